Source: an optimization exercise on an open RTL-to-GDS flow (aim: small area). Production flows keep margins and buffers that such runs may drop. In this exercise RTL edits were held to simulation tests only and were not proved equivalent to the original. Runs are listed by start time; runs that overlapped did not see each other's results, and the first one shown may already differ from the original design. Not every run is shown, and edits may drop behaviour that the tests do not exercise. Power figures rest on the tool's default switching activity, not on a simulated workload.

### flow/design.v
module icache_nb #(
    parameter int NUM_LINES       = 32,
    parameter int MAX_OUTSTANDING = 2,
    parameter int MEM_TAG_BITS    = 4
) (
    input  logic                                 clock,
    input  logic                                 reset,
    input  logic [63:0]                          proc2Icache_addr,
    input  logic [MEM_TAG_BITS-1:0]              Imem2proc_response,
    input  logic [63:0]                          Imem2proc_data,
    input  logic [MEM_TAG_BITS-1:0]              Imem2proc_tag,
    output logic [1:0]                           proc2Imem_command,
    output logic [63:0]                          proc2Imem_addr,
    output logic [63:0]                          Icache_data_out,
    output logic                                 Icache_valid_out,
    output logic [$clog2(MAX_OUTSTANDING+1)-1:0] outstanding_count
);
    localparam int IDX_W  = $clog2(NUM_LINES);
    localparam int TAG_W  = 13 - IDX_W;
    localparam int CNT_W  = $clog2(MAX_OUTSTANDING + 1);
    localparam int SLOT_W = (MAX_OUTSTANDING > 1) ? $clog2(MAX_OUTSTANDING) : 1;
    localparam logic [1:0] BUS_NONE = 2'd0;
    localparam logic [1:0] BUS_LOAD = 2'd1;
    logic [NUM_LINES-1:0] line_valid;
    logic [TAG_W-1:0]     line_tag  [NUM_LINES];
    logic [63:0]          line_data [NUM_LINES];
    logic [MAX_OUTSTANDING-1:0] ent_valid;
    logic [MEM_TAG_BITS-1:0]    ent_memtag [MAX_OUTSTANDING];
    logic [IDX_W-1:0]           ent_idx    [MAX_OUTSTANDING];
    logic [TAG_W-1:0]           ent_tag    [MAX_OUTSTANDING];
    logic [IDX_W-1:0]  cur_idx;
    logic [TAG_W-1:0]  cur_tag;
    logic              array_hit, cur_pending, have_free, fill_hit, bypass;
    logic [SLOT_W-1:0] free_slot, fill_slot;
    logic              req_valid, alloc;
    logic [IDX_W-1:0]  req_idx;
    logic [TAG_W-1:0]  req_tag;
    logic [63:0]       req_addr;
    logic              unused_addr_bits;
    assign cur_idx          = proc2Icache_addr[3 +: IDX_W];
    assign cur_tag          = proc2Icache_addr[15 -: TAG_W];
    assign unused_addr_bits = ^proc2Icache_addr[2:0];
    always_comb begin
        array_hit   = line_valid[cur_idx] && (line_tag[cur_idx] == cur_tag);
        cur_pending = 1'b0;
        have_free   = 1'b0;
        free_slot   = '0;
        fill_hit    = 1'b0;
        fill_slot   = '0;
        for (int i = 0; i < MAX_OUTSTANDING; i++) begin
            if (ent_valid[i] && ent_idx[i] == cur_idx && ent_tag[i] == cur_tag)
                cur_pending = 1'b1;
            if (!ent_valid[i] && !have_free) begin
                have_free = 1'b1;
                free_slot = SLOT_W'(i);
            end
            if (ent_valid[i] && Imem2proc_tag != '0 &&
                ent_memtag[i] == Imem2proc_tag && !fill_hit) begin
                fill_hit  = 1'b1;
                fill_slot = SLOT_W'(i);
            end
        end
        bypass = fill_hit && ent_idx[fill_slot] == cur_idx &&
                 ent_tag[fill_slot] == cur_tag;
        req_valid = 1'b0;
        req_idx   = cur_idx;
        req_tag   = cur_tag;
        req_addr  = 64'd0;
        if (!array_hit && !cur_pending && have_free) begin
            req_valid = 1'b1;
            req_addr  = {proc2Icache_addr[63:3], 3'b000};
        end
    end
    assign alloc = reset && req_valid && (Imem2proc_response != '0);
    assign proc2Imem_command = (reset && req_valid) ? BUS_LOAD : BUS_NONE;
    assign proc2Imem_addr    = (reset && req_valid) ? req_addr : 64'd0;
    assign Icache_valid_out  = reset && (array_hit || bypass);
    assign Icache_data_out   = !reset ? 64'd0 :
                               bypass ? Imem2proc_data : line_data[cur_idx];
    always_ff @(posedge clock) begin
        if (!reset) begin
            line_valid        <= '0;
            ent_valid         <= '0;
            outstanding_count <= '0;
        end else begin
            if (fill_hit) begin
                line_valid[ent_idx[fill_slot]] <= 1'b1;
                ent_valid[fill_slot]           <= 1'b0;
            end
            if (alloc)
                ent_valid[free_slot] <= 1'b1;
            outstanding_count <= outstanding_count + CNT_W'(alloc) - CNT_W'(fill_hit);
        end
    end
    always_ff @(posedge clock) begin
        if (fill_hit) begin
            line_tag[ent_idx[fill_slot]]  <= ent_tag[fill_slot];
            line_data[ent_idx[fill_slot]] <= Imem2proc_data;
        end
        if (alloc) begin
            ent_memtag[free_slot] <= Imem2proc_response;
            ent_idx[free_slot]    <= req_idx;
            ent_tag[free_slot]    <= req_tag;
        end
    end
endmodule
### flow/run.sh
#!/bin/bash
# synth_recipe.tcl (not shown) runs the flow's synth.tcl, then flattens the netlist and writes it again
# the make line also repeats each setting of config.mk as NAME=value (left out here)
make -C /OpenROAD-flow-scripts/flow DESIGN_CONFIG=/design/flow/config.mk WORK_HOME=/design/flow/orfs CLKGATE_MAP_FILE= SYNTH_SCRIPT=/design/flow/synth_recipe.tcl finish
### flow/config.mk
export PLATFORM = sky130hd
export DESIGN_NAME = icache_nb
export DESIGN_NICKNAME = icache_nb
export VERILOG_FILES = /design/flow/design.v
export SDC_FILE = /design/flow/constraint.sdc
export NUM_CORES = 4
export LEC_CHECK = 0
export CAP_MARGIN = 20
export CORE_MARGIN = 2
export CORE_UTILIZATION = 40
export SETUP_SLACK_MARGIN = 0.3
export SLEW_MARGIN = 20
### flow/constraint.sdc
create_clock -name core_clock -period 7.5 [get_ports {clock}]
set_input_delay 1.5000 -clock core_clock [delete_from_list [all_inputs] [get_ports {clock}]]
set_output_delay 1.5000 -clock core_clock [all_outputs]
set_load 0.01 [all_outputs]
==> results of run 1 <==
==> state kept, by name (all words and copies together), names as in the netlist <==
signal and count:
line_data 2048, line_tag 256, line_valid 32, ent_tag 16, ent_idx 10, ent_memtag 8, ent_valid 2, outstanding_count 2
==> through the flow <==
step,total power [mW],util [%]
detailed placement,16.4,43.5
global route,28.7,47.0
CTS,28.1,46.9
global placement,16.4,43.5
finish,27.9,47.0
floorplan,15.7,-
==> power groups by stage <==
stage               Clock, mW  Combinational (mW)  Sequential, mW
floorplan                   0               0.828            14.9
global placement            0                1.49            14.9
detailed placement          0                1.51            14.9
CTS                      12.0                1.52            14.6
global route             12.5                1.62            14.6
finish                   11.7                1.52            14.6
==> timing repair <==
item	CTS	global route
cloned	0	3
hold buffers	0	0
pin swaps	3	4
setup buffers	4	5
gates resized for setup	28	37
setup endpoints to repair	47	67
==> cell usage after synthesis, types with 3 or more instances <==
cell,n
sky130_fd_sc_hd__buf_1,9
sky130_fd_sc_hd__nor3_2,3
sky130_fd_sc_hd__a22oi_1,25
sky130_fd_sc_hd__nor3_1,8
sky130_fd_sc_hd__ha_1,6
sky130_fd_sc_hd__clkbuf_1,141
sky130_fd_sc_hd__dfxtp_1,36
sky130_fd_sc_hd__mux2i_1,55
sky130_fd_sc_hd__o21ai_0,31
sky130_fd_sc_hd__nand2_1,194
sky130_fd_sc_hd__mux2_2,6
sky130_fd_sc_hd__edfxtp_1,2338
sky130_fd_sc_hd__xnor2_1,27
sky130_fd_sc_hd__o311ai_0,65
sky130_fd_sc_hd__nand4_1,8
sky130_fd_sc_hd__o31ai_1,5
sky130_fd_sc_hd__a221oi_1,4
sky130_fd_sc_hd__buf_2,73
sky130_fd_sc_hd__buf_6,9
sky130_fd_sc_hd__o21a_1,6
sky130_fd_sc_hd__o211a_1,64
sky130_fd_sc_hd__xor2_1,22
sky130_fd_sc_hd__inv_1,9
sky130_fd_sc_hd__and3_1,15
sky130_fd_sc_hd__mux4_2,687
sky130_fd_sc_hd__nor2_1,44
sky130_fd_sc_hd__o22ai_1,6
sky130_fd_sc_hd__and2_1,69
sky130_fd_sc_hd__a21boi_0,3
sky130_fd_sc_hd__nor2b_1,5
sky130_fd_sc_hd__nor4_1,8
sky130_fd_sc_hd__buf_4,10
sky130_fd_sc_hd__nand3_1,30
sky130_fd_sc_hd__a21oi_1,13
sky130_fd_sc_hd__a211oi_1,3
==> layer usage <==
layer	routed length [microns]	vias to the layer above	GRT usage (%)	share of wire [%]
met5	0	-	0	0
met2	116000	2031	32.3	48
li1	-	18300	-	-
met3	20000	311	3.59	8.3
met4	4670	0	4.82	1.9
met1	101000	25000	28.8	42
==> layout make-up <==
type                       count  area [sq um]  share of cell area, %
antenna                        1          2.50                0.00232
clock inverter               154          1560                   1.44
timing repair buffer         447          4680                   4.33
tap                         3026          3790                   3.50
multi-input combinational   1451         20900                   19.3
clock buffer                 291          6180                   5.71
sequential                  2374         70900                   65.6
inverter                       9          43.8                 0.0405
==> critical path, stage by stage <==
cell	delay, ps
sky130_fd_sc_hd__clkdlybuf4s50_1	460
sky130_fd_sc_hd__buf_4	310
sky130_fd_sc_hd__nor2b_1	140
sky130_fd_sc_hd__buf_4	230
sky130_fd_sc_hd__a22oi_1	220
sky130_fd_sc_hd__a21oi_1	100
sky130_fd_sc_hd__nor4_1	610
sky130_fd_sc_hd__xnor2_1	120
sky130_fd_sc_hd__and3_1	200
sky130_fd_sc_hd__nand4_1	190
sky130_fd_sc_hd__and3_1	210
sky130_fd_sc_hd__buf_6	290
sky130_fd_sc_hd__and2_1	260
sky130_fd_sc_hd__clkdlybuf4s50_1	570
==> worst paths after layout <==
path / start / endpoint / depth (start not counted)
setup / recovery: proc2Icache_addr[5] / proc2Imem_addr[53] / 14
hold / removal: line_valid[10] / line_valid[10] / 2
setup reg to reg: ent_memtag[0][2] / line_data[7][7] / 12
hold reg to reg: line_valid[10] / line_valid[10] / 2
==> logic make-up after synthesis <==
| family | synth area share, % |
|---|---|
| compound gates | 2.17 |
| other cells | 0.00405 |
| buf+inv | 1.23 |
| mux | 17.4 |
| fa+ha+maj | 0.0811 |
| simple gates | 2.02 |
| flops | 76.6 |
| xor+xnor | 0.463 |
==> notes.md, run 1 <==
run status -> timing/DRC/antenna clean
count of mapped cells out of synthesis -> 4,072
number of placed cells counting well taps -> 7,293
post-layout instance area -> 0.108 sq mm
worst-margin pin slew -> 1080 ps
iteration count of the initial detailed-routing pass -> 5
number of buffers inserted by port buffering -> 263
die height -> 485 microns
proportion of power drawn by flip-flops and latches -> 52.4%
width of the chip -> 485 microns
clock sink total -> 2,374
startpoint-to-endpoint class of the critical path -> in2out
Primary FF master, synth -> sky130_fd_sc_hd__edfxtp_1
critical path capture point type -> output pin
unrepaired setup endpoints after global routing -> false
worst path required time -> 6000 ps
Yosys Warn Count -> 2
pwr dens -> 258 mW/mm^2
number of max-slew violations in the final report -> 0
area added between synthesis and finish -> 16.7%
worst-path fanout max -> 65
CTS Root Buffer Type -> sky130_fd_sc_hd__clkbuf_16
mean instance size in the synthesized netlist -> 22.7 sq um
placed cell area -> 0.100 sq mm
largest clock skew in the final design -> 54.9 ps
num rows -> 176
leftover overflow at the end of global routing -> 0
setup slack after placement -> 36.2 ps
switching fraction of total power -> 21.1%
number of design rule violations left after detail routing -> 0
global-route usage over all layers -> 20.2%
starting density of the core -> 40.2%
count of vias placed by the detailed router -> 45,700
clock tree from TritonCTS -> done
highest-count cells in the layout ignoring fill and taps -> 2,338 x sky130_fd_sc_hd__edfxtp_1, 687 x sky130_fd_sc_hd__mux4_2, 241 x sky130_fd_sc_hd__clkbuf_16
final worst hold slack -> 448 ps
Setup violations, final -> 0
global placer's final weighted congestion -> 0.776
latest clock arrival within the worst-skew pair -> 890 ps
total I/O pin count -> 271
max-cap violations -> 0
netlist area before placement -> 0.0926 sq mm
wire length of the first global-routing pass -> 341 mm
vias in the first global route -> 46,100
Wirelength per Cell -> 31.1 microns
CTS H-Tree Depth -> 4
overall routed net length -> 241 mm
Rel. slew slack -> 28.0%
number of antenna violations at the first check in global routing -> 11
Psw -> 5.88 mW
Seq cells post-synth -> 2,374
count of flip-flops with a built-in enable after synthesis -> 2,338
proportion of synthesized chip area in sequential cells -> 76.6%
NumNets Final -> 4,664
Synth top area share -> 75.8%
main area contributors after synthesis -> sky130_fd_sc_hd__edfxtp_1 76%, sky130_fd_sc_hd__mux4_2 17%, sky130_fd_sc_hd__nand2_1 0.79%, sky130_fd_sc_hd__dfxtp_1 0.78%, sky130_fd_sc_hd__o211a_1 0.69%
peak supply drop -> 0.000221 V
Vias per Instance -> 5.89
static leakage -> 33.9 nW
proportion of layout cells with a drive suffix above 1 -> 27.9%
filler cell count in the final layout -> 18,700
final worst path period share -> 92.9%
setup slack on the worst flop-to-flop path -> 3070 ps
number of routed nets with antenna violations -> 0
most frequent standard cell in the layout excluding fill and tap cells -> sky130_fd_sc_hd__edfxtp_1
number of buffers created by CTS -> 237
Clk pwr share -> 42.1%
number of endpoints with negative hold slack in the final report -> 0
placeable core area -> 0.230 sq mm
share of async-settable or async-resettable flops after synthesis -> 0%
maximum clock frequency -> 144 MHz
type of element launching the critical path -> primary input
setup_tns -> 0 ps
cell internal pwr -> 22.0 mW
die area -> 0.235 sq mm
Bufs on Longest Clock Path -> 3
cell type contributing the most total cell area after synthesis -> sky130_fd_sc_hd__edfxtp_1
number of cells in the finished layout apart from fillers -> 7,753
post-DP HPWL -> 119 mm
worst-case setup margin in the final layout -> 536 ps
number of violations reported at the end of detailed-routing iteration 0 -> 5,262
maximum number of pins on one net before global-route repair -> 108
clk slew on worst S/H paths -> 60 ps
Comb power frac -> 5.4%
CP Data Arrival Time -> 5460 ps
post-layout minimum cycle time -> 6960 ps
Hold Path Class -> reg2reg
post-synth cell types -> 60
==> run 2, diff against run 1 <==
==> flow/design.v (replaced) <==
module icache_nb_hold (
    input  logic q, w, wn, dn,
    output logic d
);
    assign d = ~((q | w) & (wn | dn));
endmodule
module icache_nb_aoi222 (
    input  logic a0, b0, a1, b1, a2, b2,
    output logic y
);
    assign y = ~((a0 & b0) | (a1 & b1) | (a2 & b2));
endmodule
module icache_nb_rd #(
    parameter int N = 33
) (
    input  logic [N-1:0] s,
    input  logic [N-1:0] d,
    output logic         y
);
    localparam int G = (N + 2) / 3;
    logic [3*G-1:0] ss, dd;
    logic [G-1:0]   t;
    assign ss = (3*G)'(s);
    assign dd = (3*G)'(d);
    for (genvar g = 0; g < G; g++) begin : grp
        icache_nb_aoi222 u (
            .a0(ss[3*g]),   .b0(dd[3*g]),
            .a1(ss[3*g+1]), .b1(dd[3*g+1]),
            .a2(ss[3*g+2]), .b2(dd[3*g+2]),
            .y(t[g]));
    end
    assign y = ~&t;
endmodule
module icache_nb (
    input  logic        clock,
    input  logic        reset,
    input  logic [63:0] proc2Icache_addr,
    input  logic [3:0]  Imem2proc_response,
    input  logic [63:0] Imem2proc_data,
    input  logic [3:0]  Imem2proc_tag,
    output logic [1:0]  proc2Imem_command,
    output logic [63:0] proc2Imem_addr,
    output logic [63:0] Icache_data_out,
    output logic        Icache_valid_out,
    output logic [1:0]  outstanding_count
);
    logic        par;                  
    logic [31:0] line_valid;
    logic [7:0]  line_tag  [32];       
    logic [63:0] line_data [32];       
    logic [1:0]  ent_valid;
    logic [3:0]  ent_memtag [2];
    logic [12:0] ent_line   [2];       
    logic [12:0] cur_line;
    logic [4:0]  cur_idx;
    logic [7:0]  cur_tag;
    logic [31:0] sel, dsel;
    assign cur_line = proc2Icache_addr[15:3];
    assign cur_idx  = cur_line[4:0];
    assign cur_tag  = cur_line[12:5];
    always_comb
        for (int i = 0; i < 32; i++)
            sel[i] = (cur_idx == 5'(i));
    logic [7:0] tag_rd;
    logic       valid_rd;
    for (genvar b = 0; b < 8; b++) begin : tag_read
        logic [31:0] col;
        for (genvar i = 0; i < 32; i++) begin : c
            assign col[i] = line_tag[i][b];
        end
        icache_nb_rd #(.N(32)) u (.s(sel), .d(col), .y(tag_rd[b]));
    end
    icache_nb_rd #(.N(32)) valid_read (.s(sel), .d(line_valid), .y(valid_rd));
    logic array_hit;
    assign array_hit = valid_rd && (tag_rd == (cur_tag ^ {8{par}}));
    logic [1:0] match_line, fill_m;
    always_comb
        for (int i = 0; i < 2; i++) begin
            match_line[i] = ent_line[i] == cur_line;
            fill_m[i]     = ent_valid[i] && ent_memtag[i] == Imem2proc_tag &&
                            Imem2proc_tag != 4'd0;
        end
    logic        cur_pending, have_free, free_slot, fill_hit, fill_slot, bypass;
    logic [12:0] fill_line;
    assign cur_pending = |(ent_valid & match_line);
    assign have_free   = ~&ent_valid;
    assign free_slot   = ent_valid[0];
    assign fill_hit    = |fill_m;
    assign fill_slot   = ~fill_m[0];
    assign fill_line   = fill_slot ? ent_line[1] : ent_line[0];
    assign bypass      = fill_slot ? (fill_m[1] & match_line[1])
                                   : (fill_m[0] & match_line[0]);
    logic req_valid, alloc;
    assign req_valid = !array_hit && !cur_pending && have_free;
    assign alloc     = reset && req_valid && (Imem2proc_response != 4'd0);
    assign proc2Imem_command = {1'b0, reset && req_valid};
    assign proc2Imem_addr    = {proc2Icache_addr[63:3], 3'b000};
    assign Icache_valid_out  = reset && (array_hit || bypass);
    assign outstanding_count = {&ent_valid, ^ent_valid};
    logic [63:0] fdat_n;
    logic [7:0]  ftag_n;
    assign fdat_n = Imem2proc_data ^ {64{par}};
    assign ftag_n = fill_line[12:5] ^ {8{par}};
    assign dsel = sel & {32{~bypass}};
    logic [63:0] data_rd;
    for (genvar b = 0; b < 64; b++) begin : data_read
        logic [31:0] col;
        for (genvar i = 0; i < 32; i++) begin : c
            assign col[i] = line_data[i][b];
        end
        icache_nb_rd #(.N(33)) u (.s({bypass, dsel}), .d({fdat_n[b], col}), .y(data_rd[b]));
    end
    assign Icache_data_out = data_rd ^ {64{par}};
    logic [31:0] wr, wr_n;
    always_comb
        for (int i = 0; i < 32; i++) begin
            wr[i]   = fill_hit && (fill_line[4:0] == 5'(i));
            wr_n[i] = ~wr[i];
        end
    logic [63:0] data_nx [32];
    logic [7:0]  tag_nx  [32];
    for (genvar i = 0; i < 32; i++) begin : line
        for (genvar b = 0; b < 64; b++) begin : d
            icache_nb_hold u (.q(line_data[i][b]), .w(wr[i]), .wn(wr_n[i]),
                              .dn(fdat_n[b]), .d(data_nx[i][b]));
        end
        for (genvar b = 0; b < 8; b++) begin : t
            icache_nb_hold u (.q(line_tag[i][b]), .w(wr[i]), .wn(wr_n[i]),
                              .dn(ftag_n[b]), .d(tag_nx[i][b]));
        end
    end
    always_ff @(posedge clock) begin
        par <= reset && !par;
        for (int i = 0; i < 32; i++) begin
            line_data[i] <= data_nx[i];
            line_tag[i]  <= tag_nx[i];
        end
    end
    always_ff @(posedge clock) begin
        if (!reset) begin
            line_valid <= '0;
            ent_valid  <= '0;
        end else begin
            line_valid <= line_valid | wr;
            for (int i = 0; i < 2; i++)
                if (fill_m[i]) ent_valid[i] <= 1'b0;
            if (alloc)
                ent_valid[free_slot] <= 1'b1;
        end
    end
    always_ff @(posedge clock)
        if (alloc) begin
            ent_memtag[free_slot] <= Imem2proc_response;
            ent_line[free_slot]   <= cur_line;
        end
endmodule
--- a/flow/config.mk
+++ b/flow/config.mk
@@ -10,3 +10,3 @@
 export CORE_UTILIZATION = 40
-export SETUP_SLACK_MARGIN = 0.3
 export SLEW_MARGIN = 20
+export SYNTH_HIERARCHICAL = 1
==> run 2 against run 1 <==
  * Area after synthesis down 18%
  * Clock-buffer cell count grew 33
  * Via count increased by 57%
  * Synthesized cell count up 56%
  * Fmax decreased by 7.2%
  * Critical path type unchanged
  * Largest power group unchanged
  * Largest cell class unchanged
  * The layout now fails its checks (setup timing)
  * Non-clock buffer count grew 244
==> notes.md, run 2 <==
critical path capture point type -> output pin
highest-count cells in the layout ignoring fill and taps -> 2,338 x sky130_fd_sc_hd__dfxtp_1, 2,304 x sky130_fd_sc_hd__o22ai_1, 803 x sky130_fd_sc_hd__a222oi_1
die area -> 0.194 sq mm (-18%)
area added between synthesis and finish -> 24.7%
number of cells in the finished layout apart from fillers -> 9,901 (+28%)
largest clock skew in the final design -> 46.3 ps (-8.64 ps)
setup slack after placement -> -75.0 ps (-111 ps)
Bufs on Longest Clock Path -> 3 (unchanged)
maximum number of pins on one net before global-route repair -> 74 (-31%)
unrepaired setup endpoints after global routing -> true
count of flip-flops with a built-in enable after synthesis -> 34 (-99%)
num rows -> 160 (-9.1%)
number of routed nets with antenna violations -> 0 (unchanged)
leftover overflow at the end of global routing -> 0 (unchanged)
layout check failures -> setup timing
worst-margin pin slew -> 1270 ps (+185 ps)
vias in the first global route -> 68,600 (+49%)
netlist area before placement -> 0.0760 sq mm (-18%)
count of vias placed by the detailed router -> 71,600 (+57%)
worst path required time -> 6000 ps (about the same)
wire length of the first global-routing pass -> 463 mm (+36%)
startpoint-to-endpoint class of the critical path -> in2out
clk slew on worst S/H paths -> 60 ps (about the same)
width of the chip -> 440 microns (-9.3%)
run status -> complete, but fails checks
placeable core area -> 0.190 sq mm (-18%)
final worst path period share -> 100% (+7.2 points)
Wirelength per Cell -> 32.4 microns (+4.3%)
Synth top area share -> 61.6% (-14 points)
worst-case setup margin in the final layout -> -6.82 ps (-543 ps)
total design power -> 27.4 mW (-1.6%)
most instantiated cells after synthesis -> 2,339 x sky130_fd_sc_hd__dfxtp_1, 2,304 x sky130_fd_sc_hd__o22ai_1, 803 x sky130_fd_sc_hd__a222oi_1, 155 x sky130_fd_sc_hd__nand4_1, 132 x sky130_fd_sc_hd__xor2_1
met3 wire length -> 40.7 mm (+100%)
mean instance size in the synthesized netlist -> 11.9 sq um (-47%)
number of max-slew violations in the final report -> 0 (unchanged)
post-DP HPWL -> 187 mm (+58%)
most frequent standard cell in the layout excluding fill and tap cells -> sky130_fd_sc_hd__dfxtp_1
number of buffers inserted by port buffering -> 167 (-37%)
clock tree from TritonCTS -> done
NumNets Final -> 7,338 (+57%)
maximum clock frequency -> 133 MHz (-7.2%)
number of hold buffers added after cts -> 0 (unchanged)
max-cap violations -> 0 (unchanged)
Rel. slew slack -> 15.6% (-12 points)
latest clock arrival within the worst-skew pair -> 900 ps (about the same)
main area contributors after synthesis -> sky130_fd_sc_hd__dfxtp_1 62%, sky130_fd_sc_hd__o22ai_1 19%, sky130_fd_sc_hd__a222oi_1 11%, sky130_fd_sc_hd__xor2_1 1.5%, sky130_fd_sc_hd__edfxtp_1 1.3%
CTS Root Buffer Type -> sky130_fd_sc_hd__clkbuf_16
post-layout minimum cycle time -> 7510 ps (+543 ps)
worst-path fanout max -> 14 (-78%)
starting density of the core -> 40.1% (-0.13 points)
CP Data Arrival Time -> 6010 ps (+550 ps)
number of design rule violations left after detail routing -> 0 (unchanged)
pwr dens -> 289 mW/mm^2 (+12%)
detailed-route wire length on metal 1 -> 121 mm (+21%)
peak supply drop -> 0.000207 V (-6.3%)
number of endpoints with negative hold slack in the final report -> 0 (unchanged)
static leakage -> 35.0 nW (+3.4%)
Max Used Layer -> met5
Detail Route met2 WL -> 141 mm (+22%)
iteration count of the initial detailed-routing pass -> 19 (+14)
number of antenna violations at the first check in global routing -> 10 (-1)
Seq cells post-synth -> 2,373 (-0.042%)
proportion of layout cells with a drive suffix above 1 -> 15.2% (-13 points)
post-synth cell types -> 62 (+3.3%)
total I/O pin count -> 271 (unchanged)
cell type contributing the most total cell area after synthesis -> sky130_fd_sc_hd__dfxtp_1
setup_tns -> -6.82 ps (-6.82 ps)
Vias per Instance -> 7.23 (+23%)
number of placed cells counting well taps -> 9,475 (+30%)
post-layout instance area -> 0.0948 sq mm (-12%)
cell with the most instances after synthesis -> sky130_fd_sc_hd__dfxtp_1
Hold Path Class -> reg2reg
share of async-settable or async-resettable flops after synthesis -> 0% (unchanged)
Primary FF master, synth -> sky130_fd_sc_hd__dfxtp_1
proportion of synthesized chip area in sequential cells -> 62.9% (-14 points)
max reg flops -> 2,048 (unchanged)
Yosys Warn Count -> 13 (+11)
global placer's final weighted congestion -> 0.857 (+11%)
number of violations reported at the end of detailed-routing iteration 0 -> 12,700 (+140%)
Util after Layout -> 50.0% (+3.0 points)
die height -> 440 microns (-9.3%)
CTS H-Tree Depth -> 4 (unchanged)
Setup violations, final -> 1 (+1)
count of mapped cells out of synthesis -> 6,368 (+56%)
placed cell area -> 0.0866 sq mm (-14%)
number of buffers created by CTS -> 226 (-4.6%)
type of element launching the critical path -> primary input
overall routed net length -> 321 mm (+33%)
final worst hold slack -> 442 ps (-6.29 ps)
clock sink total -> 2,373 (-0.042%)
global-route usage over all layers -> 31.7% (+12 points)
run 2: cell count changes after synthesis, sizes merged, moves of 75 or more:
cell and change:
a222oi +803, clkbuf -121, dfxtp +2303, edfxtp -2304, mux4 -687, nand2 -138, nand4 +148, o22ai +2299
or3 +75, xor2 +110
run 2: cell families (layout without fill, tap and decap cells):
group | count (synthesis) | in the layout | synth area share (%)
other | 10 | 26 | 0.0494
AOI/OAI and AO/OA | 3163 | 3163 | 30.1
buffers and inverters | 124 | 1130 | 0.979
and+or+nand+nor | 506 | 506 | 3.62
xor gates and xnor gates | 175 | 175 | 2.03
muxes | 16 | 16 | 0.276
DFF | 2373 | 2373 | 62.9
adders and majority gates | 1 | 1 | 0.0165
run 2: layout make-up:
cell class | count | area (sq um)
clock buffers | 324 | 6600
repair buffers | 691 | 7070
clock inverters | 91 | 1210
flip-flops and latches | 2373 | 47800
diodes | 4 | 10.0
well taps | 2511 | 3140
multi-input cells | 3883 | 28800
fillers | 16600 | 94800
inverters | 24 | 140
run 2: routing by layer:
metal	global-route usage [%]	vias to the layer above
met5	0	-
met4	17.0	10
met3	9.02	1072
met2	48.2	5100
met1	40.6	35700
li1	-	29700
run 2: final timing paths:
path                             from                   to  slack (ps)  cells past startpoint
setup / recovery  proc2Icache_addr[3]  Icache_data_out[27]          -7                     17
hold / removal        line_tag[23][6]      line_tag[23][6]         440                      1
setup reg to reg     ent_memtag[0][0]    line_data[20][26]        3140                     10
hold reg to reg       line_tag[23][6]      line_tag[23][6]         440                      1
run 2: timing repair:
action                                  in CTS  in global routing
gates resized for setup                      6                 49
pin swaps                                    3                 63
setup buffers                                0                  3
endpoints found under the setup margin      18                 63
run 2: power by group:
part / internal, mW / leakage (nW) / total, mW / switching [mW]
clock: 6.85 / 3.83 / 11.9 / 5.07
combinational: 0.770 / 9.62 / 1.86 / 1.09
sequential: 13.3 / 21.6 / 13.6 / 0.347
total: 20.9 / 35.0 / 27.4 / 6.50
run 2: Yosys stat by module, one instance, submodules excluded, a selection:
module,flops+latches,cells,times used,cell area [sq um]
icache_nb,2373,2960,1,51800
icache_nb_aoi222,0,1,803,10.0
icache_nb_hold,0,1,2304,6.26
run 2: critical path, cell delays in order:
cell and delay, ps:
sky130_fd_sc_hd__clkdlybuf4s50_1 600, sky130_fd_sc_hd__xnor2_2 160, sky130_fd_sc_hd__nand4_1 150, sky130_fd_sc_hd__nor4_2 300, sky130_fd_sc_hd__buf_4 170, sky130_fd_sc_hd__nand3_1 130, sky130_fd_sc_hd__buf_4 200, sky130_fd_sc_hd__nand3b_1 140
sky130_fd_sc_hd__buf_12 180, sky130_fd_sc_hd__nor2_4 150, sky130_fd_sc_hd__buf_12 210, sky130_fd_sc_hd__buf_12 180, sky130_fd_sc_hd__a222oi_1 400, sky130_fd_sc_hd__nand4_1 270, sky130_fd_sc_hd__or3_1 500, sky130_fd_sc_hd__xor2_1 170
sky130_fd_sc_hd__clkdlybuf4s50_1 550
==> run 3, diff against run 2 <==
--- a/flow/design.v
+++ b/flow/design.v
@@ -103,3 +103,3 @@
     assign ftag_n = fill_line[12:5] ^ {8{par}};
-    assign dsel = sel & {32{~bypass}};
+    assign dsel = sel & {32{~cur_pending}};
     logic [63:0] data_rd;
==> flow/flow/run.sh (new file) <==
#!/bin/bash
# Own layout flow: the standard ORFS layout (standard.sh, unchanged
# synthesis) with plain buffers on the ports instead of delay cells.
# Each tool's output goes to a log file in the work folder.
set -euo pipefail
export BUFFER_PORTS_ARGS="-buffer_cell sky130_fd_sc_hd__buf_1"
bash standard.sh > standard_flow.log 2>&1
==> flow/standard.sh (new file) <==
#!/bin/bash
# synth_recipe.tcl (not shown) runs the flow's synth.tcl, then flattens the netlist and writes it again
# the make line also repeats each setting of config.mk as NAME=value (left out here)
make -C /OpenROAD-flow-scripts/flow DESIGN_CONFIG=/design/flow/config.mk WORK_HOME=/design/flow/orfs CLKGATE_MAP_FILE= SYNTH_SCRIPT=/design/flow/synth_recipe.tcl "${@:-finish}"
--- a/flow/config.mk
+++ b/flow/config.mk
@@ -7,6 +7,8 @@
 export LEC_CHECK = 0
-export CAP_MARGIN = 20
+export CAP_MARGIN = 0
 export CORE_MARGIN = 2
-export CORE_UTILIZATION = 40
-export SLEW_MARGIN = 20
+export CORE_UTILIZATION = 65
+export CTS_CLUSTER_DIAMETER = 100
+export CTS_CLUSTER_SIZE = 30
+export SLEW_MARGIN = 0
 export SYNTH_HIERARCHICAL = 1
removed: flow/run.sh
==> run 3 against run 2 <==
  * The layout fails its checks (capacitance limit, slew limit)
  * Sequential power is essentially flat
  * Cell area decreased by 12%
  * Worst hold slack improved by 6.5 ps
  * Routed wire length fell by 5.4%
  * Final cell count down 16%
  * Clock power shrank about 50%
  * First-iteration DRC count increased by 9.0%
  * Register-to-register slack worse by 220 ps
  * Highest routed layer unchanged
==> notes.md, run 3 <==
switching fraction of total power -> 24.4% (+0.65 points)
total I/O pin count -> 271 (unchanged)
most frequent standard cell in the layout excluding fill and tap cells -> sky130_fd_sc_hd__dfxtp_1
Clk pwr share -> 28.3% (-15 points)
clock tree from TritonCTS -> done
starting density of the core -> 65.5% (+25 points)
clock sink total -> 2,373 (unchanged)
Hold Crit Start -> line_data[27][51]
run status -> complete, but fails checks
highest-count cells in the layout ignoring fill and taps -> 2,338 x sky130_fd_sc_hd__dfxtp_1, 2,305 x sky130_fd_sc_hd__o22ai_1, 803 x sky130_fd_sc_hd__a222oi_1
post-synth cell types -> 64 (+3.2%)
iteration count of the initial detailed-routing pass -> 13 (-6)
destination of the worst register-to-register timing path -> line_data[31][23]
type of element launching the critical path -> primary input
setup slack on the worst flop-to-flop path -> 2920 ps (-220 ps)
number of violations reported at the end of detailed-routing iteration 0 -> 13,800 (+9.0%)
CTS Root Buffer Type -> sky130_fd_sc_hd__clkbuf_16
peak supply drop -> 0.000220 V (+6.2%)
die height -> 346 microns (-21%)
wire length of the first global-routing pass -> 438 mm (-5.5%)
startpoint of the most critical register-to-register path -> ent_memtag[0][3]
cell internal pwr -> 16.1 mW (-23%)
netlist area before placement -> 0.0761 sq mm (about the same)
number of cells upsized or downsized after cts -> 0 (-6)
proportion of synthesized chip area in sequential cells -> 62.9% (about the same)
worst-path fanout max -> 19 (+5)
overall routed net length -> 303 mm (-5.4%)
Wirelength per Cell -> 36.5 microns (+13%)
CP Data Arrival Time -> 5910 ps (-100 ps)
number of cells in the finished layout apart from fillers -> 8,321 (-16%)
filler cell count in the final layout -> 8,465 (-49%)
layout check failures -> capacitance limit, slew limit
proportion of layout cells with a drive suffix above 1 -> 8.06% (-7.1 points)
critical path capture point type -> output pin
Hold Path Cell Cnt -> 1 (unchanged)
setup slack after placement -> 335 ps (+410 ps)
largest clock skew in the final design -> 29.1 ps (-17.2 ps)
static leakage -> 29.8 nW (-15%)
proportion of power drawn by flip-flops and latches -> 64.0% (+14 points)
leftover overflow at the end of global routing -> 0 (unchanged)
count of vias placed by the detailed router -> 71,200 (-0.56%)
global-route usage over all layers -> 48.2% (+17 points)
global placer's final weighted congestion -> 0.889 (+3.7%)
worst-margin pin slew -> 1530 ps (+265 ps)
number of placed cells counting well taps -> 8,214 (-13%)
Yosys Warn Count -> 13 (unchanged)
CTS H-Tree Depth -> 3 (-1)
number of max-slew violations in the final report -> 64 (+64)
placeable core area -> 0.116 sq mm (-39%)
final worst hold slack -> 449 ps (+6.53 ps)
setup_tns -> 0 ps (+6.82 ps)
max reg flops -> 2,048 (unchanged)
Comb power frac -> 7.7% (+0.9 points)
number of design rule violations left after detail routing -> 0 (unchanged)
cell count of the worst reg-to-reg path -> 9 (-1)
number of post-CTS setup repair buffers -> 0 (unchanged)
max-cap violations -> 3 (+3)
Bufs on Longest Clock Path -> 3 (unchanged)
most instantiated cells after synthesis -> 2,339 x sky130_fd_sc_hd__dfxtp_1, 2,305 x sky130_fd_sc_hd__o22ai_1, 803 x sky130_fd_sc_hd__a222oi_1, 151 x sky130_fd_sc_hd__nand4_1, 140 x sky130_fd_sc_hd__xor2_1
vias in the first global route -> 66,900 (-2.5%)
num rows -> 125 (-22%)
count of flip-flops with a built-in enable after synthesis -> 34 (unchanged)
unrepaired setup endpoints after global routing -> false
pwr dens -> 254 mW/mm^2 (-12%)
number of hold buffers added after cts -> 0 (unchanged)
NumNets Final -> 6,920 (-5.7%)
cell with the most instances after synthesis -> sky130_fd_sc_hd__dfxtp_1
number of buffers inserted by port buffering -> 167 (unchanged)
area added between synthesis and finish -> 9.87%
Synth top area share -> 61.5% (about the same)
share of async-settable or async-resettable flops after synthesis -> 0% (unchanged)
post-DP HPWL -> 163 mm (-13%)
number of antenna violations at the first check in global routing -> 9 (-1)
Seq cells post-synth -> 2,373 (unchanged)
Psw -> 5.18 mW (-20%)
number of routed nets with antenna violations -> 0 (unchanged)
final worst path period share -> 98.8% (-1.3 points)
startpoint-to-endpoint class of the critical path -> in2out
worst path required time -> 6000 ps (about the same)
destination of the worst hold path -> line_data[27][51]
post-layout minimum cycle time -> 7410 ps (-99.6 ps)
Rel. slew slack -> -2.28% (-18 points)
Hold Path Class -> reg2reg
die area -> 0.120 sq mm (-38%)
number of endpoints with negative hold slack in the final report -> 0 (unchanged)
latest clock arrival within the worst-skew pair -> 770 ps (-130 ps)
number of buffers created by CTS -> 89 (-61%)
width of the chip -> 346 microns (-21%)
Setup violations, final -> 0 (-1)
cell type contributing the most total cell area after synthesis -> sky130_fd_sc_hd__dfxtp_1
worst-case setup margin in the final layout -> 92.8 ps (+99.6 ps)
maximum number of pins on one net before global-route repair -> 74 (unchanged)
Primary FF master, synth -> sky130_fd_sc_hd__dfxtp_1
Vias per Instance -> 8.56 (+18%)
clk slew on worst S/H paths -> 110 ps (+50 ps)
count of mapped cells out of synthesis -> 6,367 (-0.016%)
maximum clock frequency -> 135 MHz (+1.3%)
main area contributors after synthesis -> sky130_fd_sc_hd__dfxtp_1 62%, sky130_fd_sc_hd__o22ai_1 19%, sky130_fd_sc_hd__a222oi_1 11%, sky130_fd_sc_hd__xor2_1 1.6%, sky130_fd_sc_hd__edfxtp_1 1.3%
mean instance size in the synthesized netlist -> 12.0 sq um (+0.11%)
run 3: kinds of logic (layout without fill, tap and decap cells):
family | after synthesis | count (layout) | share of synthesized area, %
flops | 2373 | 2373 | 62.9
mux | 16 | 16 | 0.258
other cells | 10 | 32 | 0.0493
simple gates | 490 | 490 | 3.61
xor+xnor | 174 | 174 | 2.00
buf+inv | 134 | 542 | 1.03
fa+ha+maj | 1 | 1 | 0.0164
compound gates | 3169 | 3169 | 30.2
run 3: through the flow:
stage               total power [mW]  instance area [sq um]  utilization, %
floorplan                       14.8                  76200               -
global placement                15.4                  81300            69.9
detailed placement              15.4                  81300            69.9
CTS                             21.1                  83600            71.9
global route                    21.7                  83600            71.9
finish                          21.2                  83600            72.0
run 3: power groups by stage:
stage | combinational (mW) | sequential, mW | clock, mW
after CTS | 1.58 | 13.6 | 5.94
after detailed placement | 1.58 | 13.9 | 0
after global routing | 1.71 | 13.7 | 6.38
after floorplan | 1.06 | 13.8 | 0
final | 1.64 | 13.6 | 6.00
after global placement | 1.53 | 13.8 | 0
run 3: critical path, cell delays in order:
cell and delay [ps]:
sky130_fd_sc_hd__buf_1 410, sky130_fd_sc_hd__xnor2_1 190, sky130_fd_sc_hd__nand4_1 110, sky130_fd_sc_hd__nor4_1 500, sky130_fd_sc_hd__a31o_2 330, sky130_fd_sc_hd__or2_2 460, sky130_fd_sc_hd__nor2_4 280, sky130_fd_sc_hd__buf_4 330
sky130_fd_sc_hd__a222oi_1 340, sky130_fd_sc_hd__nand4_1 230, sky130_fd_sc_hd__or3_1 460, sky130_fd_sc_hd__xor2_1 530, sky130_fd_sc_hd__buf_1 220
run 3: cell type report:
class / count / area [sq um] / area share [%]
diodes: 10 / 25.0 / 0.0299
clock buffers: 93 / 2270 / 2.72
clock inverters: 4 / 63.8 / 0.0763
inverters: 28 / 165 / 0.197
multi-input cells: 3872 / 28600 / 34.2
flip-flops and latches: 2373 / 47800 / 57.2
well taps: 1524 / 1910 / 2.28
repair buffers: 417 / 2740 / 3.28
run 3: per-module statistics from Yosys, one instance, submodules excluded, excerpt:
module	copies in the design	cells inside
icache_nb_aoi222	803	1
icache_nb_hold	2304	1
icache_nb	1	2959
run 3: routing by layer:
layer / GRT usage [%] / share of wire [%] / wire [microns]
met1: 61.8 / 35 / 106000
met2: 69.2 / 41 / 125000
met3: 18.0 / 16 / 50000
met4: 29.3 / 7.4 / 22500
met5: 0.440 / 0.086 / 262
run 3: worst max path at each step:
stage	from	to	slack, ps
after floorplan	proc2Icache_addr[5]	Icache_data_out[0]	200
after global placement	proc2Icache_addr[5]	Icache_data_out[32]	360
after detailed placement	proc2Icache_addr[5]	Icache_data_out[32]	340
after CTS	proc2Icache_addr[5]	Icache_data_out[32]	320
after global routing	proc2Icache_addr[5]	Icache_data_out[32]	30
final	proc2Icache_addr[5]	Icache_data_out[37]	90
==> run 4, diff against run 3 <==
--- a/flow/design.v
+++ b/flow/design.v
@@ -19,13 +19,18 @@
 );
-    localparam int G = (N + 2) / 3;
-    logic [3*G-1:0] ss, dd;
-    logic [G-1:0]   t;
-    assign ss = (3*G)'(s);
-    assign dd = (3*G)'(d);
-    for (genvar g = 0; g < G; g++) begin : grp
+    localparam int G3 = N / 3;           
+    localparam int R  = N - 3 * G3;      
+    logic [G3:0] t;
+    for (genvar g = 0; g < G3; g++) begin : grp
         icache_nb_aoi222 u (
-            .a0(ss[3*g]),   .b0(dd[3*g]),
-            .a1(ss[3*g+1]), .b1(dd[3*g+1]),
-            .a2(ss[3*g+2]), .b2(dd[3*g+2]),
+            .a0(s[3*g]),   .b0(d[3*g]),
+            .a1(s[3*g+1]), .b1(d[3*g+1]),
+            .a2(s[3*g+2]), .b2(d[3*g+2]),
             .y(t[g]));
+    end
+    if (R == 2) begin : rest2
+        assign t[G3] = ~((s[N-2] & d[N-2]) | (s[N-1] & d[N-1]));
+    end else if (R == 1) begin : rest1
+        assign t[G3] = ~(s[N-1] & d[N-1]);
+    end else begin : rest0
+        assign t[G3] = 1'b1;
     end
--- a/flow/config.mk
+++ b/flow/config.mk
@@ -7,3 +7,3 @@
 export LEC_CHECK = 0
-export CAP_MARGIN = 0
+export CAP_MARGIN = 20
 export CORE_MARGIN = 2
@@ -12,3 +12,4 @@
 export CTS_CLUSTER_SIZE = 30
-export SLEW_MARGIN = 0
+export SETUP_SLACK_MARGIN = 0.3
+export SLEW_MARGIN = 20
 export SYNTH_HIERARCHICAL = 1
==> run 4 against run 3 <==
  * Now clean on timing, DRC and antenna
  * Clock-buffer cell count grew 1
  * Sequential power is essentially flat
  * Worst setup slack improved by 170 ps
  * Clock skew decreased by 0.92 ps
  * Core utilization grew 0.43 points
  * First-iteration DRC count up 10%
  * Power increased by 0.18%
  * Worst hold slack worse by 3.7 ps
  * Non-clock buffer count grew 60
  * Global-route usage rose by 1.3 points
==> notes.md, run 4 <==
Wirelength per Cell -> 37.2 microns (+2.0%)
total I/O pin count -> 271 (unchanged)
startpoint-to-endpoint class of the critical path -> in2out
number of violations reported at the end of detailed-routing iteration 0 -> 15,300 (+10%)
total design power -> 21.3 mW (+0.18%)
Rel. slew slack -> 11.5% (+14 points)
latest clock arrival within the worst-skew pair -> 770 ps (about the same)
Psw -> 5.21 mW (+0.59%)
wire length of the first global-routing pass -> 447 mm (+2.2%)
number of cells in the finished layout apart from fillers -> 8,366 (+0.54%)
run status -> timing/DRC/antenna clean
iteration count of the initial detailed-routing pass -> 14 (+1)
cell with the most instances after synthesis -> sky130_fd_sc_hd__dfxtp_1
largest clock skew in the final design -> 28.1 ps (-0.917 ps)
max reg flops -> 2,048 (unchanged)
CTS Root Buffer Type -> sky130_fd_sc_hd__clkbuf_16
worst-path fanout max -> 26 (+7)
setup slack after placement -> 240 ps (-95.4 ps)
leftover overflow at the end of global routing -> 0 (unchanged)
overall routed net length -> 311 mm (+2.6%)
switching fraction of total power -> 24.5% (+0.099 points)
type of element launching the critical path -> primary input
most frequent standard cell in the layout excluding fill and tap cells -> sky130_fd_sc_hd__dfxtp_1
Bufs on Longest Clock Path -> 3 (unchanged)
number of max-slew violations in the final report -> 0 (-100%)
proportion of power drawn by flip-flops and latches -> 63.9% (about the same)
NumNets Final -> 6,962 (+0.61%)
number of design rule violations left after detail routing -> 0 (unchanged)
clk slew on worst S/H paths -> 70 ps (-40 ps)
CP Data Arrival Time -> 5740 ps (-170 ps)
Hold Path Class -> reg2reg
number of hold buffers added after cts -> 0 (unchanged)
number of buffers inserted by port buffering -> 167 (unchanged)
unrepaired setup endpoints after global routing -> false
Seq cells post-synth -> 2,373 (unchanged)
clock tree from TritonCTS -> done
mean instance size in the synthesized netlist -> 12.0 sq um (+0.12%)
setup_tns -> 0 ps (unchanged)
post-layout instance area -> 0.0841 sq mm (+0.59%)
number of antenna violations at the first check in global routing -> 9 (unchanged)
CTS H-Tree Depth -> 3 (unchanged)
Clk pwr share -> 28.5% (+0.2 points)
share of async-settable or async-resettable flops after synthesis -> 0% (unchanged)
peak supply drop -> 0.000220 V (about the same)
number of routed nets with antenna violations -> 0 (unchanged)
count of mapped cells out of synthesis -> 6,358 (-0.14%)
cell internal pwr -> 16.1 mW (about the same)
vias in the first global route -> 67,900 (+1.5%)
starting density of the core -> 65.5% (about the same)
global placer's final weighted congestion -> 0.891 (+0.30%)
count of flip-flops with a built-in enable after synthesis -> 34 (unchanged)
width of the chip -> 346 microns (about the same)
Setup violations, final -> 0 (unchanged)
Comb power frac -> 7.6% (about the same)
netlist area before placement -> 0.0761 sq mm (about the same)
die height -> 346 microns (about the same)
post-layout minimum cycle time -> 7240 ps (-171 ps)
proportion of synthesized chip area in sequential cells -> 62.9% (about the same)
placed cell area -> 0.0816 sq mm (+0.43%)
critical path capture point type -> output pin
placeable core area -> 0.116 sq mm (unchanged)
area added between synthesis and finish -> 10.5%
pwr dens -> 253 mW/mm^2 (-0.41%)
number of endpoints with negative hold slack in the final report -> 0 (unchanged)
Primary FF master, synth -> sky130_fd_sc_hd__dfxtp_1
main area contributors after synthesis -> sky130_fd_sc_hd__dfxtp_1 62%, sky130_fd_sc_hd__o22ai_1 19%, sky130_fd_sc_hd__a222oi_1 10%, sky130_fd_sc_hd__xor2_1 1.6%, sky130_fd_sc_hd__edfxtp_1 1.3%
max-cap violations -> 0 (-3)
static leakage -> 30.2 nW (+1.2%)
number of placed cells counting well taps -> 8,252 (+0.46%)
num rows -> 125 (unchanged)
proportion of layout cells with a drive suffix above 1 -> 9.16% (+1.1 points)
final worst path period share -> 96.5% (-2.3 points)
most instantiated cells after synthesis -> 2,339 x sky130_fd_sc_hd__dfxtp_1, 2,305 x sky130_fd_sc_hd__o22ai_1, 794 x sky130_fd_sc_hd__a222oi_1, 151 x sky130_fd_sc_hd__nand4_1, 140 x sky130_fd_sc_hd__xor2_1
highest-count cells in the layout ignoring fill and taps -> 2,338 x sky130_fd_sc_hd__dfxtp_1, 2,305 x sky130_fd_sc_hd__o22ai_1, 794 x sky130_fd_sc_hd__a222oi_1
post-synth cell types -> 66 (+3.1%)
count of vias placed by the detailed router -> 72,200 (+1.4%)
clock sink total -> 2,373 (unchanged)
number of buffers created by CTS -> 89 (unchanged)
worst-case setup margin in the final layout -> 263 ps (+171 ps)
maximum clock frequency -> 138 MHz (+2.4%)
Vias per Instance -> 8.63 (+0.87%)
Yosys Warn Count -> 13 (unchanged)
die area -> 0.120 sq mm (about the same)
cell type contributing the most total cell area after synthesis -> sky130_fd_sc_hd__dfxtp_1
post-DP HPWL -> 172 mm (+5.4%)
maximum number of pins on one net before global-route repair -> 73 (-1.4%)
worst-margin pin slew -> 1320 ps (-206 ps)
global-route usage over all layers -> 49.5% (+1.3 points)
worst path required time -> 6000 ps (about the same)
Synth top area share -> 61.5% (about the same)
## run 4: cells by family after synthesis
family	after synthesis	share of synthesized area [%]
simple gates	490	3.66
fa+ha+maj	1	0.0164
other cells	1	0.00493
buf+inv	134	1.03
xor+xnor	174	2.00
flops	2373	62.9
compound gates	3169	30.2
mux	16	0.258
## run 4: metrics by stage
step	util (%)	hold WS, ps
after detailed placement	70.2	436
after global placement	70.2	428
after CTS	72.3	447
after floorplan	-	421
after global routing	72.4	459
final	72.4	445
## run 4: layout make-up
type                    count  area, sq um
flip-flops and latches   2373        47800
fillers                  8396        32100
well taps                1524         1910
diodes                      9         22.5
clock inverters             7          101
multi-input cells        3854        28600
clock buffers              94         2270
repair buffers            477         3260
inverters                  28          165
## run 4: routing by layer
metal | wire length [microns] | vias to the layer above | global-route usage (%)
met1 | 107000 | 34900 | 63.4
met5 | 211 | - | 0.520
met4 | 23500 | 18 | 30.6
li1 | - | 28700 | -
met3 | 54100 | 1697 | 19.8
met2 | 126000 | 6893 | 69.8
## run 4: worst paths after layout
path	startpoint	to	slack, ps	depth (start not counted)
hold / removal	line_data[25][18]	line_data[25][18]	440	1
setup / recovery	proc2Icache_addr[3]	Icache_data_out[62]	260	12
setup reg to reg	ent_memtag[0][2]	line_data[29][29]	3070	9
hold reg to reg	line_data[25][18]	line_data[25][18]	440	1
## run 4: Yosys stat by module, one instance, submodules excluded, excerpt
| module | flip-flops and latches | cells | cell area, sq um |
|---|---|---|---|
| icache_nb_aoi222 | 0 | 1 | 10.0 |
| icache_nb | 2373 | 2959 | 51900 |
| icache_nb_hold | 0 | 1 | 6.26 |
## run 4: power groups by stage
stage | logic [mW] | registers, mW | clock network [mW]
2_1_floorplan | 1.05 | 13.8 | 0
3_3_place_gp | 1.51 | 13.8 | 0
3_5_place_dp | 1.56 | 13.9 | 0
4_1_cts | 1.56 | 13.6 | 5.98
5_1_grt | 1.70 | 13.7 | 6.42
6_report | 1.63 | 13.6 | 6.05
## run 4: timing repair
| action | in CTS | in global routing |
|---|---|---|
| endpoints found under the hold margin | 0 | 0 |
| endpoints found under the setup margin | 23 | 42 |
| setup buffers | 0 | 0 |
| gates resized for setup | 4 | 6 |
| pin swaps | 0 | 2 |
## run 4: critical path, stage by stage
cell,delay (ps)
sky130_fd_sc_hd__clkdlybuf4s15_2,450
sky130_fd_sc_hd__xor2_1,270
sky130_fd_sc_hd__nor4_2,100
sky130_fd_sc_hd__a31o_4,330
sky130_fd_sc_hd__or2_2,480
sky130_fd_sc_hd__nor2_4,940
sky130_fd_sc_hd__buf_4,600
sky130_fd_sc_hd__a222oi_1,180
sky130_fd_sc_hd__nand4_1,130
sky130_fd_sc_hd__or3_1,390
sky130_fd_sc_hd__xor2_1,170
sky130_fd_sc_hd__buf_1,160
==> run 5, diff against run 4 <==
--- a/flow/config.mk
+++ b/flow/config.mk
@@ -9,3 +9,3 @@
 export CORE_MARGIN = 2
-export CORE_UTILIZATION = 65
+export CORE_UTILIZATION = 72
 export CTS_CLUSTER_DIAMETER = 100
==> run 5 against run 4 <==
  * Highest routed layer unchanged
  * Sequential share of layout area rose by 0.26 points
  * Clock power barely moved
  * Critical path depth rose by 2
  * Largest cell class unchanged
==> notes.md, run 5 <==
unrepaired setup endpoints after global routing -> false
count of mapped cells out of synthesis -> 6,358 (unchanged)
number of post-CTS setup repair buffers -> 0 (unchanged)
Bufs on Longest Clock Path -> 3 (unchanged)
placed cell area -> 0.0811 sq mm (-0.59%)
most instantiated cells after synthesis -> 2,339 x sky130_fd_sc_hd__dfxtp_1, 2,305 x sky130_fd_sc_hd__o22ai_1, 794 x sky130_fd_sc_hd__a222oi_1, 151 x sky130_fd_sc_hd__nand4_1, 140 x sky130_fd_sc_hd__xor2_1
NumNets Final -> 6,913 (-0.70%)
number of endpoints with negative hold slack in the final report -> 0 (unchanged)
cell count of the worst reg-to-reg path -> 8 (-1)
setup slack on the worst flop-to-flop path -> 3050 ps (-20 ps)
proportion of synthesized chip area in sequential cells -> 62.9% (unchanged)
post-layout instance area -> 0.0837 sq mm (-0.45%)
startpoint of the most critical register-to-register path -> ent_memtag[0][0]
worst-case setup margin in the final layout -> 281 ps (+17.6 ps)
Top cell by count, worst path -> sky130_fd_sc_hd__nand4_1
proportion of layout cells with a drive suffix above 1 -> 8.49% (-0.67 points)
CTS Root Buffer Type -> sky130_fd_sc_hd__clkbuf_16
CP Data Arrival Time -> 5720 ps (-20 ps)
post-synth cell types -> 66 (unchanged)
Bufs and invs on worst path -> 4 (+1)
count of flip-flops with a built-in enable after synthesis -> 34 (unchanged)
iteration count of the initial detailed-routing pass -> 14 (unchanged)
most frequent standard cell in the layout excluding fill and tap cells -> sky130_fd_sc_hd__dfxtp_1
starting density of the core -> 72.4% (+6.9 points)
wire length of the first global-routing pass -> 436 mm (-2.5%)
cell with the most instances after synthesis -> sky130_fd_sc_hd__dfxtp_1
clock tree from TritonCTS -> done
highest-count cells in the layout ignoring fill and taps -> 2,338 x sky130_fd_sc_hd__dfxtp_1, 2,305 x sky130_fd_sc_hd__o22ai_1, 794 x sky130_fd_sc_hd__a222oi_1
leftover overflow at the end of global routing -> 0 (unchanged)
destination of the worst register-to-register timing path -> line_data[6][31]
number of cells in the finished layout apart from fillers -> 8,183 (-2.2%)
Wirelength per Cell -> 36.9 microns (-0.91%)
post-DP HPWL -> 163 mm (-5.1%)
vias in the first global route -> 68,700 (+1.1%)
mean instance size in the synthesized netlist -> 12.0 sq um (unchanged)
setup_tns -> 0 ps (unchanged)
number of routed nets with antenna violations -> 0 (unchanged)
chain of cells forming the critical path -> buf_2 -> buf_4 -> xnor2_1 -> nand4_1 -> nor3_1 -> a31o_2 -> or2_2 -> nor2_4 -> buf_12 -> a222oi_1 -> nand4_1 -> or3_1 -> xor2_1 -> buf_1
Psw -> 5.18 mW (-0.45%)
width of the chip -> 329 microns (-4.9%)
Setup violations, final -> 0 (unchanged)
netlist area before placement -> 0.0761 sq mm (unchanged)
proportion of power drawn by flip-flops and latches -> 63.9% (about the same)
run status -> timing/DRC/antenna clean
number of violations reported at the end of detailed-routing iteration 0 -> 17,200 (+13%)
maximum cell stage delay along the critical path -> 1010 ps (+70 ps)
worst-margin pin slew -> 1330 ps (+9.97 ps)
peak supply drop -> 0.000276 V (+25%)
die height -> 329 microns (-4.9%)
area added between synthesis and finish -> 10.0%
number of max-slew violations in the final report -> 0 (unchanged)
static leakage -> 29.9 nW (-0.77%)
Clk pwr share -> 28.4% (about the same)
maximum clock frequency -> 139 MHz (+0.24%)
Seq cells post-synth -> 2,373 (unchanged)
cell type group with the largest total delay on the critical path -> simple AND/OR/NAND/NOR gates
Seq. cell area -> 0.0478 sq mm (unchanged)
max-cap violations -> 0 (unchanged)
clock sink total -> 2,373 (unchanged)
maximum number of pins on one net before global-route repair -> 74 (+1.4%)
global-route usage over all layers -> 53.3% (+3.8 points)
Critical Path Sink -> Icache_data_out[61]
cell type contributing the most total cell area after synthesis -> sky130_fd_sc_hd__dfxtp_1
switching fraction of total power -> 24.3% (-0.14 points)
largest clock skew in the final design -> 36.9 ps (+8.72 ps)
type of element launching the critical path -> primary input
Worst path depth -> 14 (+2)
total I/O pin count -> 271 (unchanged)
Yosys Warn Count -> 13 (unchanged)
Hold Path Class -> reg2reg
number of buffers inserted by port buffering -> 167 (unchanged)
setup slack after placement -> 287 ps (+47.4 ps)
worst path required time -> 6000 ps (about the same)
Vias per Instance -> 8.86 (+2.6%)
global placer's final weighted congestion -> 0.928 (+4.1%)
main area contributors after synthesis -> sky130_fd_sc_hd__dfxtp_1 62%, sky130_fd_sc_hd__o22ai_1 19%, sky130_fd_sc_hd__a222oi_1 10%, sky130_fd_sc_hd__xor2_1 1.6%, sky130_fd_sc_hd__edfxtp_1 1.3%
CP Launch Point -> proc2Icache_addr[7]
die area -> 0.108 sq mm (-9.6%)
CTS H-Tree Depth -> 3 (unchanged)
number of hold buffers added after cts -> 0 (unchanged)
Rel. slew slack -> 11.1% (-0.46 points)
count of vias placed by the detailed router -> 72,500 (+0.40%)
placeable core area -> 0.105 sq mm (-9.5%)
cell internal pwr -> 16.1 mW (+0.28%)
max reg flops -> 2,048 (unchanged)
clk slew on worst S/H paths -> 100 ps (+30 ps)
filler cell count in the final layout -> 6,707 (-20%)
area taken by multi-input logic gates -> 0.0286 sq mm (about the same)
post-layout minimum cycle time -> 7220 ps (-17.6 ps)
num rows -> 119 (-4.8%)
Synth top area share -> 61.5% (unchanged)
latest clock arrival within the worst-skew pair -> 770 ps (about the same)
cell with the biggest individual delay on the critical path -> sky130_fd_sc_hd__nor2_4
number of design rule violations left after detail routing -> 0 (unchanged)
worst-path fanout max -> 35 (+35%)
share of async-settable or async-resettable flops after synthesis -> 0% (unchanged)
number of antenna violations at the first check in global routing -> 15 (+6)
Primary FF master, synth -> sky130_fd_sc_hd__dfxtp_1
overall routed net length -> 302 mm (-3.1%)
number of buffers created by CTS -> 89 (unchanged)
startpoint-to-endpoint class of the critical path -> in2out
Comb power frac -> 7.7% (about the same)
final worst path period share -> 96.3% (-0.23 points)
critical path capture point type -> output pin
pwr dens -> 254 mW/mm^2 (+0.56%)
number of placed cells counting well taps -> 8,068 (-2.2%)
## run 5: worst reg2reg max path, cell delays in order (launching register included)
cell and delay [ps]:
sky130_fd_sc_hd__edfxtp_1 410, sky130_fd_sc_hd__and2_1 200, sky130_fd_sc_hd__a21oi_4 180, sky130_fd_sc_hd__or2_1 150, sky130_fd_sc_hd__buf_4 370, sky130_fd_sc_hd__mux2i_1 930
sky130_fd_sc_hd__nand2_4 660, sky130_fd_sc_hd__inv_4 1080, sky130_fd_sc_hd__o22ai_1 300
## run 5: worst min-delay path by stage
| stage | startpoint | endpoint | cells after the start |
|---|---|---|---|
| 2_1_floorplan | line_data[0][0] | line_data[0][0] | 1 |
| 3_3_place_gp | line_data[3][12] | line_data[3][12] | 1 |
| 3_5_place_dp | line_data[0][28] | line_data[0][28] | 1 |
| 4_1_cts | line_data[24][51] | line_data[24][51] | 1 |
| 5_1_grt | line_data[19][38] | line_data[19][38] | 1 |
| 6_report | line_data[19][35] | line_data[19][35] | 1 |
## run 5: power groups by stage
stage                     clock network, mW  logic (mW)  registers (mW)
after global routing                   6.40        1.71            13.7
after global placement                    0        1.50            13.8
after floorplan                           0        1.05            13.8
final                                  6.05        1.65            13.6
after CTS                              5.95        1.57            13.6
after detailed placement                  0        1.56            13.9
## run 5: cell type report
class,instances,share of cell area (%)
diodes,11,0.0329
multi-input cells,3854,34.1
inverters,28,0.206
clock buffers,95,2.79
flip-flops and latches,2373,57.1
clock inverters,3,0.0657
well taps,1391,2.08
repair buffers,428,3.57
## run 5: metrics by stage
| step | total power, mW | util, % | hold WS [ps] |
|---|---|---|---|
| after floorplan | 14.8 | - | 421 |
| after global placement | 15.3 | 77.1 | 428 |
| after detailed placement | 15.4 | 77.2 | 436 |
| after CTS | 21.1 | 79.5 | 451 |
| after global routing | 21.8 | 79.6 | 457 |
| final | 21.3 | 79.7 | 449 |
## run 5: routing by layer
layer  global-route usage (%)  part of all wire, %
met1                     66.3                   33
met2                     75.3                   40
met3                     23.2                   18
met4                     34.6                  8.2
met5                     1.00                0.092
## run 5: per-module statistics from Yosys (local to each module, per instance), a selection
| module | flops+latches | area [sq um] |
|---|---|---|
| icache_nb_hold | 0 | 6.26 |
| icache_nb_aoi222 | 0 | 10.0 |
| icache_nb | 2373 | 51900 |
## run 5: cell families after synthesis
group / after synthesis / share of synthesized area [%]
AO/OA/AOI/OAI: 3169 / 30.2
XOR/XNOR: 174 / 2.00
adder cells (fa/ha/maj): 1 / 0.0164
buffers and inverters: 134 / 1.03
flip-flops: 2373 / 62.9
multiplexers: 16 / 0.258
other: 1 / 0.00493
AND/OR/NAND/NOR: 490 / 3.66
## run 5: what timing repair did
item	4_1_cts	5_1_grt
resized for setup	3	7
hold endpoints to repair	0	0
endpoints found under the setup margin	11	54
pin swaps	0	1
==> run 6, diff against run 5 <==
--- a/flow/config.mk
+++ b/flow/config.mk
@@ -12,3 +12,3 @@
 export CTS_CLUSTER_SIZE = 30
-export SETUP_SLACK_MARGIN = 0.3
+export SETUP_SLACK_MARGIN = 0.2
 export SLEW_MARGIN = 20
==> run 6 against run 5 <==
  * Global-route usage up 0.54 points
  * Clock power about the same
  * Clock skew about the same
  * Worst hold slack about the same
  * Critical path type unchanged
  * Largest power group unchanged
==> notes.md, run 6 <==
wire length of the first global-routing pass -> 440 mm (+0.92%)
final worst path period share -> 97.2% (+0.94 points)
latest clock arrival within the worst-skew pair -> 780 ps (about the same)
Hold Path Class -> reg2reg
area taken by multi-input logic gates -> 0.0286 sq mm (about the same)
number of buffers created by CTS -> 89 (unchanged)
vias in the first global route -> 69,000 (+0.52%)
iteration count of the initial detailed-routing pass -> 14 (unchanged)
maximum number of pins on one net before global-route repair -> 74 (unchanged)
static leakage -> 30.0 nW (+0.19%)
die area -> 0.108 sq mm (unchanged)
CTS Root Buffer Type -> sky130_fd_sc_hd__clkbuf_16
number of design rule violations left after detail routing -> 0 (unchanged)
chain of cells forming the critical path -> clkbuf_2 -> xnor2_1 -> nand4_1 -> nor4_1 -> a31o_2 -> or2_2 -> nor2_4 -> buf_4 -> a222oi_1 -> nand4_1 -> or3_1 -> xor2_1 -> buf_1
met2 usage -> 76.0% (+0.70 points)
total I/O pin count -> 271 (unchanged)
Synth top area share -> 61.5% (unchanged)
number of max-slew violations in the final report -> 0 (unchanged)
number of hold buffers added after cts -> 0 (unchanged)
post-DP HPWL -> 163 mm (about the same)
CTS H-Tree Depth -> 3 (unchanged)
cell with the biggest individual delay on the critical path -> sky130_fd_sc_hd__a222oi_1
Hold Crit Start -> line_data[24][26]
die height -> 329 microns (unchanged)
clk slew on worst S/H paths -> 110 ps (about the same)
worst path required time -> 6000 ps (about the same)
netlist area before placement -> 0.0761 sq mm (unchanged)
number of endpoints with negative hold slack in the final report -> 0 (unchanged)
type of element launching the critical path -> primary input
Vias per Instance -> 8.93 (+0.76%)
max-cap violations -> 0 (unchanged)
num rows -> 119 (unchanged)
main area contributors after synthesis -> sky130_fd_sc_hd__dfxtp_1 62%, sky130_fd_sc_hd__o22ai_1 19%, sky130_fd_sc_hd__a222oi_1 10%, sky130_fd_sc_hd__xor2_1 1.6%, sky130_fd_sc_hd__edfxtp_1 1.3%
startpoint-to-endpoint class of the critical path -> in2out
final worst hold slack -> 449 ps (+0.126 ps)
run status -> timing/DRC/antenna clean
global-route layer with the greatest usage -> met2
count of vias placed by the detailed router -> 73,200 (+0.92%)
setup slack on the worst flop-to-flop path -> 2880 ps (-170 ps)
startpoint of the most critical register-to-register path -> ent_memtag[0][3]
leftover overflow at the end of global routing -> 0 (unchanged)
Seq. cell area -> 0.0478 sq mm (unchanged)
largest clock skew in the final design -> 36.7 ps (-0.180 ps)
NumNets Final -> 6,923 (+0.14%)
most frequent standard cell in the layout excluding fill and tap cells -> sky130_fd_sc_hd__dfxtp_1
critical path capture point type -> output pin
pwr dens -> 254 mW/mm^2 (-0.14%)
most instantiated cells after synthesis -> 2,339 x sky130_fd_sc_hd__dfxtp_1, 2,305 x sky130_fd_sc_hd__o22ai_1, 794 x sky130_fd_sc_hd__a222oi_1, 151 x sky130_fd_sc_hd__nand4_1, 140 x sky130_fd_sc_hd__xor2_1
filler cell count in the final layout -> 6,612 (-1.4%)
count of mapped cells out of synthesis -> 6,358 (unchanged)
global-route usage over all layers -> 53.8% (+0.54 points)
Bufs and invs on worst path -> 3 (-1)
number of buffers inserted by port buffering -> 167 (unchanged)
highest-count cells in the layout ignoring fill and taps -> 2,338 x sky130_fd_sc_hd__dfxtp_1, 2,305 x sky130_fd_sc_hd__o22ai_1, 794 x sky130_fd_sc_hd__a222oi_1
proportion of layout cells with a drive suffix above 1 -> 8.64% (+0.15 points)
Yosys Warn Count -> 13 (unchanged)
destination of the worst register-to-register timing path -> line_data[6][59]
Rel. slew slack -> 11.4% (+0.29 points)
clock tree from TritonCTS -> done
number of cells upsized or downsized after cts -> 0 (-3)
Wirelength per Cell -> 37.0 microns (+0.31%)
max reg flops -> 2,048 (unchanged)
global placer's final weighted congestion -> 0.902 (-2.8%)
cell type group with the largest total delay on the critical path -> simple AND/OR/NAND/NOR gates
Setup violations, final -> 0 (unchanged)
worst-path fanout max -> 25 (-29%)
peak supply drop -> 0.000266 V (-3.6%)
clock sink total -> 2,373 (unchanged)
cell with the most instances after synthesis -> sky130_fd_sc_hd__dfxtp_1
number of post-CTS setup repair buffers -> 0 (unchanged)
maximum cell stage delay along the critical path -> 610 ps (-400 ps)
cell count of the worst reg-to-reg path -> 9 (+1)
starting density of the core -> 72.4% (unchanged)
number of antenna violations at the first check in global routing -> 13 (-2)
share of async-settable or async-resettable flops after synthesis -> 0% (unchanged)
Top cell by count, worst path -> sky130_fd_sc_hd__nand4_1
area added between synthesis and finish -> 10.1% (about the same)
unrepaired setup endpoints after global routing -> false
width of the chip -> 329 microns (unchanged)
number of violations reported at the end of detailed-routing iteration 0 -> 17,000 (-1.0%)
Seq cells post-synth -> 2,373 (unchanged)
number of routed nets with antenna violations -> 0 (unchanged)
GR Layer Usage met1 -> 67.2% (+0.94 points)
Bufs on Longest Clock Path -> 3 (unchanged)
count of flip-flops with a built-in enable after synthesis -> 34 (unchanged)
destination of the worst hold path -> line_data[24][26]
cell type contributing the most total cell area after synthesis -> sky130_fd_sc_hd__dfxtp_1
CP Data Arrival Time -> 5790 ps (+70 ps)
setup_tns -> 0 ps (unchanged)
post-layout minimum cycle time -> 7290 ps (+70.5 ps)
Primary FF master, synth -> sky130_fd_sc_hd__dfxtp_1
placeable core area -> 0.105 sq mm (unchanged)
Hold Path Cell Cnt -> 1 (unchanged)
post-synth cell types -> 66 (unchanged)
met3 Usage GRT -> 22.4% (-0.78 points)
maximum clock frequency -> 137 MHz (-0.97%)
proportion of synthesized chip area in sequential cells -> 62.9% (unchanged)
overall routed net length -> 303 mm (+0.47%)
mean instance size in the synthesized netlist -> 12.0 sq um (unchanged)
worst-margin pin slew -> 1330 ps (-7.43 ps)
[run 6: changes by cell type in the layout (fill, tap and decap cells not counted), sizes merged]
cell and delta:
diode +3, clkbuf +2, buf +7, inv +1
[run 6: worst max-delay path by stage]
stage | from | end | cells past startpoint | slack [ps]
4_1_cts | proc2Icache_addr[6] | Icache_data_out[32] | 13 | 240
5_1_grt | proc2Icache_addr[14] | Icache_data_out[53] | 13 | 210
6_report | proc2Icache_addr[5] | Icache_data_out[53] | 13 | 210
3_3_place_gp | proc2Icache_addr[6] | Icache_data_out[32] | 13 | 250
2_1_floorplan | proc2Icache_addr[5] | Icache_data_out[0] | 11 | 200
3_5_place_dp | proc2Icache_addr[6] | Icache_data_out[32] | 13 | 260
[run 6: modules after synthesis, one instance, submodules excluded, excerpt]
module,times used,flip-flops and latches,area (sq um),cells inside
icache_nb_aoi222,794,0,10.0,1
icache_nb,1,2373,51900,2959
icache_nb_hold,2304,0,6.26,1
[run 6: layer usage]
metal	wire length (microns)	up-vias
met5	84	-
met4	26900	6
met3	54800	2038
met2	122000	7649
met1	98900	34900
li1	-	28600
[run 6: cell families after synthesis]
kind of cell	count (synthesis)	share of synthesized area (%)
compound gates	3169	30.2
xor+xnor	174	2.00
fa+ha+maj	1	0.0164
buf+inv	134	1.03
flops	2373	62.9
mux	16	0.258
other cells	1	0.00493
simple gates	490	3.66
[run 6: final cells by class]
class / instances / share of cell area [%]
inverter: 28 / 0.203
timing repair buffer: 438 / 3.62
multi-input combinational: 3854 / 34.1
tap: 1391 / 2.08
sequential: 2373 / 57.1
clock buffer: 94 / 2.76
antenna: 14 / 0.0418
clock inverter: 4 / 0.0732
[run 6: power by group]
part | total (mW) | switching [mW] | internal, mW
combinational | 1.65 | 1.05 | 0.601
clock | 6.02 | 3.79 | 2.23
sequential | 13.6 | 0.345 | 13.3
[run 6: per-stage QoR]
| step | worst slack, ps | utilization (%) | std cells | area (sq um) | power [mW] |
|---|---|---|---|---|---|
| global placement | 250 | 77.0 | 8067 | 81000 | 15.3 |
| floorplan | 203 | - | 6361 | 76200 | 14.8 |
| detailed placement | 262 | 77.1 | 8074 | 81100 | 15.4 |
| global route | 205 | 79.7 | 8185 | 83700 | 21.7 |
| finish | 210 | 79.7 | 8196 | 83800 | 21.3 |
| CTS | 242 | 79.4 | 8172 | 83500 | 21.1 |
==> run 7, diff against run 6 <==
--- a/flow/config.mk
+++ b/flow/config.mk
@@ -9,6 +9,6 @@
 export CORE_MARGIN = 2
-export CORE_UTILIZATION = 72
+export CORE_UTILIZATION = 76
 export CTS_CLUSTER_DIAMETER = 100
 export CTS_CLUSTER_SIZE = 30
-export SETUP_SLACK_MARGIN = 0.2
+export SETUP_SLACK_MARGIN = 0.3
 export SLEW_MARGIN = 20
==> run 7 against run 6 <==
  * Worst hold slack improved by 0.82 ps
  * Final cell count fell by 1.1%
  * Die area down 5.2%
  * Sequential power about the same
  * Clock-buffer cell count is 4 higher
  * Power grew 0.32%
  * Global-route usage grew 4.3 points
  * Fmax shrank 0.15%
  * Cell area hardly changed
  * Clock skew is 1.3 ps higher
  * Routed wire length increased by 3.2%
  * Highest routed layer unchanged
==> notes.md, run 7 <==
run status -> timing/DRC/antenna clean
global placer's final weighted congestion -> 0.913 (+1.2%)
worst path required time -> 6000 ps (about the same)
CP Data Arrival Time -> 5800 ps (about the same)
wire length of the first global-routing pass -> 448 mm (+2.0%)
Bufs on Longest Clock Path -> 3 (unchanged)
number of buffers created by CTS -> 89 (unchanged)
chain of cells forming the critical path -> clkdlybuf4s18_2 -> xor2_1 -> nor4_2 -> a31o_2 -> or2_2 -> nor2_4 -> buf_4 -> a222oi_1 -> nand4_1 -> or3_1 -> xor2_1 -> buf_1
number of violations reported at the end of detailed-routing iteration 0 -> 19,900 (+17%)
CTS H-Tree Depth -> 3 (unchanged)
Hold Path Class -> reg2reg
static leakage -> 30.1 nW (+0.24%)
synthesized-area fraction occupied by ao, oa, aoi and oai cells -> 30.2% (unchanged)
count of mapped cells out of synthesis -> 6,358 (unchanged)
Critical Path Sink -> Icache_data_out[61]
CTS Root Buffer Type -> sky130_fd_sc_hd__clkbuf_16
cell type contributing the most total cell area after synthesis -> sky130_fd_sc_hd__dfxtp_1
proportion of synthesized chip area in sequential cells -> 62.9% (unchanged)
most frequent standard cell in the layout excluding fill and tap cells -> sky130_fd_sc_hd__dfxtp_1
NumNets Final -> 6,931 (+0.12%)
clock sink total -> 2,373 (unchanged)
number of routed nets with antenna violations -> 0 (unchanged)
setup_tns -> 0 ps (unchanged)
Primary FF master, synth -> sky130_fd_sc_hd__dfxtp_1
type of element launching the critical path -> primary input
startpoint-to-endpoint class of the critical path -> in2out
number of buffers inserted by port buffering -> 167 (unchanged)
overall routed net length -> 313 mm (+3.2%)
Seq cells post-synth -> 2,373 (unchanged)
count of flip-flops with a built-in enable after synthesis -> 34 (unchanged)
area fraction in and, or, nand and nor cells after synthesis -> 3.66% (unchanged)
maximum cell stage delay along the critical path -> 1000 ps (+390 ps)
Hold Crit Start -> line_data[12][26]
num rows -> 116 (-2.5%)
filler cell count in the final layout -> 5,537 (-16%)
largest clock skew in the final design -> 37.9 ps (+1.25 ps)
Setup violations, final -> 0 (unchanged)
number of endpoints with negative hold slack in the final report -> 0 (unchanged)
number of max-slew violations in the final report -> 0 (unchanged)
count of vias placed by the detailed router -> 75,000 (+2.5%)
leftover overflow at the end of global routing -> 0 (unchanged)
setup slack on the worst flop-to-flop path -> 2870 ps (about the same)
latest clock arrival within the worst-skew pair -> 780 ps (about the same)
placeable core area -> 0.0997 sq mm (-5.1%)
highest-count cells in the layout ignoring fill and taps -> 2,338 x sky130_fd_sc_hd__dfxtp_1, 2,305 x sky130_fd_sc_hd__o22ai_1, 794 x sky130_fd_sc_hd__a222oi_1
cell with the biggest individual delay on the critical path -> sky130_fd_sc_hd__nor2_4
vias in the first global route -> 71,200 (+3.2%)
netlist area before placement -> 0.0761 sq mm (unchanged)
Vias per Instance -> 9.25 (+3.6%)
post-synth cell types -> 66 (unchanged)
maximum number of pins on one net before global-route repair -> 75 (+1.4%)
cell with the most instances after synthesis -> sky130_fd_sc_hd__dfxtp_1
critical path capture point type -> output pin
Wirelength per Cell -> 38.6 microns (+4.3%)
number of antenna violations at the first check in global routing -> 13 (unchanged)
Yosys Warn Count -> 13 (unchanged)
number of cells in the finished layout apart from fillers -> 8,109 (-1.1%)
die area -> 0.103 sq mm (-5.2%)
global-route usage over all layers -> 58.1% (+4.3 points)
starting density of the core -> 76.3% (+3.9 points)
clk slew on worst S/H paths -> 110 ps (about the same)
multiplexer share of the synthesized area -> 0.258% (unchanged)
area added between synthesis and finish -> 10.2% (about the same)
max-cap violations -> 0 (unchanged)
Synth top area share -> 61.5% (unchanged)
pwr dens -> 254 mW/mm^2 (+0.22%)
synthesized-area fraction occupied by adder cells -> 0.0164% (unchanged)
die height -> 320 microns (-2.6%)
share of the synthesized netlist area taken by xor and xnor gates -> 2.00% (unchanged)
iteration count of the initial detailed-routing pass -> 14 (unchanged)
cell count of the worst reg-to-reg path -> 9 (unchanged)
max reg flops -> 2,048 (unchanged)
unrepaired setup endpoints after global routing -> false
clock tree from TritonCTS -> done
Worst path depth -> 12 (-1)
worst-path fanout max -> 23 (-8.0%)
post-DP HPWL -> 164 mm (+0.77%)
post-layout minimum cycle time -> 7300 ps (+10.8 ps)
CP Launch Point -> proc2Icache_addr[3]
mean instance size in the synthesized netlist -> 12.0 sq um (unchanged)
share of async-settable or async-resettable flops after synthesis -> 0% (unchanged)
most instantiated cells after synthesis -> 2,339 x sky130_fd_sc_hd__dfxtp_1, 2,305 x sky130_fd_sc_hd__o22ai_1, 794 x sky130_fd_sc_hd__a222oi_1, 151 x sky130_fd_sc_hd__nand4_1, 140 x sky130_fd_sc_hd__xor2_1
peak supply drop -> 0.000242 V (-8.9%)
width of the chip -> 320 microns (-2.6%)
Rel. slew slack -> 7.95% (-3.4 points)
number of hold buffers added after cts -> 0 (unchanged)
proportion of layout cells with a drive suffix above 1 -> 8.73% (+0.090 points)
startpoint of the most critical register-to-register path -> ent_memtag[0][2]
final worst path period share -> 97.3% (+0.14 points)
maximum clock frequency -> 137 MHz (-0.15%)
number of design rule violations left after detail routing -> 0 (unchanged)
worst-margin pin slew -> 1380 ps (+54.2 ps)
main area contributors after synthesis -> sky130_fd_sc_hd__dfxtp_1 62%, sky130_fd_sc_hd__o22ai_1 19%, sky130_fd_sc_hd__a222oi_1 10%, sky130_fd_sc_hd__xor2_1 1.6%, sky130_fd_sc_hd__edfxtp_1 1.3%
destination of the worst register-to-register timing path -> line_tag[31][0]
main combinational cell family by area after synthesis -> compound AO/OA/AOI/OAI gates
Top cell by count, worst path -> sky130_fd_sc_hd__xor2_1
number of placed cells counting well taps -> 7,991 (-1.0%)
Bufs and invs on worst path -> 3 (unchanged)
cell type group with the largest total delay on the critical path -> simple AND/OR/NAND/NOR gates
total I/O pin count -> 271 (unchanged)
==> run 7: cell types whose count changed in the layout (fill, tap and decap cells not counted), moves of 4 or more <==
cell / change
sky130_fd_sc_hd__diode_2: -4
sky130_fd_sc_hd__buf_6: -4
sky130_fd_sc_hd__buf_16: +6
sky130_fd_sc_hd__buf_4: +6
sky130_fd_sc_hd__clkbuf_2: -4
sky130_fd_sc_hd__buf_8: -5
==> run 7: worst min-delay path by stage <==
stage | to | slack, ps | cells past startpoint
4_1_cts | line_data[24][36] | 450 | 1
2_1_floorplan | line_data[0][0] | 420 | 1
5_1_grt | line_data[26][33] | 460 | 1
6_report | line_data[12][26] | 450 | 1
3_3_place_gp | line_data[3][37] | 430 | 1
3_5_place_dp | line_data[30][8] | 440 | 1
==> run 7: area by class of cell <==
cell class,instances,area (sq um),share of cell area [%]
well taps,1298,1620,1.94
flip-flops and latches,2373,47800,57.1
inverters,28,170,0.203
clock inverters,2,46.3,0.0552
repair buffers,444,3190,3.80
clock buffers,98,2370,2.82
multi-input cells,3856,28600,34.1
diodes,10,25.0,0.0298
==> run 7: worst reg2reg max path, delay by kind of cell, from the launching register on <==
family | cells | cell delay, ps
flops | 1 | 390
xor+xnor | 1 | 200
compound gates | 1 | 180
simple gates | 3 | 1130
buf+inv | 3 | 1930
mux | 1 | 640
==> run 7: through the flow <==
step / worst slack, ps / area, sq um / hold WS (ps) / power [mW] / utilization [%]
6_report: 200 / 83800 / 450 / 21.3 / 84.1
5_1_grt: 297 / 83800 / 460 / 21.7 / 84.1
4_1_cts: 390 / 83600 / 451 / 21.1 / 83.9
3_5_place_dp: 237 / 81200 / 436 / 15.4 / 81.4
3_3_place_gp: 249 / 81000 / 428 / 15.3 / 81.3
2_1_floorplan: 352 / 76200 / 421 / 14.8 / -
==> run 7: logic make-up after synthesis <==
family | count (synthesis)
buffers and inverters | 134
and+or+nand+nor | 490
other | 1
AOI/OAI and AO/OA | 3169
adders and majority gates | 1
xor gates and xnor gates | 174
muxes | 16
DFF | 2373
==> run 7: metal layers <==
layer | up-vias | track usage (%) | share of wire (%)
met4 | 32 | 43.0 | 10
met3 | 2853 | 30.1 | 20
met1 | 34800 | 71.1 | 31
met2 | 8702 | 77.4 | 38
met5 | - | 2.51 | 0.19
li1 | 28600 | - | -
==> run 7: what timing repair did <==
action / CTS / global route
pin swaps: 2 / 3
setup buffers: 0 / 0
setup endpoints to repair: 5 / 14
resized for setup: 5 / 7
cloned: 2 / 0
==> run 7: power breakdown <==
group,leakage [nW],internal (mW),switching (mW)
Clock,1.18,2.28,3.80
Sequential,21.6,13.3,0.359
Combinational,7.27,0.603,1.04
==> run 7: per-module statistics from Yosys (local to each module, per instance), a selection <==
module / flip-flops and latches / times used
icache_nb_aoi222: 0 / 794
icache_nb: 2373 / 1
icache_nb_hold: 0 / 2304

-- afterwards: timing with drivers on the ports --
Ports are ideal in the flow. The routed layouts listed here were re-timed in OpenROAD. Step 1 assumes that a clkbuf_16 drives the clock port and a buf_2 every other input. Step 2 moves the port delays by t, midway between the first and last clock arrival at a register: inputs arrive t later, outputs are due t later. That takes back most of the time a late clock gives input paths. Slacks: ideal ports / drivers / drivers and shift; pairs: ideal ports / drivers.
run | t (ns) | setup WS [ns] | worst hold slack (ns) | latest minus earliest clock arrival (ns) | worst slew at a driven data input, ns
run 1 | 0.948 | 0.536 / 0.501 / 0.501 | 0.448 / 0.448 / 0.448 | 0.055 / 0.055 | 0.16
run 2 | 0.974 | -0.007 / -0.034 / -0.034 | 0.442 / 0.442 / 0.442 | 0.057 / 0.058 | 0.07
run 3 | 0.827 | 0.093 / 0.069 / 0.069 | 0.449 / 0.449 / 0.449 | 0.049 / 0.049 | 0.11
run 4 | 0.843 | 0.263 / 0.239 / 0.239 | 0.445 / 0.445 / 0.445 | 0.036 / 0.035 | 0.12
run 5 | 0.830 | 0.281 / 0.244 / 0.244 | 0.449 / 0.449 / 0.449 | 0.041 / 0.042 | 0.13
run 6 | 0.832 | 0.210 / 0.179 / 0.179 | 0.449 / 0.449 / 0.449 | 0.047 / 0.047 | 0.13
run 7 | 0.833 | 0.200 / 0.154 / 0.154 | 0.450 / 0.450 / 0.450 | 0.059 / 0.058 | 0.13
For run 7, which loses most, drivers alone change the setup slack by -0.046 ns; drivers and shift together by -0.046 ns.
